What follows belongs to an exercise in optimizing a design on an open flow for small area; a production flow would make more cautious choices.
In this exercise RTL edits were held to simulation tests only and were not proved equivalent to the original.
Order is by start time. A run may have started before the one above it ended, and the first run may already hold edits.
Not every run is shown, and edits may drop behaviour that the tests do not exercise.

--- design.v ---
module dm_spi_halfbit_timer (
  input  logic       clk,
  input  logic       rst,
  input  logic       run,
  input  logic [7:0] div,
  output logic       tick
);
  logic [7:0] cnt;
  always_ff @(posedge clk or posedge rst) begin
    if (rst) begin
      cnt <= '0;
    end else if (!run || cnt == div) begin
      cnt <= '0;
    end else begin
      cnt <= cnt + 8'd1;
    end
  end
  assign tick = run && (cnt == div);
endmodule
module dm_spi_array_master #(
  parameter int unsigned NCHAN      = 6,
  parameter int unsigned FRAME_BITS = 24,
  parameter int unsigned ADDR_W     = 14
) (
  input  logic              clk,
  input  logic              rst,
  input  logic              RamBusSel,
  input  logic              RamBusWrnRd,
  input  logic              RamBusLatch,
  input  logic [ADDR_W-1:0] RamBusAddress,
  input  logic [31:0]       RamBusDataIn,
  output logic [31:0]       RamBusDataOut,
  output logic              RamBusAck,
  input  logic              Pps,
  output logic              Sck,
  output logic [NCHAN-1:0]  Mosi,
  input  logic [NCHAN-1:0]  Miso,
  output logic [NCHAN-1:0]  nCs,
  output logic              nLDac
);
  localparam int unsigned OffCtrl   = 'h000;
  localparam int unsigned OffStatus = 'h004;
  localparam int unsigned OffChMask = 'h008;
  localparam int unsigned OffTxBase = 'h100;
  localparam int unsigned OffRxBase = 'h200;
  localparam int unsigned CtrlGo      = 0;
  localparam int unsigned CtrlLdacEn  = 1;
  localparam int unsigned CtrlPpsTrig = 2;
  localparam int unsigned CtrlDivLsb  = 8;
  localparam int unsigned StatBusy   = 0;
  localparam int unsigned StatDone   = 1;
  localparam int unsigned StatErr    = 2;
  localparam int unsigned StatArmed  = 3;
  localparam int unsigned StatCntLsb = 16;
  typedef enum logic [2:0] {
    StIdle,
    StArm,
    StSetup,
    StShift,
    StHold,
    StLdac
  } spiStateT;
  localparam int unsigned HalfLast = 2 * FRAME_BITS - 1;
  localparam int unsigned HcW      = $clog2(2 * FRAME_BITS);
  function automatic logic isReg(input logic [ADDR_W-1:0] a, input int unsigned off);
    logic [ADDR_W-1:0] o;
    o = ADDR_W'(off);
    isReg = (a[ADDR_W-1:2] == o[ADDR_W-1:2]);
  endfunction
  function automatic logic isBank(input logic [ADDR_W-1:0] a, input int unsigned base);
    logic [ADDR_W-1:0] b;
    b = ADDR_W'(base);
    isBank = (a[ADDR_W-1:6] == b[ADDR_W-1:6]) && (32'(a[5:2]) < NCHAN);
  endfunction
  spiStateT          state;
  logic              sckReg, nLDacReg;
  logic [NCHAN-1:0]  nCsReg, chMask;
  logic [HcW-1:0]    halfCnt;
  logic [7:0]        div;
  logic              ldacEn, ppsTrig, done, err;
  logic [15:0]       frameCnt;
  logic [2:0]        ppsSync;
  logic              accPrev, ackReg, wrEnReg;
  logic [ADDR_W-1:0] wrAddr;
  logic [31:0]       wrData, dataOutReg, rdData;
  logic [FRAME_BITS-1:0] txData  [NCHAN];
  logic [FRAME_BITS-1:0] rxData  [NCHAN];
  logic [FRAME_BITS-1:0] txShift [NCHAN];
  logic [FRAME_BITS-1:0] rxShift [NCHAN];
  logic tick, timerRun, busy, accStart, wrStrobe;
  logic wCtrl, wStatus, wMask, wTx;
  logic abort, goStart, startSetup, busyWriteErr, ppsEdge;
  logic sampleEn, shiftEn, frameEnd;
  logic unusedBits;
  assign busy     = (state != StIdle);
  assign timerRun = (state != StIdle) && (state != StArm);
  assign accStart = RamBusSel & RamBusLatch & ~accPrev;
  assign wrStrobe = ackReg & wrEnReg;
  assign ppsEdge  = ppsSync[1] & ~ppsSync[2];
  assign wCtrl   = isReg(wrAddr, OffCtrl);
  assign wStatus = isReg(wrAddr, OffStatus);
  assign wMask   = isReg(wrAddr, OffChMask);
  assign wTx     = isBank(wrAddr, OffTxBase);
  assign abort        = wrStrobe & wCtrl & (state == StArm) & (wrData == 32'd0);
  assign goStart      = wrStrobe & wCtrl & ~busy & wrData[CtrlGo];
  assign startSetup   = (goStart & ~wrData[CtrlPpsTrig]) | ((state == StArm) & ppsEdge & ~abort);
  assign busyWriteErr = wrStrobe & busy & ((wCtrl & ~abort) | wMask | wTx);
  assign sampleEn = tick & ((state == StSetup) |
                    ((state == StShift) & halfCnt[0] & (halfCnt != HcW'(HalfLast))));
  assign shiftEn  = tick & (state == StShift) & ~halfCnt[0];
  assign frameEnd = tick & (state == StHold);
  dm_spi_halfbit_timer uTimer (
    .clk  (clk),
    .rst  (rst),
    .run  (timerRun),
    .div  (div),
    .tick (tick)
  );
  always_comb begin
    rdData = '0;
    if (isReg(RamBusAddress, OffCtrl)) begin
      rdData = {16'd0, div, 5'd0, ppsTrig, ldacEn, 1'b0};
    end else if (isReg(RamBusAddress, OffStatus)) begin
      rdData = {frameCnt, 12'd0, (state == StArm), err, done, busy};
    end else if (isReg(RamBusAddress, OffChMask)) begin
      rdData[NCHAN-1:0] = chMask;
    end else begin
      for (int i = 0; i < NCHAN; i++) begin
        if (isBank(RamBusAddress, OffTxBase) && RamBusAddress[5:2] == 4'(i)) begin
          rdData[FRAME_BITS-1:0] = txData[i];
        end
        if (isBank(RamBusAddress, OffRxBase) && RamBusAddress[5:2] == 4'(i)) begin
          rdData[FRAME_BITS-1:0] = rxData[i];
        end
      end
    end
  end
  always_ff @(posedge clk or posedge rst) begin
    if (rst) begin
      accPrev    <= 1'b0;
      ackReg     <= 1'b0;
      wrEnReg    <= 1'b0;
      wrAddr     <= '0;
      wrData     <= '0;
      dataOutReg <= '0;
    end else begin
      accPrev    <= RamBusSel & RamBusLatch;
      ackReg     <= accStart;
      dataOutReg <= (accStart & ~RamBusWrnRd) ? rdData : 32'd0;
      if (accStart) begin
        wrEnReg <= RamBusWrnRd;
        wrAddr  <= RamBusAddress;
        wrData  <= RamBusDataIn;
      end
    end
  end
  always_ff @(posedge clk or posedge rst) begin
    if (rst) begin
      state    <= StIdle;
      sckReg   <= 1'b0;
      nCsReg   <= '1;
      nLDacReg <= 1'b1;
      halfCnt  <= '0;
      div      <= '0;
      ldacEn   <= 1'b0;
      ppsTrig  <= 1'b0;
      chMask   <= '0;
      done     <= 1'b0;
      err      <= 1'b0;
      frameCnt <= '0;
      ppsSync  <= '0;
    end else begin
      ppsSync <= {ppsSync[1:0], Pps};
      if (wrStrobe & wCtrl & (~busy | abort)) begin
        div     <= wrData[CtrlDivLsb +: 8];
        ppsTrig <= wrData[CtrlPpsTrig];
        ldacEn  <= wrData[CtrlLdacEn];
      end
      if (wrStrobe & wMask & ~busy) chMask <= wrData[NCHAN-1:0];
      if (busyWriteErr) err <= 1'b1;
      else if (wrStrobe & wStatus & wrData[StatErr]) err <= 1'b0;
      if (wrStrobe & wStatus & wrData[StatDone]) done <= 1'b0;
      if (startSetup) nCsReg <= ~chMask;
      unique case (state)
        StIdle: begin
          if (goStart) state <= wrData[CtrlPpsTrig] ? StArm : StSetup;
        end
        StArm: begin
          if (abort) state <= StIdle;
          else if (ppsEdge) state <= StSetup;
        end
        StSetup: begin
          if (tick) begin
            state   <= StShift;
            sckReg  <= 1'b1;
            halfCnt <= '0;
          end
        end
        StShift: begin
          if (tick) begin
            if (halfCnt == HcW'(HalfLast)) begin
              state <= StHold;
            end else begin
              sckReg  <= ~sckReg;
              halfCnt <= halfCnt + 1'b1;
            end
          end
        end
        StHold: begin
          if (tick) begin
            nCsReg   <= '1;
            done     <= 1'b1;
            frameCnt <= frameCnt + 16'd1;
            if (ldacEn) begin
              state    <= StLdac;
              nLDacReg <= 1'b0;
            end else begin
              state <= StIdle;
            end
          end
        end
        StLdac: begin
          if (tick) begin
            nLDacReg <= 1'b1;
            state    <= StIdle;
          end
        end
        default: state <= StIdle;
      endcase
    end
  end
  for (genvar i = 0; i < NCHAN; i++) begin : gCh
    always_ff @(posedge clk or posedge rst) begin
      if (rst) begin
        txData[i]  <= '0;
        rxData[i]  <= '0;
        txShift[i] <= '0;
        rxShift[i] <= '0;
      end else begin
        if (wrStrobe & ~busy & wTx & (wrAddr[5:2] == 4'(i))) begin
          txData[i] <= wrData[FRAME_BITS-1:0];
        end
        if (startSetup) txShift[i] <= chMask[i] ? txData[i] : '0;
        else if (shiftEn) txShift[i] <= txShift[i] << 1;
        if (sampleEn) rxShift[i] <= {rxShift[i][FRAME_BITS-2:0], Miso[i]};
        if (frameEnd & chMask[i]) rxData[i] <= rxShift[i];
      end
    end
    assign Mosi[i] = txShift[i][FRAME_BITS-1];
  end
  assign Sck           = sckReg;
  assign nCs           = nCsReg;
  assign nLDac         = nLDacReg;
  assign RamBusAck     = ackReg;
  assign RamBusDataOut = dataOutReg;
  assign unusedBits = ^{wrData, wrAddr[1:0], RamBusAddress[1:0]};
endmodule
--- run.sh ---
#!/bin/bash
# synth_recipe.tcl (not shown) runs the flow's synth.tcl, then flattens the netlist and writes it again
# the make line also repeats each setting of config.mk as NAME=value (left out here)
make -C /OpenROAD-flow-scripts/flow DESIGN_CONFIG=/design/flow/config.mk WORK_HOME=/design/flow/orfs CLKGATE_MAP_FILE= SYNTH_SCRIPT=/design/flow/synth_recipe.tcl finish
--- config.mk ---
export PLATFORM = sky130hd
export DESIGN_NAME = dm_spi_array_master
export DESIGN_NICKNAME = dm_spi_array_master
export VERILOG_FILES = /design/flow/design.v
export SDC_FILE = /design/flow/constraint.sdc
export NUM_CORES = 4
export LEC_CHECK = 0
export CAP_MARGIN = 20
export CORE_MARGIN = 2
export CORE_UTILIZATION = 40
export SLEW_MARGIN = 20
--- constraint.sdc ---
create_clock -name core_clock -period 8.0 [get_ports {clk}]
set_input_delay 1.6000 -clock core_clock [delete_from_list [all_inputs] [get_ports {clk}]]
set_output_delay 1.6000 -clock core_clock [all_outputs]
set_load 0.01 [all_outputs]
==> flow_metrics.env, run 1 <==
export IMPL_drtPass1Iterations=6
export IMPL_hp_class="reg2reg"
export IMPL_fin_crit_ps=5260
export IMPL_vias_per_cell=6.018
export IMPL_worstSetupPathType="in2reg"
export IMPL_fillers=7232
export IMPL_syn_area_um2=32250
export IMPL_syn_avg_cell_area_um2=11.90
export IMPL_syn_nets=2771
export IMPL_postCtsSetupBuffers=0
export IMPL_pre_cts_ws_ps=2290
export IMPL_ys_async_sr_fraction=1.000
export IMPL_rsz0062_at_grt="false"
export IMPL_clk_pin_slew_ps=60
export IMPL_layout_nets=2809
export IMPL_antenna_found_initial=6
export IMPL_synthCells=2710
export IMPL_layout_commonest_cell="dfrtp_1"
export IMPL_route_detailed_drc=0
export IMPL_core_um2=80160
export IMPL_synth_edff_count=0
export IMPL_setup_viol=0
export IMPL_die_area_um2=82920
export IMPL_clock_fmax_mhz=190.1
export IMPL_slew_headroom=0.2376
export IMPL_tightest_slew_ps=1141
export IMPL_grt_ovfl_total=0
export IMPL_critPathMaxFanout=12
export IMPL_yosysWarningCount=6
export IMPL_holdWs_ps=365.6
export IMPL_cts_tree="built"
export IMPL_grt_max_degree=195
export IMPL_grt_first_pass_wirelength_mm=161.0
export IMPL_final_antenna_net_count=0
export IMPL_dp_cells=3727
export IMPL_final_cell_mix="dfrtp_1 (709), mux2_2 (470), nand2_1 (221)"
export IMPL_yosys_cell_types_count=81
export IMPL_holdPathStages=0
export IMPL_ios=105
export IMPL_startpoint_type="primary input"
export IMPL_yosysTopAreaCellShare=0.5508
export IMPL_fin_worst_skew_ps=29.41
export IMPL_ctsHtreeMaxLevel=3
export IMPL_post_dp_hpwl_mm=78.07
export IMPL_worst_setup_path_end_kind="flip-flop"
export IMPL_initial_core_util=0.4024
export IMPL_ctsLongestPathBuffers=3
export IMPL_cp_data_arrival_time_ps=5820
export IMPL_slew_viol_final=0
export IMPL_wl_mm=110.4
export IMPL_vias=23330
export IMPL_postCtsResizedCells=0
export IMPL_gp_congestion=0.9851
export IMPL_rr_worst_depth=7
export IMPL_final_setup_worst_slack_ps=2740
export IMPL_placementRows=104
export IMPL_drive_above_1_share=0.2563
export IMPL_wire_per_inst_um=28.47
export IMPL_ys_seq_elements=717
export IMPL_final_setup_tns_ps=0
export IMPL_drtIter0Drc=2523
export IMPL_synth_seq_area_share=0.5565
export IMPL_grtUsageTotal=0.2669
export IMPL_synthTopCellsByArea="dfrtp_1 (55%), mux2_2 (16%), mux2i_1 (3.0%)"
export IMPL_ys_flop_type="dfrtp_1"
export IMPL_fin_crit_sh=0.6575
export IMPL_die_w_um=288.0
export IMPL_synthToLayoutAreaGrowth_pct=15.06
export IMPL_numCtsBuffers=78
export IMPL_required_ps=8560
export IMPL_hold_viol=0
export IMPL_synth_top_area_cell="dfrtp_1"
export IMPL_port_buffers=102
export IMPL_status="timing/DRC/antenna clean"
export IMPL_cts_sinks=717
export IMPL_root_buffer="clkbuf_16"
export IMPL_max_cap_viol_count=0
export IMPL_fin_cells=3876
export IMPL_hold_buffers=0
export IMPL_grt_pass1_vias=22670
export IMPL_insertion_delay_ps=640
export IMPL_die_h_um=288.0
==> worst paths after layout <==
| kind | startpoint | to | slack [ps] |
|---|---|---|---|
| worst min register to register | ppsSync[0] | ppsSync[1] | 370 |
| min in group asynchronous | rst | ackReg | 1300 |
| worst max-delay path | RamBusAddress[7] | dataOutReg[18] | 2740 |
| worst min-delay path | ppsSync[0] | ppsSync[1] | 370 |
| max in group asynchronous | rst | dataOutReg[22] | 4880 |
| worst max register to register | div[2] | rxShift[0][23] | 3850 |
==> registers in the layout, summed over array words and instances, names as in the netlist, 3 cells and up <==
name	cells
frameCnt	16
ppsSync	3
dataOutReg	32
chMask	6
rxData	144
state	3
txData	144
txShift	144
nCsReg	6
wrData	32
uTimer.cnt	8
wrAddr	12
halfCnt	6
rxShift	144
div	8
==> metal layers <==
metal	wire length, um	global-route usage	share of wire	vias to the layer above
met3	8320	0.04794	0.075	167
li1	-	-	-	10040
met5	0	0	0	-
met1	50130	0.3941	0.45	12150
met4	4212	0.1031	0.038	0
met2	47700	0.3888	0.43	965
==> through the flow <==
stage / instance area, um2 / utilization
6_report: 37110 / 0.4630
5_1_grt: 37100 / 0.4629
4_1_cts: 37080 / 0.4626
3_5_place_dp: 34290 / 0.4278
3_3_place_gp: 34280 / 0.4276
2_1_floorplan: 32260 / -
==> synthesized netlist by cell type, drive strengths merged (16+ instances only) <==
cell type    n
nor2        78
nand4       31
a22oi       24
mux2       470
nand2      225
nor3        32
a211o       25
a22o        18
nand3      147
nor4        28
xnor2       18
mux2i       96
and3        39
a21oi       81
and2        34
dfrtp      710
clkbuf      93
a32oi       43
o21ai      184
o22ai       23
o211ai      16
buf        110
==> critical path, cell delays in order <==
cell	delay [ps]
clkdlybuf4s50_1	720
or4b_1	990
nor2_1	920
a32o_1	340
a2111oi_1	140
o41ai_1	820
a32o_1	260
==> kinds of logic after synthesis <==
kind of cell / after synthesis / synth area share
AOI/OAI and AO/OA: 507 / 0.1029
adders and majority gates: 3 / 0.001164
buffers and inverters: 214 / 0.03061
xor gates and xnor gates: 29 / 0.007875
DFF: 717 / 0.5565
muxes: 566 / 0.1939
and+or+nand+nor: 674 / 0.1070
==> final cells by class <==
class / instances / area [um2] / share of cell area
diodes: 3 / 7.507 / 0.0002023
clock buffers: 108 / 2288 / 0.06166
clock inverters: 37 / 499.2 / 0.01345
inverters: 11 / 45.04 / 0.001214
multi-input cells: 1779 / 13460 / 0.3626
flip-flops and latches: 717 / 17950 / 0.4837
well taps: 1060 / 1326 / 0.03574
repair buffers: 161 / 1536 / 0.04140
Power of run 1 is not shown: the default activity estimate is doubtful for this run.
==> run 2: changes to the inputs <==
==> design.v (replaced) <==
module dm_spi_halfbit_timer (
  input  logic       clk,
  input  logic       rst,
  input  logic       run,
  input  logic [7:0] div,
  output logic       tick
);
  logic [7:0] cnt;
  always_ff @(posedge clk) begin
    if (!run || cnt == div) begin
      cnt <= '0;
    end else begin
      cnt <= cnt + 8'd1;
    end
  end
  assign tick = run && (cnt == div);
endmodule
module dm_spi_array_master #(
  parameter int unsigned NCHAN      = 6,
  parameter int unsigned FRAME_BITS = 24,
  parameter int unsigned ADDR_W     = 14
) (
  input  logic              clk,
  input  logic              rst,
  input  logic              RamBusSel,
  input  logic              RamBusWrnRd,
  input  logic              RamBusLatch,
  input  logic [ADDR_W-1:0] RamBusAddress,
  input  logic [31:0]       RamBusDataIn,
  output logic [31:0]       RamBusDataOut,
  output logic              RamBusAck,
  input  logic              Pps,
  output logic              Sck,
  output logic [NCHAN-1:0]  Mosi,
  input  logic [NCHAN-1:0]  Miso,
  output logic [NCHAN-1:0]  nCs,
  output logic              nLDac
);
  logic              run, arm;
  logic [5:0]        ph;
  logic [7:0]        div;
  logic              ldacEn, ppsTrig, done, err;
  logic [15:0]       frameCnt;
  logic [2:0]        ppsSync;
  logic [NCHAN-1:0]  chMask;
  logic              accPrev, ackReg;
  logic              goSetF, goArmF, abortF;
  logic              rdCtrl, rdStat, rdMask, rdBusy, rdArmed, rdDone;
  logic [NCHAN-1:0]  rdTx, rdRx;
  logic              frameEndD;
  logic [NCHAN-1:0]  rxUpd, txValid, rxValid;
  logic [FRAME_BITS-1:0] txData  [NCHAN];
  logic [FRAME_BITS-1:0] rxData  [NCHAN];
  logic [FRAME_BITS-1:0] rxShift [NCHAN];
  logic tick, busy, accStart, wr, rd, ppsEdge, zero;
  logic aCtrl, aStat, aMask, aTxB, aRxB;
  logic phHi, inHold, inLdac, lastTick, busyNext, armNext, ctrlOk;
  logic startSetup, frameEnd, sampleEn;
  logic [NCHAN-1:0] aIdx;
  assign busy     = run | arm;
  assign accStart = RamBusSel & RamBusLatch & ~accPrev;
  assign wr       = accStart & RamBusWrnRd;
  assign rd       = accStart & ~RamBusWrnRd;
  assign ppsEdge  = ppsSync[1] & ~ppsSync[2];
  assign zero     = (RamBusDataIn == 32'd0);
  assign aCtrl = (RamBusAddress[13:2] == 12'h000);
  assign aStat = (RamBusAddress[13:2] == 12'h001);
  assign aMask = (RamBusAddress[13:2] == 12'h002);
  assign aTxB  = (RamBusAddress[13:6] == 8'h04) & ~(RamBusAddress[5] | (RamBusAddress[4] & RamBusAddress[3]));
  assign aRxB  = (RamBusAddress[13:6] == 8'h08) & ~(RamBusAddress[5] | (RamBusAddress[4] & RamBusAddress[3]));
  for (genvar i = 0; i < NCHAN; i++) begin : gIdx
    assign aIdx[i] = (RamBusAddress[4:2] == 3'(i));
  end
  assign phHi   = ph[5] & ph[4];
  assign inHold = phHi & ph[0];
  assign inLdac = phHi & ph[1];
  dm_spi_halfbit_timer uTimer (
    .clk  (clk),
    .rst  (rst),
    .run  (run),
    .div  (div),
    .tick (tick)
  );
  assign lastTick   = tick & (inLdac | (inHold & ~ldacEn));
  assign frameEnd   = tick & inHold;
  assign sampleEn   = tick & ~ph[0] & ~phHi;
  assign startSetup = goSetF | (arm & ppsEdge & ~abortF);
  assign busyNext = arm | (run & ~lastTick);
  assign armNext  = arm & ~ppsEdge;
  assign ctrlOk   = ~busyNext | (armNext & zero);
  always_ff @(posedge clk or posedge rst) begin
    if (rst) begin
      accPrev   <= 1'b0;
      ackReg    <= 1'b0;
      goSetF    <= 1'b0;
      goArmF    <= 1'b0;
      abortF    <= 1'b0;
      rdCtrl    <= 1'b0;
      rdStat    <= 1'b0;
      rdMask    <= 1'b0;
      rdBusy    <= 1'b0;
      rdArmed   <= 1'b0;
      rdDone    <= 1'b0;
      rdTx      <= '0;
      rdRx      <= '0;
    end else begin
      accPrev <= RamBusSel & RamBusLatch;
      ackReg  <= accStart;
      goSetF  <= wr & aCtrl & RamBusDataIn[0] & ~RamBusDataIn[2] & ~busyNext;
      goArmF  <= wr & aCtrl & RamBusDataIn[0] & RamBusDataIn[2] & ~busyNext;
      abortF  <= wr & aCtrl & zero & armNext;
      rdCtrl  <= rd & aCtrl;
      rdStat  <= rd & aStat;
      rdMask  <= rd & aMask;
      rdBusy  <= rd & aStat & busy;
      rdArmed <= rd & aStat & arm;
      rdDone  <= rd & aStat & done;
      rdTx    <= {NCHAN{rd & aTxB}} & aIdx & txValid;
      rdRx    <= {NCHAN{rd & aRxB}} & aIdx & rxValid;
    end
  end
  always_ff @(posedge clk or posedge rst) begin
    if (rst) begin
      run       <= 1'b0;
      arm       <= 1'b0;
      div       <= '0;
      ldacEn    <= 1'b0;
      ppsTrig   <= 1'b0;
      chMask    <= '0;
      done      <= 1'b0;
      err       <= 1'b0;
      frameCnt  <= '0;
      ppsSync   <= '0;
      frameEndD <= 1'b0;
      rxUpd     <= '0;
      txValid   <= '0;
      rxValid   <= '0;
    end else begin
      ppsSync   <= {ppsSync[1:0], Pps};
      frameEndD <= frameEnd;
      rxUpd     <= {NCHAN{frameEnd}} & chMask;
      if (frameEnd) rxValid <= rxValid | chMask;
      if (frameEndD) frameCnt <= frameCnt + 16'd1;
      if (wr & aCtrl & ctrlOk) begin
        div     <= RamBusDataIn[15:8];
        ppsTrig <= RamBusDataIn[2];
        ldacEn  <= RamBusDataIn[1];
      end
      if (wr & aMask & ~busyNext) chMask <= RamBusDataIn[NCHAN-1:0];
      if (wr & aTxB & ~busyNext) txValid <= txValid | aIdx;
      if (wr & busyNext & ((aCtrl & ~(armNext & zero)) | aMask | aTxB)) err <= 1'b1;
      else if (wr & aStat & RamBusDataIn[2]) err <= 1'b0;
      if (wr & aStat & RamBusDataIn[1]) done <= 1'b0;
      else if (frameEnd) done <= 1'b1;
      if (startSetup) run <= 1'b1;
      else if (lastTick) run <= 1'b0;
      if (goArmF) arm <= 1'b1;
      else if (abortF | ppsEdge) arm <= 1'b0;
    end
  end
  always_ff @(posedge clk) begin
    if (startSetup) ph <= '0;
    else if (tick) ph <= ph + 6'd1;
  end
  for (genvar i = 0; i < NCHAN; i++) begin : gCh
    always_ff @(posedge clk) begin
      if (wr & aTxB & aIdx[i] & ~busyNext) txData[i] <= RamBusDataIn[FRAME_BITS-1:0];
      if (sampleEn) rxShift[i] <= {rxShift[i][FRAME_BITS-2:0], Miso[i]};
      if (rxUpd[i]) rxData[i] <= rxShift[i];
    end
    assign Mosi[i] = txValid[i] & chMask[i] & run & ~phHi & txData[i][5'd23 - ph[5:1]];
    assign nCs[i]  = ~(chMask[i] & run & ~inLdac);
  end
  always_comb begin
    RamBusDataOut = '0;
    if (rdCtrl) RamBusDataOut = RamBusDataOut | {16'd0, div, 5'd0, ppsTrig, ldacEn, 1'b0};
    if (rdStat) RamBusDataOut = RamBusDataOut | {frameCnt, 13'd0, err, 2'd0};
    RamBusDataOut = RamBusDataOut | {28'd0, rdArmed, 1'b0, rdDone, rdBusy};
    if (rdMask) RamBusDataOut[NCHAN-1:0] = RamBusDataOut[NCHAN-1:0] | chMask;
    for (int i = 0; i < NCHAN; i++) begin
      if (rdTx[i]) RamBusDataOut[FRAME_BITS-1:0] = RamBusDataOut[FRAME_BITS-1:0] | txData[i];
      if (rdRx[i]) RamBusDataOut[FRAME_BITS-1:0] = RamBusDataOut[FRAME_BITS-1:0] | rxData[i];
    end
  end
  assign Sck       = run & ph[0] & ~inHold;
  assign nLDac     = ~(run & inLdac);
  assign RamBusAck = ackReg;
endmodule
--- a/config.mk
+++ b/config.mk
@@ -5,6 +5,7 @@
 export SDC_FILE = /design/flow/constraint.sdc
 export NUM_CORES = 4
 export LEC_CHECK = 0
+export ABC_AREA = 1
 export CAP_MARGIN = 20
 export CORE_MARGIN = 2
 export CORE_UTILIZATION = 40
==> flow_metrics.env, run 2 <==
export IMPL_status="timing/DRC/antenna clean"
export IMPL_synthCells=1623
export IMPL_ys_seq_elements=527
export IMPL_ios=105
export IMPL_fin_crit_sh=0.6846
export IMPL_drive_above_1_share=0.08058
export IMPL_hp_class="reg2reg"
export IMPL_yosysTopAreaCellShare=0.6292
export IMPL_wl_mm=59.42
export IMPL_worst_setup_path_end_kind="output port"
export IMPL_drtPass1Iterations=5
export IMPL_hold_viol=0
export IMPL_synthToLayoutAreaGrowth_pct=17.91
export IMPL_antenna_found_initial=1
export IMPL_post_dp_hpwl_mm=38.25
export IMPL_cts_tree="built"
export IMPL_grt_ovfl_total=0
export IMPL_slew_headroom=0.2362
export IMPL_hold_buffers=0
export IMPL_ys_flop_type="edfxtp_1"
export IMPL_root_buffer="clkbuf_16"
export IMPL_crit_path_max_incr_delay_ps=610
export IMPL_layout_commonest_cell="edfxtp_1"
export IMPL_max_cap_viol_count=0
export IMPL_syn_area_um2=20620
export IMPL_crit_chain="buf_4, inv_1, nor2_1, o21ai_1, nand3_1, nand3_1, nand2_1, nand2_1, a21oi_1, clkdlybuf4s50_1"
export IMPL_ctsLongestPathBuffers=3
export IMPL_fin_worst_skew_ps=20.17
export IMPL_ys_top_cells_by_count="edfxtp_1 (432), nand2_1 (281), inv_1 (144)"
export IMPL_grt_first_pass_wirelength_mm=86.74
export IMPL_core_um2=51090
export IMPL_gp_congestion=0.8936
export IMPL_required_ps=6400
export IMPL_wire_per_inst_um=24.09
export IMPL_postCtsSetupBuffers=0
export IMPL_final_util=0.4758
export IMPL_ys_async_sr_fraction=0.1537
export IMPL_critPathMaxFanout=58
export IMPL_ctsHtreeMaxLevel=2
export IMPL_synth_seq_area_share=0.7411
export IMPL_placementRows=83
export IMPL_synthTopCellsByArea="edfxtp_1 (63%), dfrtp_1 (9.8%), nand2_1 (5.1%)"
export IMPL_slew_viol_final=0
export IMPL_die_h_um=231.0
export IMPL_rsz0062_at_grt="false"
export IMPL_port_buffers=102
export IMPL_syn_nets=1685
export IMPL_largestRegisters="rxData: 144 flops, rxShift: 144 flops, txData: 144 flops"
export IMPL_yosysWarningCount=5
export IMPL_route_detailed_drc=0
export IMPL_die_w_um=231.0
export IMPL_vias_per_cell=5.606
export IMPL_clk_pin_slew_ps=70
export IMPL_final_cell_mix="edfxtp_1 (432), nand2_1 (281), inv_1 (143)"
export IMPL_synth_edff_count=432
export IMPL_num_antenna_cells=0
export IMPL_startpoint_type="flip-flop"
export IMPL_crit_buf_inv=3
export IMPL_worstSetupPathType="reg2out"
export IMPL_tightest_slew_ps=1146
export IMPL_cp_data_arrival_time_ps=3880
export IMPL_numCtsBuffers=52
export IMPL_path_delay_family="buffers and inverters"
export IMPL_final_antenna_net_count=0
export IMPL_grtUsageTotal=0.2216
export IMPL_grt_pass1_vias=13310
export IMPL_vias=13830
export IMPL_clock_fmax_mhz=182.6
export IMPL_layout_nets=1807
export IMPL_postCtsResizedCells=0
export IMPL_synth_top_area_cell="edfxtp_1"
export IMPL_grt_max_degree=84
export IMPL_synth_most_common_cell="edfxtp_1"
export IMPL_drtIter0Drc=1706
export IMPL_die_area_um2=53380
export IMPL_yosys_cell_types_count=44
export IMPL_initial_core_util=0.4035
export IMPL_setup_viol=0
export IMPL_syn_avg_cell_area_um2=12.70
export IMPL_cp_slowest_cell="clkdlybuf4s50_1"
export IMPL_insertion_delay_ps=600
export IMPL_cts_sinks=527
export IMPL_final_setup_tns_ps=0
export IMPL_fin_crit_ps=5477
==> run 2: changes by cell type in the layout (fill, tap and decap cells not counted), moves of 29 or more <==
| cell | delta |
|---|---|
| a32oi_1 | -43 |
| and2_1 | -33 |
| and3_1 | -39 |
| buf_4 | -31 |
| clkbuf_16 | -29 |
| dfrtp_1 | -633 |
| edfxtp_1 | +432 |
| inv_1 | +133 |
| mux2_2 | -470 |
| mux2i_1 | -96 |
| nand2_1 | +60 |
| nand3_1 | -56 |
| nor2_1 | +47 |
| o21ai_0 | -63 |
==> run 2: per-layer routing <==
layer,track usage,share of wire
met1,0.3201,0.42
met2,0.3438,0.45
met5,0,0
met4,0.06956,0.025
met3,0.03666,0.097
==> run 2: final timing paths <==
check / start / to / slack (ps) / cells past startpoint
setup / recovery: ph[2] / Mosi[5] / 2520 / 10
hold / removal: ppsSync[0] / ppsSync[1] / 350 / 0
setup reg to reg: div[1] / rxShift[1][4] / 4790 / 11
hold reg to reg: ppsSync[0] / ppsSync[1] / 350 / 0
max in group asynchronous: rst / rxUpd[2] / 5900 / 3
min in group asynchronous: rst / ackReg / 1510 / 3
==> run 2: kinds of logic after synthesis <==
logic type | after synthesis | synth area share
AND/OR/NAND/NOR | 567 | 0.1178
flip-flops | 527 | 0.7411
AO/OA/AOI/OAI | 298 | 0.08926
buffers and inverters | 206 | 0.04048
XOR/XNOR | 21 | 0.008920
adder cells (fa/ha/maj) | 4 | 0.002427
==> run 2: stage by stage <==
step                worst slack (ps)  std cells  hold slack [ps]  area [um2]
floorplan                      353.2       1623            331.2       20620
global placement                3259       2371            344.6       22420
detailed placement              3267       2371            337.8       22420
CTS                             2616       2467            355.2       24300
global route                    2452       2467            369.3       24310
finish                          2523       2467            350.6       24310
==> run 2: final cells by class <==
cell class / instances / area [um2]
Clock buffer: 60 / 1361
Clock inverter: 36 / 519.2
Fill cell: 4548 / 26780
Inverter: 149 / 560.5
Multi-Input combinational cell: 890 / 4527
Sequential cell: 527 / 15290
Tap cell: 680 / 850.8
Timing Repair Buffer: 125 / 1201
Power of run 2 is not shown: the default activity estimate is doubtful for this run.
==> run 3: changes to the inputs <==
--- a/design.v
+++ b/design.v
@@ -45,7 +45,8 @@
   logic [NCHAN-1:0]  chMask;
   logic              accPrev, ackReg;
   logic              goSetF, goArmF, abortF;
-  logic              rdCtrl, rdStat, rdMask, rdBusy, rdArmed, rdDone;
+  logic              rdCtrl, rdStat, rdMask, rdBusy, rdArmed, rdDone, rdTxB, rdRxB;
+  logic [2:0]        rdIdx;
   logic [NCHAN-1:0]  rdTx, rdRx;
   logic              frameEndD;
   logic [NCHAN-1:0]  rxUpd, txValid, rxValid;
@@ -101,8 +102,8 @@
       rdBusy    <= 1'b0;
       rdArmed   <= 1'b0;
       rdDone    <= 1'b0;
-      rdTx      <= '0;
-      rdRx      <= '0;
+      rdTxB     <= 1'b0;
+      rdRxB     <= 1'b0;
     end else begin
       accPrev <= RamBusSel & RamBusLatch;
       ackReg  <= accStart;
@@ -115,8 +116,8 @@
       rdBusy  <= rd & aStat & busy;
       rdArmed <= rd & aStat & arm;
       rdDone  <= rd & aStat & done;
-      rdTx    <= {NCHAN{rd & aTxB}} & aIdx & txValid;
-      rdRx    <= {NCHAN{rd & aRxB}} & aIdx & rxValid;
+      rdTxB   <= rd & aTxB;
+      rdRxB   <= rd & aRxB;
     end
   end
   always_ff @(posedge clk or posedge rst) begin
@@ -139,8 +140,8 @@
       ppsSync   <= {ppsSync[1:0], Pps};
       frameEndD <= frameEnd;
       rxUpd     <= {NCHAN{frameEnd}} & chMask;
-      if (frameEnd) rxValid <= rxValid | chMask;
-      if (frameEndD) frameCnt <= frameCnt + 16'd1;
+      rxValid   <= rxValid | rxUpd;
+      frameCnt  <= frameCnt + {15'd0, frameEndD};
       if (wr & aCtrl & ctrlOk) begin
         div     <= RamBusDataIn[15:8];
         ppsTrig <= RamBusDataIn[2];
@@ -158,9 +159,20 @@
       else if (abortF | ppsEdge) arm <= 1'b0;
     end
   end
+  for (genvar i = 0; i < NCHAN; i++) begin : gRdSel
+    assign rdTx[i] = rdTxB & (rdIdx == 3'(i)) & txValid[i];
+    assign rdRx[i] = rdRxB & (rdIdx == 3'(i)) & rxValid[i];
+  end
+  always_ff @(posedge clk) begin
+    rdIdx <= RamBusAddress[4:2];
+  end
   always_ff @(posedge clk) begin
     if (startSetup) ph <= '0;
     else if (tick) ph <= ph + 6'd1;
+  end
+  logic [FRAME_BITS-1:0] bitSel;
+  always_comb begin
+    for (int k = 0; k < FRAME_BITS; k++) bitSel[k] = run & (ph[5:1] == 5'(23 - k));
   end
   for (genvar i = 0; i < NCHAN; i++) begin : gCh
     always_ff @(posedge clk) begin
@@ -168,7 +180,7 @@
       if (sampleEn) rxShift[i] <= {rxShift[i][FRAME_BITS-2:0], Miso[i]};
       if (rxUpd[i]) rxData[i] <= rxShift[i];
     end
-    assign Mosi[i] = txValid[i] & chMask[i] & run & ~phHi & txData[i][5'd23 - ph[5:1]];
+    assign Mosi[i] = txValid[i] & chMask[i] & |(txData[i] & bitSel);
     assign nCs[i]  = ~(chMask[i] & run & ~inLdac);
   end
   always_comb begin
--- a/config.mk
+++ b/config.mk
@@ -9,4 +9,7 @@
 export CAP_MARGIN = 20
 export CORE_MARGIN = 2
 export CORE_UTILIZATION = 40
+export CTS_BUF_LIST = sky130_fd_sc_hd__clkbuf_16
+export CTS_CLUSTER_DIAMETER = 60
+export CTS_CLUSTER_SIZE = 25
 export SLEW_MARGIN = 20
==> flow_metrics.env, run 3 <==
export IMPL_vias_per_cell=5.336
export IMPL_synth_area_mux_share=0
export IMPL_cp_data_arrival_time_ps=3970
export IMPL_synthToLayoutAreaGrowth_pct=15.86
export IMPL_grt_ovfl_total=0
export IMPL_synth_seq_area_share=0.7452
export IMPL_num_antenna_cells=0
export IMPL_crit_chain="nor2_2, nand3_1, o21ai_0, a221oi_1, nand3_1, clkdlybuf4s50_1"
export IMPL_syn_area_um2=20250
export IMPL_synth_top_area_cell="edfxtp_1"
export IMPL_synth_xor_area_frac=0.009516
export IMPL_rsz0062_at_grt="false"
export IMPL_grt_pass1_vias=12870
export IMPL_layout_commonest_cell="nand2_1"
export IMPL_fin_crit_ps=5574
export IMPL_ios=105
export IMPL_max_cap_viol_count=0
export IMPL_yosys_cell_types_count=37
export IMPL_synth_edff_count=432
export IMPL_critPathMaxFanout=22
export IMPL_status="timing/DRC/antenna clean"
export IMPL_synth_simple_gate_area_share=0.1566
export IMPL_ys_flop_type="edfxtp_1"
export IMPL_slew_viol_final=0
export IMPL_ys_seq_elements=520
export IMPL_synthTopCellsByArea="edfxtp_1 (64%), dfrtp_1 (8.8%), nand2_1 (8.5%)"
export IMPL_holdPathStages=0
export IMPL_clock_fmax_mhz=179.4
export IMPL_path_delay_family="simple AND/OR/NAND/NOR gates"
export IMPL_crit_path_max_incr_delay_ps=970
export IMPL_ctsLongestPathBuffers=3
export IMPL_ff2ff_setup_slack_ps=5400
export IMPL_numCtsBuffers=37
export IMPL_cp_slowest_cell="o21ai_0"
export IMPL_r2r_start="div[7]"
export IMPL_drtIter0Drc=1824
export IMPL_die_w_um=229.0
export IMPL_drive_above_1_share=0.07778
export IMPL_route_detailed_drc=0
export IMPL_required_ps=6400
export IMPL_worst_setup_path_end_kind="output port"
export IMPL_yosysWarningCount=5
export IMPL_port_buffers=102
export IMPL_placementRows=82
export IMPL_crit_top_cell="nand3_1"
export IMPL_final_cell_mix="nand2_1 (461), edfxtp_1 (432), inv_1 (128)"
export IMPL_die_h_um=229.0
export IMPL_worstHoldEndpoint="ppsSync[1]"
export IMPL_clk_pin_slew_ps=80
export IMPL_final_setup_tns_ps=0
export IMPL_ys_top_cells_by_count="nand2_1 (461), edfxtp_1 (432), inv_1 (129), nor2_1 (129), nand3_1 (83)"
export IMPL_pre_cts_ws_ps=3099
export IMPL_startpoint_type="flip-flop"
export IMPL_vias=13190
export IMPL_post_dp_hpwl_mm=39.17
export IMPL_core_um2=50070
export IMPL_critPathLaunch="rdIdx[0]"
export IMPL_wire_per_inst_um=23.10
export IMPL_fin_crit_sh=0.6968
export IMPL_fin_worst_skew_ps=19.08
export IMPL_crit_buf_inv=1
export IMPL_gp_congestion=0.8921
export IMPL_rr_worst_depth=6
export IMPL_insertion_delay_ps=580
export IMPL_wl_mm=57.12
export IMPL_hp_class="reg2reg"
export IMPL_layout_nets=1835
export IMPL_hold_viol=0
export IMPL_root_buffer="clkbuf_16"
export IMPL_fillers=4583
export IMPL_die_area_um2=52440
export IMPL_antenna_found_initial=3
export IMPL_yosysTopAreaCellShare=0.6406
export IMPL_r2r_end="rxShift[1][15]"
export IMPL_final_setup_worst_slack_ps=2426
export IMPL_min_from="ppsSync[0]"
export IMPL_drtPass1Iterations=5
export IMPL_tightest_slew_ps=1025
export IMPL_cts_tree="built"
export IMPL_syn_nets=1704
export IMPL_initial_core_util=0.4044
export IMPL_largestRegisters="rxData: 144 flops, rxShift: 144 flops, txData: 144 flops"
export IMPL_postCtsSetupBuffers=0
export IMPL_ctsHtreeMaxLevel=2
export IMPL_syn_avg_cell_area_um2=12.33
export IMPL_synth_compound_area_share=0.05394
export IMPL_setup_viol=0
export IMPL_synth_most_common_cell="nand2_1"
export IMPL_grt_max_degree=145
export IMPL_hold_buffers=0
export IMPL_grt_first_pass_wirelength_mm=83.85
export IMPL_final_antenna_net_count=0
export IMPL_slew_headroom=0.3150
export IMPL_postCtsResizedCells=0
export IMPL_synth_adder_area_share=0.002472
export IMPL_synth_comb_area_leader="simple AND/OR/NAND/NOR gates"
export IMPL_synthCells=1642
export IMPL_ys_async_sr_fraction=0.1365
export IMPL_grtUsageTotal=0.2174
export IMPL_worstSetupPathType="reg2out"
export IMPL_cts_sinks=520
run 3: metal layers:
metal	wire length [um]	vias to the layer above	GRT usage
li1	-	5978	-
met1	24850	6517	0.3093
met2	26300	588	0.3442
met3	4361	105	0.03374
met4	1585	2	0.06899
met5	18	-	0
run 3: cell families after synthesis:
kind of cell,after synthesis
simple gates,758
buf+inv,168
compound gates,170
xor+xnor,22
fa+ha+maj,4
flops,520
run 3: worst max path at each step:
stage / endpoint / slack [ps] / cells after the start
after floorplan: rxShift[0][0] / 920 / 5
after global placement: RamBusDataOut[10] / 3140 / 6
after detailed placement: RamBusDataOut[10] / 3100 / 6
after CTS: RamBusDataOut[9] / 2470 / 6
after global routing: RamBusDataOut[11] / 2280 / 6
final: RamBusDataOut[10] / 2430 / 6
run 3: area by class of cell:
| class | instances | area, um2 | area share |
|---|---|---|---|
| Timing Repair Buffer | 122 | 1184 | 0.05045 |
| Clock inverter | 29 | 331.6 | 0.01413 |
| Clock buffer | 37 | 925.9 | 0.03947 |
| Multi-Input combinational cell | 954 | 4567 | 0.1947 |
| Inverter | 138 | 518.0 | 0.02208 |
| Sequential cell | 520 | 15090 | 0.6434 |
| Tap cell | 672 | 840.8 | 0.03584 |
run 3: stage by stage:
step | std cells | hold slack (ps) | utilization | instance area (um2)
2_1_floorplan | 1642 | 331.2 | - | 20250
3_3_place_gp | 2406 | 346.9 | 0.4434 | 22200
3_5_place_dp | 2406 | 341.1 | 0.4434 | 22200
4_1_cts | 2472 | 365.8 | 0.4686 | 23460
5_1_grt | 2472 | 367.7 | 0.4686 | 23460
6_report | 2472 | 360.1 | 0.4686 | 23460
run 3: worst register-to-register path, cell delays in order, from the launching register on:
cell and delay [ps]:
dfrtp_1 440, xnor2_1 180, nand2_1 70, nor2_1 280, nand3_2 280, nor3_4 220
buf_12 460
Power of run 3 is not shown: the default activity estimate is doubtful for this run.
==> run 4: changes to the inputs <==
--- a/config.mk
+++ b/config.mk
@@ -9,7 +9,7 @@
 export CAP_MARGIN = 20
 export CORE_MARGIN = 2
 export CORE_UTILIZATION = 40
-export CTS_BUF_LIST = sky130_fd_sc_hd__clkbuf_16
-export CTS_CLUSTER_DIAMETER = 60
-export CTS_CLUSTER_SIZE = 25
+export CTS_BUF_LIST = sky130_fd_sc_hd__clkbuf_8
+export CTS_CLUSTER_DIAMETER = 50
+export CTS_CLUSTER_SIZE = 16
 export SLEW_MARGIN = 20
==> flow_metrics.env, run 4 <==
export IMPL_ys_async_sr_fraction=0.1365
export IMPL_largestRegisters="rxData: 144 flops, rxShift: 144 flops, txData: 144 flops"
export IMPL_post_dp_hpwl_mm=39.17
export IMPL_worst_setup_path_end_kind="output port"
export IMPL_postCtsResizedCells=0
export IMPL_r2r_start="div[7]"
export IMPL_final_setup_tns_ps=0
export IMPL_place_area_um2=22200
export IMPL_grt_first_pass_wirelength_mm=84.10
export IMPL_critPathLaunch="rdIdx[0]"
export IMPL_startpoint_type="flip-flop"
export IMPL_synthToLayoutAreaGrowth_pct=14.74
export IMPL_route_detailed_drc=0
export IMPL_core_um2=50070
export IMPL_cp_slowest_cell="o21ai_0"
export IMPL_syn_area_um2=20250
export IMPL_cts_sinks=520
export IMPL_setup_viol=0
export IMPL_clk_pin_slew_ps=90
export IMPL_ys_top_cells_by_count="nand2_1 (461), edfxtp_1 (432), inv_1 (129), nor2_1 (129), nand3_1 (83)"
export IMPL_pre_cts_ws_ps=3099
export IMPL_tightest_slew_ps=1203
export IMPL_fin_crit_ps=5641
export IMPL_multiInputGateArea_um2=4567
export IMPL_synth_most_common_cell="nand2_1"
export IMPL_grt_max_degree=145
export IMPL_hold_buffers=0
export IMPL_final_setup_worst_slack_ps=2359
export IMPL_ys_seq_elements=520
export IMPL_slew_headroom=0.1983
export IMPL_initial_core_util=0.4044
export IMPL_final_area_um2=23230
export IMPL_die_h_um=229.0
export IMPL_seq_area_um2=15090
export IMPL_root_buffer="clkbuf_8"
export IMPL_grt_ovfl_total=0
export IMPL_ys_flop_type="edfxtp_1"
export IMPL_drive_above_1_share=0.08896
export IMPL_cts_tree="built"
export IMPL_ctsHtreeMaxLevel=2
export IMPL_insertion_delay_ps=690
export IMPL_placementRows=82
export IMPL_crit_chain="nor2_2, nand3_1, o21ai_0, a221oi_1, nand3_1, clkdlybuf4s50_1"
export IMPL_fin_crit_sh=0.7051
export IMPL_synth_edff_count=432
export IMPL_yosysWarningCount=5
export IMPL_crit_end="RamBusDataOut[10]"
export IMPL_hp_class="reg2reg"
export IMPL_status="timing/DRC/antenna clean"
export IMPL_worstSetupPathType="reg2out"
export IMPL_rsz0062_at_grt="false"
export IMPL_crit_top_cell="nand3_1"
export IMPL_synth_seq_area_share=0.7452
export IMPL_wire_per_inst_um=22.93
export IMPL_die_w_um=229.0
export IMPL_grtUsageTotal=0.2181
export IMPL_critPathMaxFanout=22
export IMPL_grt_pass1_vias=12990
export IMPL_fin_worst_skew_ps=45.22
export IMPL_r2r_end="rxShift[0][2]"
export IMPL_layout_nets=1849
export IMPL_layout_commonest_cell="nand2_1"
export IMPL_ff2ff_setup_slack_ps=5300
export IMPL_vias_per_cell=5.302
export IMPL_synthTopCellsByArea="edfxtp_1 (64%), dfrtp_1 (8.8%), nand2_1 (8.5%)"
export IMPL_die_area_um2=52440
export IMPL_fillers=4603
export IMPL_gp_congestion=0.8921
export IMPL_hold_viol=0
export IMPL_postCtsSetupBuffers=0
export IMPL_drtPass1Iterations=5
export IMPL_required_ps=6400
export IMPL_wl_mm=57.24
export IMPL_clock_fmax_mhz=177.3
export IMPL_synth_top_area_cell="edfxtp_1"
export IMPL_numCtsBuffers=51
export IMPL_port_buffers=102
export IMPL_crit_path_max_incr_delay_ps=930
export IMPL_antenna_found_initial=3
export IMPL_drtIter0Drc=1651
export IMPL_ctsLongestPathBuffers=3
export IMPL_max_cap_viol_count=0
export IMPL_holdWs_ps=359.9
export IMPL_syn_nets=1704
export IMPL_yosys_cell_types_count=37
export IMPL_syn_avg_cell_area_um2=12.33
export IMPL_yosysTopAreaCellShare=0.6406
export IMPL_cp_data_arrival_time_ps=4040
export IMPL_final_cell_mix="nand2_1 (461), edfxtp_1 (432), inv_1 (128)"
export IMPL_synthCells=1642
export IMPL_ios=105
export IMPL_rr_worst_depth=6
export IMPL_final_antenna_net_count=0
export IMPL_vias=13240
export IMPL_slew_viol_final=0
## run 4: cell types whose count changed in the layout (fill, tap and decap cells not counted), sizes merged
cell,previous run,this run
inv,153,151
clkinv,9,14
clkbuf,37,51
clkinvlp,4,8
diode,0,3
## run 4: stage by stage
step                      cells  utilization
after global placement     2406       0.4434
after CTS                  2493       0.4639
after floorplan            1642            -
after global routing       2494       0.4640
after detailed placement   2406       0.4434
final                      2496       0.4641
## run 4: routing by layer
metal	wire (um)	vias to the layer above	GRT usage
li1	-	6000	-
met1	24570	6543	0.3071
met2	26400	593	0.3420
met3	4679	97	0.03934
met4	1586	2	0.07549
met5	12	-	0
## run 4: layout make-up
type	count	share of cell area
Antenna cell	3	0.0003231
Clock buffer	51	0.03021
Clock inverter	36	0.01389
Inverter	138	0.02229
Multi-Input combinational cell	954	0.1966
Sequential cell	520	0.6496
Tap cell	672	0.03619
Timing Repair Buffer	122	0.05094
## run 4: cells by family after synthesis
| logic type | synth area share |
|---|---|
| simple gates | 0.1566 |
| fa+ha+maj | 0.002472 |
| buf+inv | 0.03232 |
| flops | 0.7452 |
| compound gates | 0.05394 |
| xor+xnor | 0.009515 |
## run 4: worst min path at each step
stage / startpoint / endpoint / cells past startpoint
after global placement: ppsSync[0] / ppsSync[1] / 0
final: ppsSync[0] / ppsSync[1] / 0
after detailed placement: ppsSync[0] / ppsSync[1] / 0
after floorplan: ppsSync[0] / ppsSync[1] / 0
after CTS: ppsSync[0] / ppsSync[1] / 0
after global routing: ppsSync[0] / ppsSync[1] / 0
## run 4: critical path, delay by kind of cell (launching register included)
kind | cells | cell delay, ps
AO/OA/AOI/OAI | 2 | 1100
buffers and inverters | 1 | 560
flip-flops | 1 | 370
AND/OR/NAND/NOR | 3 | 1310
Power of run 4 is not shown: the default activity estimate is doubtful for this run.
==> run 5: changes to the inputs <==
==> flow/run.sh (new file) <==
#!/bin/bash
# Own layout flow: the standard ORFS flow (standard.sh) with three changes:
#  1. synthesis is ORFS's synth.tcl run exactly as synth_recipe.tcl runs it, except that the
#     combinational mapping uses an area-oriented ABC script (flow/area.abc); the flip-flops
#     are mapped before ABC, so the registers, their names and cells are unchanged;
#  2. clock tree synthesis without dummy loads, with leaf clusters sized for the clock-pin
#     slew limit;
#  3. every port still gets a buffer, but of the smallest buffer cell.
# Each tool's output is in the ORFS logs under orfs/logs; make's own output is in flow_make.log.
set -euo pipefail
W=$(pwd)
F=$W/flow

# Build the synthesis script from synth_recipe.tcl: its first line (synth without fsm/share),
# then ORFS's synth.tcl with the ABC script swapped, then synth_recipe.tcl's remaining lines.
{
  head -n 1 "$W/synth_recipe.tcl"
  sed 's#^source \$::env(SCRIPTS_DIR)/synth_preamble.tcl$#&\nset abc_args [lreplace $abc_args 1 1 $::env(FLOW_AREA_ABC)]\nputs "area ABC script: $abc_args"#' \
    "$FLOW_HOME/scripts/synth.tcl"
  tail -n +3 "$W/synth_recipe.tcl"
} > "$W/synth_area.tcl"
grep -q 'FLOW_AREA_ABC' "$W/synth_area.tcl"

export FLOW_AREA_ABC="$F/area.abc"
export BUFFER_PORTS_ARGS="-buffer_cell sky130_fd_sc_hd__buf_1"
export CTS_ARGS="-sink_clustering_enable -repair_clock_nets -dont_use_dummy_load -buf_list sky130_fd_sc_hd__clkbuf_16 -sink_clustering_size 20 -sink_clustering_max_diameter 60"

bash "$W/standard.sh" \
  "SYNTH_SCRIPT=$W/synth_area.tcl" \
  "FLOW_AREA_ABC=$FLOW_AREA_ABC" \
  "BUFFER_PORTS_ARGS=$BUFFER_PORTS_ARGS" \
  "CTS_ARGS=$CTS_ARGS" \
  finish > "$W/flow_make.log" 2>&1
==> flow/area.abc (new file) <==
strash
&get -n
&dc2
&dch -f
&nf -R 1000 -p -C 32 -F 8
&put
==> standard.sh (new file) <==
#!/bin/bash
# synth_recipe.tcl (not shown) runs the flow's synth.tcl, then flattens the netlist and writes it again
# the make line also repeats each setting of config.mk as NAME=value (left out here)
make -C /OpenROAD-flow-scripts/flow DESIGN_CONFIG=/design/flow/config.mk WORK_HOME=/design/flow/orfs CLKGATE_MAP_FILE= SYNTH_SCRIPT=/design/flow/synth_recipe.tcl "${@:-finish}"
==> config.mk (replaced) <==
export PLATFORM = sky130hd
export DESIGN_NAME = dm_spi_array_master
export DESIGN_NICKNAME = dm_spi_array_master
export VERILOG_FILES = /design/flow/design.v
export SDC_FILE = /design/flow/constraint.sdc
export NUM_CORES = 4
export LEC_CHECK = 0
export CAP_MARGIN = 20
export CORE_MARGIN = 2
export CORE_UTILIZATION = 40
export SLEW_MARGIN = 20
removed: run.sh
==> flow_metrics.env, run 5 <==
export IMPL_layout_nets=1266
export IMPL_fin_crit_ps=5331
export IMPL_route_detailed_drc=0
export IMPL_holdPathStages=0
export IMPL_ys_async_sr_fraction=0.1365
export IMPL_synth_most_common_cell="edfxtp_1"
export IMPL_core_um2=46460
export IMPL_vias=11320
export IMPL_gp_congestion=0.9593
export IMPL_rsz0062_at_grt="false"
export IMPL_grt_first_pass_wirelength_mm=80.30
export IMPL_syn_area_um2=18770
export IMPL_r2r_end="rxShift[0][0]"
export IMPL_wire_per_inst_um=31.49
export IMPL_max_cap_viol_count=0
export IMPL_syn_avg_cell_area_um2=18.09
export IMPL_final_antenna_net_count=0
export IMPL_status="timing/DRC/antenna clean"
export IMPL_grt_max_degree=75
export IMPL_slew_headroom=0.2999
export IMPL_numCtsBuffers=38
export IMPL_min_from="ppsSync[0]"
export IMPL_ys_flop_type="edfxtp_1"
export IMPL_tightest_slew_ps=1042
export IMPL_vias_per_cell=6.247
export IMPL_worstSetupPathType="reg2out"
export IMPL_synthCells=1038
export IMPL_die_w_um=220.6
export IMPL_fin_crit_sh=0.6663
export IMPL_drtPass1Iterations=11
export IMPL_worstHoldEndpoint="ppsSync[1]"
export IMPL_grtUsageTotal=0.2363
export IMPL_final_cell_mix="edfxtp_1 (432), buf_1 (102), a222oi_1 (91)"
export IMPL_ys_seq_elements=520
export IMPL_layout_commonest_cell="edfxtp_1"
export IMPL_worst_setup_path_end_kind="output port"
export IMPL_hold_viol=0
export IMPL_cts_tree="built"
export IMPL_final_setup_tns_ps=0
export IMPL_ios=105
export IMPL_grt_pass1_vias=11050
export IMPL_drive_above_1_share=0.05990
export IMPL_synth_top_area_cell="edfxtp_1"
export IMPL_die_h_um=220.6
export IMPL_largestRegisters="rxData: 144 flops, rxShift: 144 flops, txData: 144 flops"
export IMPL_port_buffers=102
export IMPL_slew_viol_final=0
export IMPL_ctsLongestPathBuffers=3
export IMPL_rr_worst_depth=6
export IMPL_syn_nets=1100
export IMPL_postCtsSetupBuffers=0
export IMPL_drtIter0Drc=2046
export IMPL_clock_fmax_mhz=187.6
export IMPL_synthToLayoutAreaGrowth_pct=12.36
export IMPL_root_buffer="clkbuf_16"
export IMPL_cts_sinks=520
export IMPL_placementRows=79
export IMPL_fin_worst_skew_ps=55.41
export IMPL_place_area_um2=20140
export IMPL_ff2ff_setup_slack_ps=4320
export IMPL_startpoint_type="flip-flop"
export IMPL_synth_edff_count=432
export IMPL_yosys_cell_types_count=44
export IMPL_antenna_found_initial=6
export IMPL_wl_mm=57.07
export IMPL_setup_viol=0
export IMPL_critPathMaxFanout=8
export IMPL_final_area_um2=21090
export IMPL_r2r_start="div[1]"
export IMPL_die_area_um2=48680
export IMPL_hold_buffers=0
export IMPL_synth_seq_area_share=0.8037
export IMPL_insertion_delay_ps=580
export IMPL_postCtsResizedCells=0
export IMPL_grt_ovfl_total=0
export IMPL_yosysTopAreaCellShare=0.6910
export IMPL_initial_core_util=0.4041
export IMPL_ys_top_cells_by_count="edfxtp_1 (432), a222oi_1 (91), dfrtp_1 (71)"
export IMPL_hp_class="reg2reg"
export IMPL_post_dp_hpwl_mm=38.43
export IMPL_synthTopCellsByArea="edfxtp_1 (69%), dfrtp_1 (9.5%), a222oi_1 (4.9%)"
export IMPL_required_ps=6400
export IMPL_cp_data_arrival_time_ps=3730
export IMPL_ctsHtreeMaxLevel=2
export IMPL_clk_pin_slew_ps=80
export IMPL_yosysWarningCount=5
## run 5: changes by cell type after synthesis, sizes merged, moves of 14 or more
cell | previous run | this run
a211oi | 15 | 0
a21oi | 35 | 4
a222oi | 0 | 91
a22o | 9 | 23
a22oi | 0 | 33
and3 | 0 | 18
buf | 19 | 0
inv | 138 | 0
mux2 | 0 | 16
nand2 | 465 | 51
nand3 | 85 | 10
nand4 | 30 | 44
nor2 | 141 | 50
o21ai | 59 | 2
## run 5: metal layers
layer | global-route usage | vias to the layer above | part of all wire
li1 | - | 4730 | -
met1 | 0.3371 | 5775 | 0.42
met2 | 0.3545 | 711 | 0.44
met3 | 0.05911 | 100 | 0.11
met4 | 0.08022 | 4 | 0.030
met5 | 0 | - | 0.00046
## run 5: cell families (layout without fill, tap and decap cells)
family | count (synthesis) | in the layout | synth area share
xor gates and xnor gates | 26 | 26 | 0.01213
other | 0 | 3 | 0
muxes | 17 | 17 | 0.01013
DFF | 520 | 520 | 0.8037
adders and majority gates | 4 | 4 | 0.002666
AOI/OAI and AO/OA | 201 | 201 | 0.09577
and+or+nand+nor | 266 | 266 | 0.07477
buffers and inverters | 4 | 168 | 0.0007995
## run 5: stage by stage
step | setup WS [ps] | hold WS, ps | instances | util
finish | 2669 | 372.6 | 1812 | 0.4541
detailed placement | 3448 | 344.9 | 1771 | 0.4334
global placement | 3419 | 343.8 | 1771 | 0.4334
global route | 2683 | 386.8 | 1810 | 0.4539
CTS | 2801 | 384.3 | 1809 | 0.4539
floorplan | 1659 | 331.2 | 1038 | -
## run 5: critical path, stage by stage, from the launching register on
cell	delay, ps
dfrtp_1	530
clkinv_1	290
or3_1	520
nor3_1	830
a222oi_1	270
nand4_1	230
o311a_1	290
buf_1	200
## run 5: worst max path at each step
stage | cells past startpoint | endpoint | start | slack (ps)
after global placement | 7 | Mosi[3] | run | 3420
after global routing | 7 | Mosi[3] | run | 2680
final | 7 | Mosi[3] | run | 2670
after floorplan | 4 | rxShift[0][0] | div[4] | 1660
after detailed placement | 7 | Mosi[3] | run | 3450
after CTS | 7 | Mosi[3] | run | 2800
## run 5: area by class of cell
cell class                 instances  area, um2
multi-input combinational        514       3709
clock buffer                      38      950.9
fill                            4043      25360
sequential                       520      15090
tap                              607      759.5
inverter                           4      15.01
antenna                            3      7.507
timing repair buffer             126      563.0
Power of run 5 is not shown: the default activity estimate is doubtful for this run.
==> run 6: changes to the inputs <==
--- a/flow/run.sh
+++ b/flow/run.sh
@@ -23,7 +23,7 @@
 
 export FLOW_AREA_ABC="$F/area.abc"
 export BUFFER_PORTS_ARGS="-buffer_cell sky130_fd_sc_hd__buf_1"
-export CTS_ARGS="-sink_clustering_enable -repair_clock_nets -dont_use_dummy_load -buf_list sky130_fd_sc_hd__clkbuf_16 -sink_clustering_size 20 -sink_clustering_max_diameter 60"
+export CTS_ARGS="-sink_clustering_enable -repair_clock_nets -dont_use_dummy_load -buf_list sky130_fd_sc_hd__clkbuf_4 -sink_clustering_size 10 -sink_clustering_max_diameter 40"
 
 bash "$W/standard.sh" \
   "SYNTH_SCRIPT=$W/synth_area.tcl" \
--- a/config.mk
+++ b/config.mk
@@ -5,7 +5,8 @@
 export SDC_FILE = /design/flow/constraint.sdc
 export NUM_CORES = 4
 export LEC_CHECK = 0
-export CAP_MARGIN = 20
+export CAP_MARGIN = 0
 export CORE_MARGIN = 2
-export CORE_UTILIZATION = 40
-export SLEW_MARGIN = 20
+export CORE_UTILIZATION = 65
+export GPL_TIMING_DRIVEN = 0
+export SLEW_MARGIN = 0
==> flow_metrics.env, run 6 <==
export IMPL_status="finished with violations"
export IMPL_violations="capacitance limit, slew limit"
export IMPL_hold_buffers=0
export IMPL_hp_class="reg2reg"
export IMPL_worstSetupPathType="reg2out"
export IMPL_drive_above_1_share=0.08483
export IMPL_syn_area_um2=18770
export IMPL_path_delay_family="simple AND/OR/NAND/NOR gates"
export IMPL_max_cap_viol_count=2
export IMPL_worst_setup_path_end_kind="output port"
export IMPL_synthToLayoutAreaGrowth_pct=9.057
export IMPL_yosysWarningCount=5
export IMPL_crit_chain="clkinv_1, or3_1, nor3_1, a222oi_1, nand4_1, o311a_1, buf_1"
export IMPL_grt_pass1_vias=11410
export IMPL_cp_slowest_cell="nor3_1"
export IMPL_antenna_found_initial=3
export IMPL_synthTopCellsByArea="edfxtp_1 (69%), dfrtp_1 (9.5%), a222oi_1 (4.9%)"
export IMPL_final_util=0.7172
export IMPL_placementRows=62
export IMPL_hold_viol=0
export IMPL_die_area_um2=30260
export IMPL_synth_top_area_cell="edfxtp_1"
export IMPL_post_dp_hpwl_mm=37.19
export IMPL_syn_nets=1100
export IMPL_gp_congestion=1.011
export IMPL_postCtsSetupBuffers=0
export IMPL_drtIter0Drc=2307
export IMPL_ios=105
export IMPL_cts_sinks=520
export IMPL_fin_crit_ps=5775
export IMPL_crit_path_max_incr_delay_ps=850
export IMPL_cp_num_cells=7
export IMPL_ys_seq_elements=520
export IMPL_slew_viol_final=50
export IMPL_vias=11840
export IMPL_min_from="ppsSync[0]"
export IMPL_final_cell_mix="edfxtp_1 (432), buf_1 (102), a222oi_1 (91)"
export IMPL_numCtsBuffers=66
export IMPL_met2_usage=0.5461
export IMPL_yosys_cell_types_count=44
export IMPL_wire_per_inst_um=33.70
export IMPL_cp_data_arrival_time_ps=4170
export IMPL_critPathMaxFanout=8
export IMPL_drtPass1Iterations=9
export IMPL_r2r_end="txData[0][5]"
export IMPL_crit_buf_inv=2
export IMPL_slew_headroom=-0.02672
export IMPL_multiInputGateArea_um2=3725
export IMPL_ys_flop_type="edfxtp_1"
export IMPL_route_detailed_drc=0
export IMPL_layout_commonest_cell="edfxtp_1"
export IMPL_seq_area_um2=15090
export IMPL_grt_ovfl_total=0
export IMPL_ys_async_sr_fraction=0.1365
export IMPL_insertion_delay_ps=730
export IMPL_port_buffers=102
export IMPL_required_ps=6400
export IMPL_largestRegisters="rxData: 144 flops, rxShift: 144 flops, txData: 144 flops"
export IMPL_grt_max_degree=38
export IMPL_fillers=1834
export IMPL_clock_fmax_mhz=173.2
export IMPL_synth_seq_area_share=0.8037
export IMPL_crit_end="Mosi[3]"
export IMPL_rsz0062_at_grt="false"
export IMPL_die_h_um=174.0
export IMPL_tightest_slew_ps=1540
export IMPL_grt_first_pass_wirelength_mm=77.90
export IMPL_startpoint_type="flip-flop"
export IMPL_initial_core_util=0.6577
export IMPL_layout_nets=1290
export IMPL_final_antenna_net_count=0
export IMPL_synth_edff_count=432
export IMPL_yosysTopAreaCellShare=0.6910
export IMPL_ctsHtreeMaxLevel=3
export IMPL_synthCells=1038
export IMPL_ff2ff_setup_slack_ps=4080
export IMPL_cts_tree="built"
export IMPL_postCtsResizedCells=0
export IMPL_top_usage_layer="met2"
export IMPL_grtUsageTotal=0.3655
export IMPL_rr_worst_depth=10
export IMPL_r2r_start="div[1]"
export IMPL_die_w_um=174.0
export IMPL_ctsLongestPathBuffers=3
export IMPL_ys_top_cells_by_count="edfxtp_1 (432), a222oi_1 (91), dfrtp_1 (71)"
export IMPL_critPathLaunch="run"
export IMPL_clk_pin_slew_ps=110
export IMPL_met1_usage=0.5383
export IMPL_met3_usage=0.08202
export IMPL_syn_avg_cell_area_um2=18.09
export IMPL_core_um2=28550
export IMPL_setup_viol=0
export IMPL_fin_crit_sh=0.7218
export IMPL_vias_per_cell=7.343
export IMPL_root_buffer="clkbuf_4"
export IMPL_fin_worst_skew_ps=109.4
export IMPL_synth_most_common_cell="edfxtp_1"
export IMPL_wl_mm=54.36
## run 6: cell type report
class	count	area share
diodes	3	0.0003667
clock buffers	66	0.02420
inverters	4	0.0007944
multi-input cells	514	0.1819
flip-flops and latches	520	0.7372
well taps	384	0.02347
repair buffers	122	0.03208
## run 6: worst reg2reg max path, cell delays in order (launching register included)
cell and delay [ps]:
dfrtp_1 460, xor2_1 180, nor4_1 270, nand2_1 230
nand2_1 350, nand2_1 130, nor2_1 280, nand3_1 200
or3_1 420, nor3_2 710, buf_4 360
## run 6: per-layer routing
| metal | vias up | share of wire |
|---|---|---|
| li1 | 4799 | - |
| met1 | 5918 | 0.39 |
| met2 | 1006 | 0.45 |
| met3 | 121 | 0.13 |
| met4 | 0 | 0.035 |
| met5 | - | 0 |
## run 6: per-stage QoR
stage	cell area [um2]	std cells	setup slack [ps]	hold WS, ps	TNS, ps
2_1_floorplan	18790	1038	1659	331.2	0
3_5_place_dp	19960	1544	3094	339.4	0
4_1_cts	20460	1610	2365	362.7	0
6_report	20470	1613	2225	368.7	0
3_3_place_gp	19660	1524	-747.5	345.6	-103290
5_1_grt	20470	1612	2135	383.3	0
## run 6: logic make-up after synthesis
| logic type | after synthesis | share of synthesized area |
|---|---|---|
| flip-flops | 520 | 0.8037 |
| AND/OR/NAND/NOR | 266 | 0.07477 |
| AO/OA/AOI/OAI | 201 | 0.09577 |
| XOR/XNOR | 26 | 0.01213 |
| multiplexers | 17 | 0.01013 |
| buffers and inverters | 4 | 0.0007995 |
| adder cells (fa/ha/maj) | 4 | 0.002666 |
## run 6: worst min path at each step
stage / endpoint / slack (ps) / cells past startpoint
after floorplan: ppsSync[1] / 330 / 0
after global placement: ppsSync[1] / 350 / 0
after detailed placement: ppsSync[1] / 340 / 0
after CTS: ppsSync[1] / 360 / 0
after global routing: ppsSync[1] / 380 / 0
final: ppsSync[1] / 370 / 0
Power of run 6 is not shown: the default activity estimate is doubtful for this run.
==> run 7: changes to the inputs <==
==> config.mk (replaced) <==
export PLATFORM = sky130hd
export DESIGN_NAME = dm_spi_array_master
export DESIGN_NICKNAME = dm_spi_array_master
export VERILOG_FILES = /design/flow/design.v
export SDC_FILE = /design/flow/constraint.sdc
export NUM_CORES = 4
export LEC_CHECK = 0
export CAP_MARGIN = 20
export CORE_MARGIN = 2
export CORE_UTILIZATION = 55
export SLEW_MARGIN = 20
==> flow_metrics.env, run 7 <==
export IMPL_cts_tree="built"
export IMPL_fin_worst_skew_ps=104.0
export IMPL_r2r_start="div[1]"
export IMPL_vias=11590
export IMPL_final_util=0.6109
export IMPL_drive_above_1_share=0.08516
export IMPL_synthToLayoutAreaGrowth_pct=9.110
export IMPL_setup_viol=0
export IMPL_pre_cts_ws_ps=3522
export IMPL_final_antenna_net_count=0
export IMPL_core_um2=33530
export IMPL_layout_commonest_cell="edfxtp_1"
export IMPL_syn_area_um2=18770
export IMPL_port_buffers=102
export IMPL_yosys_cell_types_count=44
export IMPL_ctsHtreeMaxLevel=3
export IMPL_wl_mm=56.11
export IMPL_postCtsSetupBuffers=0
export IMPL_clk_pin_slew_ps=90
export IMPL_slew_viol_final=0
export IMPL_max_cap_viol_count=0
export IMPL_worstSetupPathType="reg2out"
export IMPL_fin_crit_sh=0.6693
export IMPL_final_setup_tns_ps=0
export IMPL_min_from="ppsSync[0]"
export IMPL_root_buffer="clkbuf_4"
export IMPL_ys_top_cells_by_count="edfxtp_1 (432), a222oi_1 (91), dfrtp_1 (71)"
export IMPL_tightest_slew_ps=1015
export IMPL_die_w_um=188.8
export IMPL_antenna_found_initial=3
export IMPL_required_ps=6400
export IMPL_initial_core_util=0.5599
export IMPL_critPathLaunch="run"
export IMPL_startpoint_type="flip-flop"
export IMPL_die_h_um=188.8
export IMPL_synth_seq_area_share=0.8037
export IMPL_yosysWarningCount=5
export IMPL_postCtsResizedCells=0
export IMPL_wire_per_inst_um=33.32
export IMPL_ios=105
export IMPL_die_area_um2=35630
export IMPL_synthTopCellsByArea="edfxtp_1 (69%), dfrtp_1 (9.5%), a222oi_1 (4.9%)"
export IMPL_final_cell_mix="edfxtp_1 (432), buf_1 (102), a222oi_1 (91)"
export IMPL_ys_seq_elements=520
export IMPL_post_dp_hpwl_mm=38.10
export IMPL_syn_avg_cell_area_um2=18.09
export IMPL_grt_ovfl_total=0
export IMPL_grtUsageTotal=0.3210
export IMPL_synth_most_common_cell="edfxtp_1"
export IMPL_layout_nets=1297
export IMPL_largestRegisters="rxData: 144 flops, rxShift: 144 flops, txData: 144 flops"
export IMPL_grt_first_pass_wirelength_mm=79.52
export IMPL_cts_sinks=520
export IMPL_vias_per_cell=6.885
export IMPL_clock_fmax_mhz=186.8
export IMPL_placementRows=67
export IMPL_cp_data_arrival_time_ps=3750
export IMPL_worst_setup_path_end_kind="output port"
export IMPL_insertion_delay_ps=760
export IMPL_hold_viol=0
export IMPL_route_detailed_drc=0
export IMPL_drtIter0Drc=1929
export IMPL_syn_nets=1100
export IMPL_ys_async_sr_fraction=0.1365
export IMPL_critPathMaxFanout=8
export IMPL_drtPass1Iterations=10
export IMPL_hp_class="reg2reg"
export IMPL_slew_headroom=0.3178
export IMPL_rsz0062_at_grt="false"
export IMPL_grt_max_degree=76
export IMPL_final_setup_worst_slack_ps=2646
export IMPL_fin_crit_ps=5354
export IMPL_ctsLongestPathBuffers=3
export IMPL_synthCells=1038
export IMPL_status="timing/DRC/antenna clean"
export IMPL_hold_buffers=0
export IMPL_grt_pass1_vias=11180
export IMPL_ys_flop_type="edfxtp_1"
export IMPL_synth_edff_count=432
export IMPL_synth_top_area_cell="edfxtp_1"
export IMPL_numCtsBuffers=69
export IMPL_yosysTopAreaCellShare=0.6910
export IMPL_gp_congestion=0.9692
run 7: cell types whose count changed in the layout (fill, tap and decap cells not counted), sizes merged:
cell / before / now
buf: 122 / 126
clkbuf: 66 / 69
clkinv: 4 / 3
inv: 0 / 1
run 7: final cells by class:
| class | instances | area, um2 |
|---|---|---|
| clock buffer | 69 | 518.0 |
| antenna | 3 | 7.507 |
| sequential | 520 | 15090 |
| fill | 2542 | 13050 |
| tap | 448 | 560.5 |
| multi-input combinational | 514 | 3710 |
| inverter | 4 | 15.01 |
| timing repair buffer | 126 | 583.1 |
run 7: metrics by stage:
step	cell area, um2	std cells	hold slack, ps
2_1_floorplan	18790	1038	331.2
3_3_place_gp	19930	1611	335.0
3_5_place_dp	19930	1611	347.2
4_1_cts	20450	1680	361.2
5_1_grt	20480	1683	381.1
6_report	20480	1684	360.2
run 7: routing by layer:
layer  GRT usage  vias to the layer above  wire length [um]
li1            -                     4810                 -
met1      0.4790                     5854             22910
met2      0.4729                      843             25050
met3     0.07376                       87              6557
met4      0.1061                        0              1595
met5           0                        -                 0
run 7: kinds of logic (layout without fill, tap and decap cells):
logic type,count (synthesis),count (layout),share of synthesized area
flip-flops,520,520,0.8037
other,0,3,0
XOR/XNOR,26,26,0.01213
adder cells (fa/ha/maj),4,4,0.002666
buffers and inverters,4,199,0.0007995
AND/OR/NAND/NOR,266,266,0.07477
multiplexers,17,17,0.01013
AO/OA/AOI/OAI,201,201,0.09577
run 7: path summary, 6_finish.rpt:
kind / end / slack, ps / depth (start not counted)
min in group asynchronous: frameCnt[0] / 1120 / 3
max in group asynchronous: rxUpd[1] / 6180 / 3
hold reg to reg: ppsSync[1] / 360 / 0
setup / recovery: Mosi[5] / 2650 / 8
hold / removal: ppsSync[1] / 360 / 0
setup reg to reg: txData[0][8] / 4550 / 10
run 7: worst max-delay path, stage by stage (launching register included):
cell	delay, ps
dfrtp_1	570
clkinv_1	330
nor2_1	210
nand3_1	160
nor3_1	830
a222oi_1	290
nand4_1	210
o311a_1	270
buf_1	170
Power of run 7 is not shown: the default activity estimate is doubtful for this run.
==> run 8: changes to the inputs <==
--- a/config.mk
+++ b/config.mk
@@ -8,4 +8,5 @@
 export CAP_MARGIN = 20
 export CORE_MARGIN = 2
 export CORE_UTILIZATION = 55
+export GPL_TIMING_DRIVEN = 0
 export SLEW_MARGIN = 20
==> flow_metrics.env, run 8 <==
export IMPL_vias=11620
export IMPL_ys_async_sr_fraction=0.1365
export IMPL_cts_tree="built"
export IMPL_yosysWarningCount=5
export IMPL_synth_most_common_cell="edfxtp_1"
export IMPL_synth_compound_area_share=0.09577
export IMPL_required_ps=6400
export IMPL_rsz0062_at_grt="false"
export IMPL_hold_buffers=0
export IMPL_initial_core_util=0.5599
export IMPL_wire_per_inst_um=32.99
export IMPL_startpoint_type="flip-flop"
export IMPL_rr_worst_depth=12
export IMPL_synth_top_area_cell="edfxtp_1"
export IMPL_ctsLongestPathBuffers=3
export IMPL_ys_seq_elements=520
export IMPL_syn_avg_cell_area_um2=18.09
export IMPL_synth_simple_gate_area_share=0.07478
export IMPL_insertion_delay_ps=760
export IMPL_drive_above_1_share=0.1038
export IMPL_grt_max_degree=72
export IMPL_met2_usage=0.4744
export IMPL_slew_viol_final=0
export IMPL_synthToLayoutAreaGrowth_pct=10.95
export IMPL_port_buffers=102
export IMPL_yosys_cell_types_count=44
export IMPL_synth_comb_area_leader="compound AO/OA/AOI/OAI gates"
export IMPL_grt_first_pass_wirelength_mm=78.85
export IMPL_pre_cts_ws_ps=3437
export IMPL_layout_nets=1307
export IMPL_fin_crit_ps=5473
export IMPL_critPathMaxFanout=8
export IMPL_placementRows=67
export IMPL_seq_area_um2=15100
export IMPL_r2r_start="div[1]"
export IMPL_die_area_um2=35630
export IMPL_fin_crit_sh=0.6842
export IMPL_place_area_um2=20310
export IMPL_status="timing/DRC/antenna clean"
export IMPL_r2r_end="txData[4][7]"
export IMPL_worstSetupPathType="reg2out"
export IMPL_die_w_um=188.8
export IMPL_yosysTopAreaCellShare=0.6910
export IMPL_synth_edff_count=432
export IMPL_synth_seq_area_share=0.8037
export IMPL_final_setup_worst_slack_ps=2527
export IMPL_root_buffer="clkbuf_4"
export IMPL_synth_adder_area_share=0.002666
export IMPL_core_um2=33530
export IMPL_fillers=2476
export IMPL_dp_cells=1622
export IMPL_numCtsBuffers=69
export IMPL_ios=105
export IMPL_antenna_found_initial=3
export IMPL_syn_nets=1100
export IMPL_ff2ff_setup_slack_ps=4320
export IMPL_route_detailed_drc=0
export IMPL_cp_data_arrival_time_ps=3870
export IMPL_postCtsResizedCells=0
export IMPL_gp_congestion=0.9799
export IMPL_ys_top_cells_by_count="edfxtp_1 (432), a222oi_1 (91), dfrtp_1 (71)"
export IMPL_tightest_slew_ps=1077
export IMPL_min_from="ppsSync[0]"
export IMPL_synth_area_mux_share=0.01013
export IMPL_synthTopCellsByArea="edfxtp_1 (69%), dfrtp_1 (9.5%), a222oi_1 (4.9%)"
export IMPL_vias_per_cell=6.866
export IMPL_fin_cells=1693
export IMPL_synthCells=1038
export IMPL_wl_mm=55.86
export IMPL_clk_pin_slew_ps=100
export IMPL_holdPathStages=0
export IMPL_setup_viol=0
export IMPL_final_cell_mix="edfxtp_1 (432), buf_1 (102), a222oi_1 (91)"
export IMPL_largestRegisters="rxData: 144 flops, rxShift: 144 flops, txData: 144 flops"
export IMPL_grt_ovfl_total=0
export IMPL_post_dp_hpwl_mm=39.67
export IMPL_max_cap_viol_count=0
export IMPL_cts_sinks=520
export IMPL_postCtsSetupBuffers=0
export IMPL_drtPass1Iterations=8
export IMPL_slew_headroom=0.2795
export IMPL_final_antenna_net_count=0
export IMPL_hp_class="reg2reg"
export IMPL_syn_area_um2=18770
export IMPL_final_area_um2=20830
export IMPL_met1_usage=0.4561
export IMPL_grt_pass1_vias=11180
export IMPL_synth_xor_area_frac=0.01213
export IMPL_top_usage_layer="met2"
export IMPL_layout_commonest_cell="edfxtp_1"
export IMPL_hold_viol=0
export IMPL_die_h_um=188.8
export IMPL_multiInputGateArea_um2=3731
export IMPL_drtIter0Drc=2164
export IMPL_clock_fmax_mhz=182.7
export IMPL_worstHoldEndpoint="ppsSync[1]"
export IMPL_ys_flop_type="edfxtp_1"
export IMPL_fin_worst_skew_ps=73.74
export IMPL_ctsHtreeMaxLevel=3
export IMPL_met3_usage=0.1008
export IMPL_grtUsageTotal=0.3190
export IMPL_worst_setup_path_end_kind="output port"
-- run 8: cell families after synthesis --
logic type | after synthesis
AO/OA/AOI/OAI | 201
XOR/XNOR | 26
adder cells (fa/ha/maj) | 4
buffers and inverters | 4
flip-flops | 520
multiplexers | 17
AND/OR/NAND/NOR | 266
-- run 8: critical path: stages (launching register included) --
cell and delay [ps]:
dfrtp_1 570, clkinv_1 340, or3_1 500, nor3_1 760, a222oi_1 270, nand4_1 240
o311a_1 260, buf_1 170
-- run 8: final cells by class --
type,instances,share of cell area
diodes,2,0.0002403
clock buffers,69,0.02487
flip-flops and latches,520,0.7248
repair buffers,136,0.04313
well taps,448,0.02691
multi-input cells,514,0.1791
inverters,4,0.0009611
-- run 8: how the worst max path moves through the flow --
stage	from	to	cells past startpoint
6_report	run	Mosi[3]	7
5_1_grt	run	Mosi[3]	7
4_1_cts	run	Mosi[3]	7
3_5_place_dp	run	Mosi[3]	7
3_3_place_gp	div[4]	rxShift[4][2]	4
2_1_floorplan	div[4]	rxShift[0][0]	4
-- run 8: per-layer routing --
metal / part of all wire / wire length [um] / up-vias
met5: 0 / 0 / -
met1: 0.40 / 22230 / 5886
li1: - / - / 4841
met2: 0.45 / 25200 / 792
met3: 0.12 / 6884 / 105
met4: 0.028 / 1547 / 0
-- run 8: through the flow --
| step | setup TNS (ps) | utilization | hold WS [ps] |
|---|---|---|---|
| 4_1_cts | 0 | 0.6210 | 332.7 |
| 3_5_place_dp | 0 | 0.6056 | 337.1 |
| 3_3_place_gp | -143600 | 0.5886 | 335.0 |
| 5_1_grt | 0 | 0.6211 | 332.6 |
| 2_1_floorplan | 0 | - | 331.2 |
| 6_report | 0 | 0.6212 | 332.7 |
Power of run 8 is not shown: the default activity estimate is doubtful for this run.
==> run 9: changes to the inputs <==
--- a/design.v
+++ b/design.v
@@ -171,6 +171,12 @@
     else if (tick) ph <= ph + 6'd1;
   end
   logic [FRAME_BITS-1:0] bitSel;
+  logic [7:0] loSel;
+  logic [2:0] hiSel;
+  always_comb begin
+    for (int k = 0; k < 8; k++) loSel[k] = (ph[3:1] == 3'(7 - k));
+    for (int g = 0; g < 3; g++) hiSel[g] = run & (ph[5:4] == 2'(2 - g));
+  end
   always_comb begin
     for (int k = 0; k < FRAME_BITS; k++) bitSel[k] = run & (ph[5:1] == 5'(23 - k));
   end
@@ -180,7 +186,11 @@
       if (sampleEn) rxShift[i] <= {rxShift[i][FRAME_BITS-2:0], Miso[i]};
       if (rxUpd[i]) rxData[i] <= rxShift[i];
     end
-    assign Mosi[i] = txValid[i] & chMask[i] & |(txData[i] & bitSel);
+    logic [2:0] grp;
+    for (genvar g = 0; g < 3; g++) begin : gG
+      assign grp[g] = hiSel[g] & |(txData[i][8*g +: 8] & loSel);
+    end
+    assign Mosi[i] = txValid[i] & chMask[i] & |grp;
     assign nCs[i]  = ~(chMask[i] & run & ~inLdac);
   end
   always_comb begin
==> flow/area.abc (replaced) <==
strash
&get -n
&dc2
&dch -f
&nf -R 1000 -p -C 32 -F 8
&put
strash
&get -n
&dc2
&dch -f
&nf -R 1000 -p -C 32 -F 8
&put
--- a/config.mk
+++ b/config.mk
@@ -8,5 +8,4 @@
 export CAP_MARGIN = 20
 export CORE_MARGIN = 2
 export CORE_UTILIZATION = 55
-export GPL_TIMING_DRIVEN = 0
 export SLEW_MARGIN = 20
==> flow_metrics.env, run 9 <==
export IMPL_fin_crit_sh=0.6352
export IMPL_antenna_found_initial=2
export IMPL_ys_seq_elements=520
export IMPL_grt_ovfl_total=0
export IMPL_yosysTopAreaCellShare=0.6943
export IMPL_synth_comb_area_leader="compound AO/OA/AOI/OAI gates"
export IMPL_grt_first_pass_wirelength_mm=74.88
export IMPL_synth_simple_gate_area_share=0.07199
export IMPL_worst_setup_path_end_kind="output port"
export IMPL_ys_flop_type="edfxtp_1"
export IMPL_fin_cells=1662
export IMPL_final_antenna_net_count=0
export IMPL_critPathMaxFanout=19
export IMPL_met1_usage=0.4077
export IMPL_hold_buffers=0
export IMPL_required_ps=6400
export IMPL_yosys_cell_types_count=39
export IMPL_grtUsageTotal=0.2948
export IMPL_startpoint_type="flip-flop"
export IMPL_yosysWarningCount=5
export IMPL_met3_usage=0.06593
export IMPL_final_cell_mix="edfxtp_1 (432), a222oi_1 (104), buf_1 (102)"
export IMPL_max_cap_viol_count=0
export IMPL_ctsLongestPathBuffers=3
export IMPL_root_buffer="clkbuf_4"
export IMPL_die_w_um=188.3
export IMPL_drtPass1Iterations=9
export IMPL_syn_nets=1079
export IMPL_cts_sinks=520
export IMPL_ys_async_sr_fraction=0.1365
export IMPL_top_usage_layer="met2"
export IMPL_clock_fmax_mhz=196.8
export IMPL_vias=11340
export IMPL_vias_per_cell=6.822
export IMPL_wire_per_inst_um=31.13
export IMPL_dp_cells=1591
export IMPL_ctsHtreeMaxLevel=3
export IMPL_drive_above_1_share=0.08753
export IMPL_synth_seq_area_share=0.8077
export IMPL_cts_tree="built"
export IMPL_drtIter0Drc=2046
export IMPL_synth_edff_count=432
export IMPL_layout_nets=1275
export IMPL_synthCells=1017
export IMPL_post_dp_hpwl_mm=32.32
export IMPL_synthTopCellsByArea="edfxtp_1 (69%), dfrtp_1 (9.5%), a222oi_1 (5.6%)"
export IMPL_die_area_um2=35460
export IMPL_fin_crit_ps=5082
export IMPL_insertion_delay_ps=760
export IMPL_status="timing/DRC/antenna clean"
export IMPL_tightest_slew_ps=1050
export IMPL_setup_viol=0
export IMPL_postCtsSetupBuffers=0
export IMPL_wl_mm=51.75
export IMPL_hp_class="reg2reg"
export IMPL_cp_data_arrival_time_ps=3480
export IMPL_final_setup_worst_slack_ps=2918
export IMPL_synth_xor_area_frac=0.009845
export IMPL_ys_top_cells_by_count="edfxtp_1 (432), a222oi_1 (104), dfrtp_1 (71)"
export IMPL_initial_core_util=0.5572
export IMPL_synth_adder_area_share=0.002679
export IMPL_synth_area_mux_share=0.01018
export IMPL_layout_commonest_cell="edfxtp_1"
export IMPL_route_detailed_drc=0
export IMPL_placementRows=67
export IMPL_syn_avg_cell_area_um2=18.37
export IMPL_fin_worst_skew_ps=54.48
export IMPL_slew_headroom=0.2991
export IMPL_synth_top_area_cell="edfxtp_1"
export IMPL_synthToLayoutAreaGrowth_pct=9.054
export IMPL_slew_viol_final=0
export IMPL_gp_congestion=0.9043
export IMPL_clk_pin_slew_ps=90
export IMPL_port_buffers=102
export IMPL_grt_pass1_vias=11230
export IMPL_synth_compound_area_share=0.09704
export IMPL_pre_cts_ws_ps=3376
export IMPL_postCtsResizedCells=0
export IMPL_die_h_um=188.3
export IMPL_worstSetupPathType="reg2out"
export IMPL_core_um2=33530
export IMPL_final_setup_tns_ps=0
export IMPL_rsz0062_at_grt="false"
export IMPL_grt_max_degree=79
export IMPL_largestRegisters="rxData: 144 flops, rxShift: 144 flops, txData: 144 flops"
export IMPL_ios=105
export IMPL_syn_area_um2=18680
export IMPL_synth_most_common_cell="edfxtp_1"
export IMPL_numCtsBuffers=68
export IMPL_met2_usage=0.4596
export IMPL_hold_viol=0
## run 9: cell types whose count changed after synthesis, sizes merged, moves of 7 or more
| cell | change |
|---|---|
| and2 | +7 |
| a222oi | +13 |
| nor2 | -11 |
| nand4 | -7 |
## run 9: critical path, cell delays in order, from the launching register on
cell      delay, ps
dfxtp_1         460
and3_1          590
a22oi_1         420
nand3_1         250
a222oi_1        730
nor2_1          130
buf_1           160
## run 9: final cells by class
cell class | count | area [um2]
multi-input combinational | 494 | 3628
sequential | 520 | 15090
fill | 2529 | 13160
timing repair buffer | 126 | 563.0
clock buffer | 68 | 510.5
inverter | 3 | 12.51
antenna | 3 | 7.507
tap | 448 | 560.5
## run 9: worst paths after layout
check	slack [ps]	start	end	cells past startpoint
min reg2reg	380	ppsSync[0]	ppsSync[1]	0
max reg2reg	4220	div[1]	txData[2][0]	10
max in group asynchronous	6180	rst	rxUpd[5]	3
max	2920	ph[1]	Mosi[1]	6
min	380	ppsSync[0]	ppsSync[1]	0
min in group asynchronous	1120	rst	rxValid[1]	3
## run 9: cell families (layout without fill, tap and decap cells)
| group | Yosys count | in the layout |
|---|---|---|
| AOI/OAI and AO/OA | 203 | 203 |
| xor gates and xnor gates | 21 | 21 |
| adders and majority gates | 4 | 4 |
| buffers and inverters | 3 | 197 |
| DFF | 520 | 520 |
| muxes | 17 | 17 |
| other | 0 | 3 |
| and+or+nand+nor | 249 | 249 |
## run 9: layer usage
layer  share of wire  vias to the layer above
li1                -                     4749
met1            0.39                     5698
met2            0.47                      760
met3            0.10                      131
met4           0.039                        0
met5               0                        -
## run 9: per-stage QoR
stage / hold WS, ps / utilization / instance area [um2]
2_1_floorplan: 331.2 / - / 18690
6_report: 382.1 / 0.6076 / 20370
4_1_cts: 370.7 / 0.6074 / 20370
3_3_place_gp: 340.4 / 0.5922 / 19860
5_1_grt: 387.0 / 0.6075 / 20370
3_5_place_dp: 345.7 / 0.5922 / 19860
Power of run 9 is not shown: the default activity estimate is doubtful for this run.
==> run 10: changes to the inputs <==
--- a/design.v
+++ b/design.v
@@ -170,15 +170,11 @@
     if (startSetup) ph <= '0;
     else if (tick) ph <= ph + 6'd1;
   end
-  logic [FRAME_BITS-1:0] bitSel;
   logic [7:0] loSel;
   logic [2:0] hiSel;
   always_comb begin
     for (int k = 0; k < 8; k++) loSel[k] = (ph[3:1] == 3'(7 - k));
     for (int g = 0; g < 3; g++) hiSel[g] = run & (ph[5:4] == 2'(2 - g));
-  end
-  always_comb begin
-    for (int k = 0; k < FRAME_BITS; k++) bitSel[k] = run & (ph[5:1] == 5'(23 - k));
   end
   for (genvar i = 0; i < NCHAN; i++) begin : gCh
     always_ff @(posedge clk) begin
==> flow_metrics.env, run 10 <==
export IMPL_holdWs_ps=380.7
export IMPL_multiInputGateArea_um2=3675
export IMPL_cts_sinks=520
export IMPL_gp_congestion=0.9346
export IMPL_port_buffers=102
export IMPL_path_delay_family="compound AO/OA/AOI/OAI gates"
export IMPL_syn_nets=1077
export IMPL_final_cell_mix="edfxtp_1 (432), a222oi_1 (110), buf_1 (102)"
export IMPL_fin_crit_ps=5207
export IMPL_ff2ff_setup_slack_ps=4130
export IMPL_tightest_slew_ps=1062
export IMPL_cp_data_arrival_time_ps=3610
export IMPL_die_w_um=188.4
export IMPL_route_detailed_drc=0
export IMPL_ctsHtreeMaxLevel=3
export IMPL_root_buffer="clkbuf_4"
export IMPL_cts_tree="built"
export IMPL_worstHoldEndpoint="ppsSync[1]"
export IMPL_post_dp_hpwl_mm=33.30
export IMPL_rsz0062_at_grt="false"
export IMPL_status="timing/DRC/antenna clean"
export IMPL_ios=105
export IMPL_drtIter0Drc=1955
export IMPL_final_antenna_net_count=0
export IMPL_r2r_end="txData[1][8]"
export IMPL_hold_buffers=0
export IMPL_critPathMaxFanout=18
export IMPL_fin_worst_skew_ps=57.03
export IMPL_crit_top_cell="a222oi_1"
export IMPL_vias=11520
export IMPL_ys_flop_type="edfxtp_1"
export IMPL_ys_top_cells_by_count="edfxtp_1 (432), a222oi_1 (110), dfrtp_1 (71)"
export IMPL_wl_mm=52.86
export IMPL_drive_above_1_share=0.09488
export IMPL_synth_edff_count=432
export IMPL_numCtsBuffers=70
export IMPL_fin_crit_sh=0.6509
export IMPL_layout_commonest_cell="edfxtp_1"
export IMPL_r2r_start="div[3]"
export IMPL_hp_class="reg2reg"
export IMPL_grt_ovfl_total=0
export IMPL_final_area_um2=20440
export IMPL_startpoint_type="flip-flop"
export IMPL_yosys_cell_types_count=41
export IMPL_min_from="ppsSync[0]"
export IMPL_crit_chain="and3b_1, a222oi_1, nand4_1, a222oi_1, nor2_1, buf_1"
export IMPL_postCtsResizedCells=0
export IMPL_syn_avg_cell_area_um2=18.43
export IMPL_wire_per_inst_um=31.82
export IMPL_synthToLayoutAreaGrowth_pct=9.228
export IMPL_slew_viol_final=0
export IMPL_grt_max_degree=77
export IMPL_yosysWarningCount=5
export IMPL_synthCells=1015
export IMPL_clk_pin_slew_ps=100
export IMPL_critPathLaunch="ph[2]"
export IMPL_grtUsageTotal=0.2980
export IMPL_crit_path_max_incr_delay_ps=640
export IMPL_slew_headroom=0.2918
export IMPL_required_ps=6400
export IMPL_ctsLongestPathBuffers=3
export IMPL_vias_per_cell=6.934
export IMPL_grt_first_pass_wirelength_mm=75.89
export IMPL_ys_seq_elements=520
export IMPL_antenna_found_initial=1
export IMPL_syn_area_um2=18710
export IMPL_hold_viol=0
export IMPL_synth_top_area_cell="edfxtp_1"
export IMPL_core_um2=33530
export IMPL_grt_pass1_vias=11200
export IMPL_synthTopCellsByArea="edfxtp_1 (69%), dfrtp_1 (9.5%), a222oi_1 (5.9%)"
export IMPL_ys_async_sr_fraction=0.1365
export IMPL_crit_buf_inv=1
export IMPL_drtPass1Iterations=6
export IMPL_initial_core_util=0.5580
export IMPL_worstSetupPathType="reg2out"
export IMPL_insertion_delay_ps=720
export IMPL_clock_fmax_mhz=192.0
export IMPL_final_setup_tns_ps=0
export IMPL_die_h_um=188.4
export IMPL_cp_slowest_cell="a222oi_1"
export IMPL_placementRows=67
export IMPL_rr_worst_depth=7
export IMPL_largestRegisters="rxData: 144 flops, rxShift: 144 flops, txData: 144 flops"
export IMPL_fillers=2529
export IMPL_synth_seq_area_share=0.8065
export IMPL_setup_viol=0
export IMPL_postCtsSetupBuffers=0
export IMPL_yosysTopAreaCellShare=0.6933
export IMPL_holdPathStages=0
export IMPL_worst_setup_path_end_kind="output port"
export IMPL_place_area_um2=19910
export IMPL_die_area_um2=35510
export IMPL_seq_area_um2=15090
export IMPL_synth_most_common_cell="edfxtp_1"
export IMPL_max_cap_viol_count=0
export IMPL_layout_nets=1276
## run 10: cell type report
type / count / share of cell area
Timing Repair Buffer: 127 / 0.02792
Sequential cell: 520 / 0.7384
Inverter: 3 / 0.0006122
Clock buffer: 70 / 0.02571
Multi-Input combinational cell: 492 / 0.1798
Antenna cell: 1 / 0.0001224
Tap cell: 448 / 0.02743
## run 10: worst max path at each step
stage / end / cells after the start
3_3_place_gp: Mosi[1] / 6
4_1_cts: Mosi[1] / 7
5_1_grt: Mosi[1] / 7
2_1_floorplan: rxShift[0][0] / 4
3_5_place_dp: Mosi[1] / 6
6_report: Mosi[1] / 6
## run 10: kinds of logic (layout without fill, tap and decap cells)
group	after synthesis	count (layout)	share of synthesized area
compound gates	201	201	0.09603
xor+xnor	22	22	0.01030
fa+ha+maj	4	4	0.002675
buf+inv	3	200	0.0006018
flops	520	520	0.8065
mux	17	17	0.01016
other cells	0	1	0
simple gates	248	248	0.07376
## run 10: layer usage
metal	track usage	wire length, um	up-vias
li1	-	-	4754
met1	0.4185	20710	5870
met2	0.4706	25090	774
met3	0.06053	5463	120
met4	0.1040	1603	0
met5	0	0	-
## run 10: through the flow
step             util  worst slack (ps)  instances
4_1_cts        0.6094              2850       1660
3_5_place_dp   0.5937              3609       1590
5_1_grt        0.6095              2762       1661
3_3_place_gp   0.5937              3604       1590
2_1_floorplan       -             541.4       1015
6_report       0.6095              2793       1661
Power of run 10 is not shown: the default activity estimate is doubtful for this run.

port drivers added, routing unchanged:
Ports are ideal in the flow. The routed layouts listed here were re-timed in OpenROAD. Step 1 sets driving cells, clkbuf_16 on the clock port and buf_2 on the other inputs (assumed; they add their load-dependent delay and slew). Step 2 times the ports against the registers' clock, not the clock port: input delays grow and output delays shrink by t, the midpoint of the rising clock arrivals with the driver on. Slacks: ideal ports / drivers / drivers and shift; pairs: ideal ports / drivers.
| run | shift t [ns] | slack for setup (ns) | worst setup path at the end | slew at the worst register clock pin (ns) | cell pins on the clock port's net |
|---|---|---|---|---|---|
| run 1 | 0.685 | 2.740 / 2.779 / 2.094 | input to register | 0.07 / 0.07 | 1 |
| run 2 | 0.644 | 2.523 / 2.466 / 3.110 | register to output | 0.07 / 0.07 | 1 |
| run 3 | 0.630 | 2.426 / 2.365 / 2.995 | register to output | 0.09 / 0.09 | 1 |
| run 4 | 0.721 | 2.359 / 2.301 / 3.022 | register to output | 0.11 / 0.11 | 1 |
| run 5 | 0.610 | 2.669 / 2.614 / 3.224 | register to output | 0.09 / 0.09 | 1 |
| run 6 | 0.721 | 2.225 / 2.172 / 2.892 | register to output | 0.12 / 0.12 | 1 |
| run 7 | 0.762 | 2.646 / 2.598 / 3.360 | register to output | 0.11 / 0.11 | 1 |
| run 8 | 0.777 | 2.527 / 2.474 / 3.251 | register to output | 0.11 / 0.11 | 1 |
| run 9 | 0.776 | 2.918 / 2.872 / 3.256 | input to register | 0.11 / 0.11 | 1 |
| run 10 | 0.738 | 2.793 / 2.748 / 3.486 | register to output | 0.11 / 0.11 | 1 |
For run 1, which loses most, drivers alone change the setup slack by +0.039 ns; drivers and shift together by -0.646 ns.
